This design comes from an exercise in tuning for a short achievable clock period and few clock cycles on the open sky130 flow, not from production work. At most, simulation tests tie the RTL to the original design; equivalence was not proved. Order is by start time. A run may have started before the one above it ended, and the first run may already hold edits. Not every run is shown, and edits may drop behaviour that the tests do not exercise. The RTL of run 3 was laid out without a check of its function. Power and IR drop assume default switching activity.

==> design/flow/run.sh <==
#!/bin/bash
# synth_recipe.tcl (not shown) runs the flow's synth.tcl, then flattens the netlist and writes it again
# the make line also repeats each setting of config.mk as NAME=value (left out here)
make -C /OpenROAD-flow-scripts/flow DESIGN_CONFIG=/design/flow/config.mk WORK_HOME=/design/flow/orfs CLKGATE_MAP_FILE= SYNTH_SCRIPT=/design/flow/synth_recipe.tcl finish
==> design/flow/config.mk <==
export PLATFORM = sky130hd
export DESIGN_NAME = legv8_core
export DESIGN_NICKNAME = legv8_core
export VERILOG_FILES = /design/flow/design.v
export SDC_FILE = /design/flow/constraint.sdc
export NUM_CORES = 4
export LEC_CHECK = 0
export CAP_MARGIN = 20
export CORE_MARGIN = 2
export CORE_UTILIZATION = 30
export PLACE_DENSITY = 0.5
export SLEW_MARGIN = 20
==> design/flow/constraint.sdc <==
create_clock -name core_clock -period 6.5 [get_ports {CLOCK}]
set_input_delay 1.3000 -clock core_clock [delete_from_list [all_inputs] [get_ports {CLOCK}]]
set_output_delay 1.3000 -clock core_clock [all_outputs]
set_load 0.01 [all_outputs]
==> design/flow/design.v <==
package legv8_pkg;
  typedef logic [32-1:0] xlen_t;
  typedef logic [32-1:0] instr_t;
  typedef logic [$clog2(32)-1:0] reg_idx_t;
  typedef logic [10:0] opcode_t;                  
  typedef logic [3:0] alu_ctl_t;
  typedef logic [1:0] fwd_sel_t;
  localparam alu_ctl_t ALU_AND = 4'b0000;
  localparam alu_ctl_t ALU_OR  = 4'b0001;
  localparam alu_ctl_t ALU_ADD = 4'b0010;
  localparam alu_ctl_t ALU_SUB = 4'b0110;
  localparam alu_ctl_t ALU_XOR = 4'b1101;
  localparam fwd_sel_t FWD_REG   = 2'b00;
  localparam fwd_sel_t FWD_MEMWB = 2'b01;
  localparam fwd_sel_t FWD_EXMEM = 2'b10;
  localparam opcode_t OPC_ADD  = 11'b10001011000;
  localparam opcode_t OPC_SUB  = 11'b11001011000;
  localparam opcode_t OPC_AND  = 11'b10001010000;
  localparam opcode_t OPC_ORR  = 11'b10101010000;
  localparam opcode_t OPC_EOR  = 11'b11001010000;
  localparam opcode_t OPC_LDUR = 11'b11111000010;
  localparam opcode_t OPC_STUR = 11'b11111000000;
  localparam logic [9:0] OPC_ADDI = 10'b1001000100;
  localparam logic [9:0] OPC_SUBI = 10'b1101000100;
  localparam logic [9:0] OPC_ANDI = 10'b1001001000;
  localparam logic [9:0] OPC_ORRI = 10'b1011001000;
  localparam logic [9:0] OPC_EORI = 10'b1101001000;
endpackage
module legv8_fetch (
  input  logic               CLOCK,
  input  logic               arst_n,
  input  logic               stall,
  input  legv8_pkg::instr_t  instr,
  output legv8_pkg::xlen_t   pc,
  output legv8_pkg::xlen_t   if_pc,
  output legv8_pkg::instr_t  if_instr
);
  localparam legv8_pkg::xlen_t PC_STEP  = 4;
  localparam legv8_pkg::xlen_t RESET_PC = 0;
  always_ff @(posedge CLOCK or negedge arst_n) begin
    if (!arst_n) begin
      pc <= RESET_PC;
    end else if (!stall) begin
      pc <= pc + PC_STEP;
    end
  end
  always_ff @(posedge CLOCK or negedge arst_n) begin
    if (!arst_n) begin
      if_pc    <= RESET_PC;
      if_instr <= '0;                     
    end else if (!stall) begin
      if_pc    <= pc;
      if_instr <= instr;
    end
  end
endmodule
module legv8_decode (
  input  logic                  CLOCK,
  input  logic                  arst_n,
  input  legv8_pkg::instr_t     if_instr,
  input  legv8_pkg::xlen_t      rd_data_a,
  input  legv8_pkg::xlen_t      rd_data_b,
  output legv8_pkg::reg_idx_t   rd_idx_a,
  output legv8_pkg::reg_idx_t   rd_idx_b,
  output logic                  stall,
  output legv8_pkg::alu_ctl_t   ex_alu_ctl,
  output logic                  ex_use_imm,
  output logic                  ex_mem_read,
  output logic                  ex_mem_write,
  output logic                  ex_reg_write,
  output legv8_pkg::xlen_t      ex_opnd_a,
  output legv8_pkg::xlen_t      ex_opnd_b,
  output legv8_pkg::xlen_t      ex_imm,
  output legv8_pkg::reg_idx_t   ex_src_a,
  output legv8_pkg::reg_idx_t   ex_src_b,
  output legv8_pkg::reg_idx_t   ex_dst
);
  localparam legv8_pkg::reg_idx_t XZR = 31;
  legv8_pkg::opcode_t  opc;
  legv8_pkg::alu_ctl_t dec_alu_ctl;
  logic                dec_use_imm;
  logic                dec_mem_read;
  logic                dec_mem_write;
  logic                dec_reg_write;
  legv8_pkg::xlen_t    dec_imm;
  legv8_pkg::xlen_t    i_imm;
  legv8_pkg::xlen_t    d_imm;
  logic                uses_a;
  logic                uses_b;
  assign opc   = if_instr[31:21];
  assign i_imm = {{(32-12){1'b0}}, if_instr[21:10]};         
  assign d_imm = {{(32-9){if_instr[20]}}, if_instr[20:12]};   
  always_comb begin
    dec_alu_ctl   = legv8_pkg::ALU_ADD;
    dec_use_imm   = 1'b0;
    dec_mem_read  = 1'b0;
    dec_mem_write = 1'b0;
    dec_reg_write = 1'b0;
    dec_imm       = i_imm;
    case (opc)
      legv8_pkg::OPC_ADD: dec_reg_write = 1'b1;
      legv8_pkg::OPC_SUB: begin
        dec_reg_write = 1'b1;
        dec_alu_ctl   = legv8_pkg::ALU_SUB;
      end
      legv8_pkg::OPC_AND: begin
        dec_reg_write = 1'b1;
        dec_alu_ctl   = legv8_pkg::ALU_AND;
      end
      legv8_pkg::OPC_ORR: begin
        dec_reg_write = 1'b1;
        dec_alu_ctl   = legv8_pkg::ALU_OR;
      end
      legv8_pkg::OPC_EOR: begin
        dec_reg_write = 1'b1;
        dec_alu_ctl   = legv8_pkg::ALU_XOR;
      end
      legv8_pkg::OPC_LDUR: begin
        dec_reg_write = 1'b1;
        dec_mem_read  = 1'b1;
        dec_use_imm   = 1'b1;
        dec_imm       = d_imm;
      end
      legv8_pkg::OPC_STUR: begin
        dec_mem_write = 1'b1;
        dec_use_imm   = 1'b1;
        dec_imm       = d_imm;
      end
      default: begin
        dec_reg_write = 1'b1;             
        dec_use_imm   = 1'b1;
        case (opc[10:1])
          legv8_pkg::OPC_ADDI: dec_alu_ctl = legv8_pkg::ALU_ADD;
          legv8_pkg::OPC_SUBI: dec_alu_ctl = legv8_pkg::ALU_SUB;
          legv8_pkg::OPC_ANDI: dec_alu_ctl = legv8_pkg::ALU_AND;
          legv8_pkg::OPC_ORRI: dec_alu_ctl = legv8_pkg::ALU_OR;
          legv8_pkg::OPC_EORI: dec_alu_ctl = legv8_pkg::ALU_XOR;
          default: begin
            dec_reg_write = 1'b0;         
            dec_use_imm   = 1'b0;
          end
        endcase
      end
    endcase
  end
  assign rd_idx_a = if_instr[9:5];
  assign rd_idx_b = (opc == legv8_pkg::OPC_STUR) ? if_instr[4:0] : if_instr[20:16];
  assign uses_a = dec_reg_write | dec_mem_write;
  assign uses_b = uses_a & (~dec_use_imm | dec_mem_write);
  assign stall = ex_mem_read && (ex_dst != XZR) &&
                 ((uses_a && ex_dst == rd_idx_a) || (uses_b && ex_dst == rd_idx_b));
  always_ff @(posedge CLOCK or negedge arst_n) begin
    if (!arst_n) begin
      ex_mem_read  <= 1'b0;
      ex_mem_write <= 1'b0;
      ex_reg_write <= 1'b0;
    end else begin
      ex_mem_read  <= dec_mem_read & ~stall;
      ex_mem_write <= dec_mem_write & ~stall;
      ex_reg_write <= dec_reg_write & ~stall;
    end
  end
  always_ff @(posedge CLOCK) begin
    ex_alu_ctl <= dec_alu_ctl;
    ex_use_imm <= dec_use_imm;
    ex_opnd_a  <= rd_data_a;
    ex_opnd_b  <= rd_data_b;
    ex_imm     <= dec_imm;
    ex_src_a   <= rd_idx_a;
    ex_src_b   <= rd_idx_b;
    ex_dst     <= if_instr[4:0];
  end
endmodule
module legv8_regfile (
  input  logic                 CLOCK,
  input  logic                 arst_n,
  input  logic                 wb_en,
  input  legv8_pkg::reg_idx_t  rd_idx_a,
  input  legv8_pkg::reg_idx_t  rd_idx_b,
  input  legv8_pkg::reg_idx_t  wb_idx,
  input  legv8_pkg::xlen_t     wb_data,
  output legv8_pkg::xlen_t     rd_data_a,
  output legv8_pkg::xlen_t     rd_data_b
);
  localparam legv8_pkg::reg_idx_t XZR = 31;
  legv8_pkg::xlen_t regs [32];
  function automatic legv8_pkg::xlen_t read_port(input legv8_pkg::reg_idx_t idx);
    if (idx == XZR) read_port = '0;
    else if (wb_en && wb_idx == idx) read_port = wb_data;
    else read_port = regs[idx];
  endfunction
  always_ff @(posedge CLOCK or negedge arst_n) begin
    if (!arst_n) begin
      for (int i = 0; i < 32; i++) begin
        regs[i] <= legv8_pkg::xlen_t'(i);    
      end
    end else if (wb_en && wb_idx != XZR) begin
      regs[wb_idx] <= wb_data;
    end
  end
  always_comb rd_data_a = read_port(rd_idx_a);
  always_comb rd_data_b = read_port(rd_idx_b);
endmodule
module legv8_execute (
  input  logic                 CLOCK,
  input  logic                 arst_n,
  input  legv8_pkg::alu_ctl_t  ex_alu_ctl,
  input  logic                 ex_use_imm,
  input  logic                 ex_mem_read,
  input  logic                 ex_mem_write,
  input  logic                 ex_reg_write,
  input  legv8_pkg::xlen_t     ex_opnd_a,
  input  legv8_pkg::xlen_t     ex_opnd_b,
  input  legv8_pkg::xlen_t     ex_imm,
  input  legv8_pkg::reg_idx_t  ex_src_a,
  input  legv8_pkg::reg_idx_t  ex_src_b,
  input  legv8_pkg::reg_idx_t  ex_dst,
  input  logic                 wb_en,
  input  legv8_pkg::reg_idx_t  wb_idx,
  input  legv8_pkg::xlen_t     wb_data,
  output legv8_pkg::xlen_t     mem_addr,
  output legv8_pkg::xlen_t     mem_wdata,
  output logic                 mem_read,
  output logic                 mem_write,
  output logic                 m_reg_write,
  output legv8_pkg::reg_idx_t  m_dst
);
  localparam legv8_pkg::reg_idx_t XZR = 31;
  legv8_pkg::fwd_sel_t fwd_a;
  legv8_pkg::fwd_sel_t fwd_b;
  legv8_pkg::xlen_t    opnd_a;
  legv8_pkg::xlen_t    opnd_b;
  legv8_pkg::xlen_t    alu_b;
  legv8_pkg::xlen_t    alu_result;
  function automatic legv8_pkg::fwd_sel_t fwd_select(input legv8_pkg::reg_idx_t src);
    if (m_reg_write && m_dst != XZR && m_dst == src) fwd_select = legv8_pkg::FWD_EXMEM;
    else if (wb_en && wb_idx != XZR && wb_idx == src) fwd_select = legv8_pkg::FWD_MEMWB;
    else fwd_select = legv8_pkg::FWD_REG;
  endfunction
  function automatic legv8_pkg::xlen_t fwd_value(input legv8_pkg::fwd_sel_t sel,
                                                 input legv8_pkg::xlen_t reg_val);
    case (sel)
      legv8_pkg::FWD_EXMEM: fwd_value = mem_addr;    
      legv8_pkg::FWD_MEMWB: fwd_value = wb_data;
      default:              fwd_value = reg_val;
    endcase
  endfunction
  always_comb begin
    fwd_a  = fwd_select(ex_src_a);
    fwd_b  = fwd_select(ex_src_b);
    opnd_a = fwd_value(fwd_a, ex_opnd_a);
    opnd_b = fwd_value(fwd_b, ex_opnd_b);       
  end
  assign alu_b = ex_use_imm ? ex_imm : opnd_b;
  always_comb begin
    case (ex_alu_ctl)
      legv8_pkg::ALU_ADD: alu_result = opnd_a + alu_b;
      legv8_pkg::ALU_SUB: alu_result = opnd_a - alu_b;
      legv8_pkg::ALU_AND: alu_result = opnd_a & alu_b;
      legv8_pkg::ALU_OR:  alu_result = opnd_a | alu_b;
      legv8_pkg::ALU_XOR: alu_result = opnd_a ^ alu_b;
      default:            alu_result = '0;
    endcase
  end
  always_ff @(posedge CLOCK or negedge arst_n) begin
    if (!arst_n) begin
      mem_read    <= 1'b0;
      mem_write   <= 1'b0;
      m_reg_write <= 1'b0;
    end else begin
      mem_read    <= ex_mem_read;
      mem_write   <= ex_mem_write;
      m_reg_write <= ex_reg_write;
    end
  end
  always_ff @(posedge CLOCK) begin
    mem_addr  <= alu_result;
    mem_wdata <= opnd_b;
    m_dst     <= ex_dst;
  end
endmodule
module legv8_mem_wb (
  input  logic                 CLOCK,
  input  logic                 arst_n,
  input  logic                 mem_read,
  input  logic                 m_reg_write,
  input  legv8_pkg::xlen_t     mem_addr,
  input  legv8_pkg::xlen_t     mem_rdata,
  input  legv8_pkg::reg_idx_t  m_dst,
  output logic                 wb_en,
  output legv8_pkg::reg_idx_t  wb_idx,
  output legv8_pkg::xlen_t     wb_data
);
  logic             wb_load;              
  legv8_pkg::xlen_t wb_alu;
  legv8_pkg::xlen_t wb_mem;
  always_ff @(posedge CLOCK or negedge arst_n) begin
    if (!arst_n) begin
      wb_en   <= 1'b0;
      wb_load <= 1'b0;
    end else begin
      wb_en   <= m_reg_write;
      wb_load <= mem_read;
    end
  end
  always_ff @(posedge CLOCK) begin
    wb_alu <= mem_addr;
    wb_mem <= mem_rdata;
    wb_idx <= m_dst;
  end
  assign wb_data = wb_load ? wb_mem : wb_alu;
endmodule
module legv8_core (
  input  logic               CLOCK,
  input  logic               arst_n,
  input  legv8_pkg::instr_t  instr,
  input  legv8_pkg::xlen_t   mem_rdata,
  output legv8_pkg::xlen_t   pc,
  output legv8_pkg::xlen_t   mem_addr,
  output legv8_pkg::xlen_t   mem_wdata,
  output logic               mem_read,
  output logic               mem_write
);
  logic                stall;
  legv8_pkg::instr_t   if_instr;
  legv8_pkg::reg_idx_t rd_idx_a;
  legv8_pkg::reg_idx_t rd_idx_b;
  legv8_pkg::xlen_t    rd_data_a;
  legv8_pkg::xlen_t    rd_data_b;
  legv8_pkg::alu_ctl_t ex_alu_ctl;
  logic                ex_use_imm;
  logic                ex_mem_read;
  logic                ex_mem_write;
  logic                ex_reg_write;
  legv8_pkg::xlen_t    ex_opnd_a;
  legv8_pkg::xlen_t    ex_opnd_b;
  legv8_pkg::xlen_t    ex_imm;
  legv8_pkg::reg_idx_t ex_src_a;
  legv8_pkg::reg_idx_t ex_src_b;
  legv8_pkg::reg_idx_t ex_dst;
  logic                m_reg_write;
  legv8_pkg::reg_idx_t m_dst;
  logic                wb_en;
  legv8_pkg::reg_idx_t wb_idx;
  legv8_pkg::xlen_t    wb_data;
  legv8_fetch u_fetch (
    .CLOCK(CLOCK), .arst_n(arst_n), .stall(stall), .instr(instr),
    .pc(pc),
    .if_pc(),                             
    .if_instr(if_instr)
  );
  legv8_decode u_decode (
    .CLOCK(CLOCK), .arst_n(arst_n), .if_instr(if_instr),
    .rd_data_a(rd_data_a), .rd_data_b(rd_data_b),
    .rd_idx_a(rd_idx_a), .rd_idx_b(rd_idx_b), .stall(stall),
    .ex_alu_ctl(ex_alu_ctl), .ex_use_imm(ex_use_imm),
    .ex_mem_read(ex_mem_read), .ex_mem_write(ex_mem_write), .ex_reg_write(ex_reg_write),
    .ex_opnd_a(ex_opnd_a), .ex_opnd_b(ex_opnd_b), .ex_imm(ex_imm),
    .ex_src_a(ex_src_a), .ex_src_b(ex_src_b), .ex_dst(ex_dst)
  );
  legv8_regfile u_regfile (
    .CLOCK(CLOCK), .arst_n(arst_n), .wb_en(wb_en),
    .rd_idx_a(rd_idx_a), .rd_idx_b(rd_idx_b), .wb_idx(wb_idx), .wb_data(wb_data),
    .rd_data_a(rd_data_a), .rd_data_b(rd_data_b)
  );
  legv8_execute u_execute (
    .CLOCK(CLOCK), .arst_n(arst_n),
    .ex_alu_ctl(ex_alu_ctl), .ex_use_imm(ex_use_imm),
    .ex_mem_read(ex_mem_read), .ex_mem_write(ex_mem_write), .ex_reg_write(ex_reg_write),
    .ex_opnd_a(ex_opnd_a), .ex_opnd_b(ex_opnd_b), .ex_imm(ex_imm),
    .ex_src_a(ex_src_a), .ex_src_b(ex_src_b), .ex_dst(ex_dst),
    .wb_en(wb_en), .wb_idx(wb_idx), .wb_data(wb_data),
    .mem_addr(mem_addr), .mem_wdata(mem_wdata),
    .mem_read(mem_read), .mem_write(mem_write),
    .m_reg_write(m_reg_write), .m_dst(m_dst)
  );
  legv8_mem_wb u_mem_wb (
    .CLOCK(CLOCK), .arst_n(arst_n), .mem_read(mem_read), .m_reg_write(m_reg_write),
    .mem_addr(mem_addr), .mem_rdata(mem_rdata), .m_dst(m_dst),
    .wb_en(wb_en), .wb_idx(wb_idx), .wb_data(wb_data)
  );
endmodule
==> metrics.yaml, run 1 <==
grt.met1_usage: 0.397
crit_arrival_ns: 6.76
setup-tns-final_ns: 0
drtIter0Drc: 11100
coreArea_um2: 202000
stdcell_area_um2: 72900
crit_path_max_fanout: 11
worstSetupStartpoint: "u_execute.m_dst[2]"
design.die.area_um2: 207000
cts_hold_buf: 0
syn_inst: 6575
vias_per_cell: 6.31
synth_edf_count: 0
finalClockSkew_ns: 0.0580
start_util: 0.302
relSlewSlack: 0.116
critPathKind: "flop to flop"
firstDrtPassIters: 12
grt_pass1_wl_mm: 453
crit_top_cell: "a31oi_1"
grt-busiest-layer: "met2"
r2r-end: "u_execute.mem_addr[31]"
cts_num_sinks: 1297
switchingPower_mw: 5.97
power_leakage_nw: 30.5
min_period_over_period: 0.937
crit_required_ns: 7.17
min_path_cells: 0
row_count: 165
yosys_warnings: 6
pwr-share-comb: 0.124
netlist_area_um2: 61100
cts_tree: "done"
clockBufferDepth: 3
grt_pass1_vias: 55800
status: "no timing/DRC/antenna violations"
clk_pin_slew_ns: 0.06
avgSynthCellArea_um2: 9.29
ant_nets: 0
clkLatencyLatePin_ns: 0.85
area_growth_pct: 19.4
cellPowerDensity_nw_per_um2: 279
p_int_mw: 14.4
fmax_mhz: 164
vias: 59200
die_w_um: 455
reg2regPathDepth: 24
switching_share: 0.293
hold_class: "flop to flop"
ir_drop_mv: 0.302
dp_hpwl_mm: 197
grt_start_max_net_pins: 156
antenna_found_initial: 25
fin_crit_ns: 6.09
yosysUniqueCellTypes: 89
wl_per_cell_um: 35.1
seq_area_frac_synth: 0.514
slew_viol_final: 0
cp_cell_sequence: "xor2_1 > nor3_2 > and2_4 > o31ai_1 > mux2i_1 > ha_1 > nand2_1 > nor4b_2 > buf_4 > inv_1 > o21ai_0 > xnor2_1 > ha_1 > a21o_1 > a31oi_1 > o21ai_0 > nand2_1 > o211a_1 > a31oi_1 > a221oi_2 > o21bai_1 > a31oi_1 > xnor2_1 > o221ai_1"
ys.flop_type: "dfrtp_1"
final_nets: 6738
seqPwrFrac: 0.428
die_y_um: 455
cts_made_buffers: 150
track_usage: 0.311
cts-root-buf: "clkbuf_16"
drive_above_1_share: 0.124
critPathCapture: "u_execute.mem_addr[31]"
drt-total-wl_mm: 330
placed_area_um2: 67400
ys_ff_latch: 1297
rsz0062_at_grt: "false"
max_cap_violations: 0
cp-end-kind: "flop"
startpoint_type: "flop"
worstMarginPinSlew_ns: 1.32
route.detailed.drc: 0
hold_viol: 0
setup_viol: 0
reg2reg_slack_ns: 0.41
critical_path.reg2reg.startpoint: "u_execute.m_dst[2]"
pwr-share-clk: 0.448
place.gp.congestion: 0.932
cts_max_level: 4
use_met2: 0.449
ios: 164
slowest_delay_ns: 0.63
crit_slowest_cell: "nor3_2"
grt_remaining_overflow: 0
use_met3: 0.104
portBuffers: 161
synthArstFlopShare: 0.819
## registers in the layout, indices dropped and copies added (netlist names), 4 cells and up
register,flops
u_decode.ex_opnd_a,32
u_decode.ex_src_b,5
u_execute.mem_wdata,32
u_decode.ex_alu_ctl,4
u_decode.ex_imm,13
u_regfile.regs,992
u_fetch.if_instr,32
u_decode.ex_opnd_b,32
u_mem_wb.wb_mem,32
u_execute.mem_addr,32
u_decode.ex_src_a,5
u_mem_wb.wb_idx,5
u_mem_wb.wb_alu,32
u_decode.ex_dst,5
u_execute.m_dst,5
u_fetch.pc,30
## layout by cell type (no fill, tap or decap), drive strengths merged, types with 15 or more instances in the layout
cell type	count
a21o	20
a21oi	749
a221oi	146
a222oi	61
a22o	140
a22oi	588
a31oi	17
and3	27
buf	267
bufinv	15
clkbuf	215
clkdlybuf4s50	160
clkinv	38
dfrtp	987
dfstp	75
dfxtp	235
diode	16
ha	98
inv	90
mux2	53
mux2i	46
nand2	617
nand2b	18
nand3	71
nand4	177
nor2	828
nor3	44
o21ai	536
o221ai	27
o31ai	17
o32ai	24
xnor2	92
xor2	38
## power by group through the flow
stage	Sequential, mW	Combinational (mW)	Clock (mW)
finish	8.72	2.53	9.13
global route	8.73	2.61	9.51
CTS	8.71	2.43	9.16
detailed placement	8.86	2.42	0
global placement	8.87	2.41	0
floorplan	8.65	1.16	0
## worst min path at each step
stage	startpoint	endpoint	slack, ns
final	u_decode.ex_mem_write	u_execute.mem_write	0.34
after global routing	u_decode.ex_mem_write	u_execute.mem_write	0.33
after CTS	u_decode.ex_mem_write	u_execute.mem_write	0.34
after detailed placement	u_decode.ex_reg_write	u_execute.m_reg_write	0.34
after global placement	u_decode.ex_reg_write	u_execute.m_reg_write	0.34
after floorplan	u_decode.ex_reg_write	u_execute.m_reg_write	0.33
## cells by family (layout without fill, tap and decap cells)
kind of cell             after synthesis  after routing  share of synthesized area
AO/OA/AOI/OAI                       2404           2404                      0.254
AND/OR/NAND/NOR                     1878           1880                      0.133
flip-flops                          1297           1297                      0.514
buffers and inverters                667            787                     0.0421
XOR/XNOR                             130            130                     0.0186
adder cells (fa/ha/maj)               99             99                     0.0204
multiplexers                          99             99                     0.0175
other                                  1             18                  0.0000614
## critical path, delay by kind of cell (launching register included)
family,cells,cell delay [ns]
AND/OR/NAND/NOR,5,1.51
multiplexers,1,0.36
XOR/XNOR,3,0.45
flip-flops,1,0.35
AO/OA/AOI/OAI,11,2.27
adder cells (fa/ha/maj),2,0.73
buffers and inverters,2,0.24
## metal layers
metal,wire length (um),up-vias
met5,172,-
met4,25300,18
met3,40800,1419
met2,137000,4774
met1,126000,28900
li1,-,24100
## synthesized netlist by cell type, types with 7 or more instances
library cell / number / area share
and4_1: 12 / 0.0017
o32a_1: 14 / 0.0023
nand3_1: 71 / 0.0058
nand2_1: 616 / 0.038
mux2i_1: 44 / 0.0072
nor3_1: 44 / 0.0036
xor2_1: 38 / 0.0054
clkbuf_1: 511 / 0.031
mux2_2: 52 / 0.0096
dfxtp_1: 235 / 0.077
or2_2: 10 / 0.0010
o211ai_1: 8 / 0.00098
o32ai_1: 24 / 0.0034
a21o_1: 20 / 0.0025
nor2b_1: 14 / 0.0014
buf_1: 36 / 0.0022
nand4_1: 176 / 0.018
a31oi_1: 17 / 0.0017
a22oi_1: 588 / 0.072
nor4_1: 8 / 0.00082
a22o_1: 140 / 0.020
a221oi_1: 146 / 0.021
a222oi_1: 61 / 0.010
ha_1: 98 / 0.020
o21ai_1: 7 / 0.00057
a211oi_1: 14 / 0.0017
o221ai_1: 27 / 0.0039
and3_1: 27 / 0.0028
buf_2: 30 / 0.0025
o21ai_0: 527 / 0.043
dfstp_2: 75 / 0.032
inv_1: 80 / 0.0049
dfrtp_1: 987 / 0.40
nand2b_1: 18 / 0.0018
a21oi_1: 749 / 0.061
xnor2_1: 92 / 0.013
or3_1: 12 / 0.0012
nor2_1: 827 / 0.051
o31ai_1: 13 / 0.0016
## metrics by stage
step | setup WS [ns] | power, mW | hold WS [ns] | std cells | utilization
6_report | 0.409 | 20.4 | 0.336 | 9386 | 0.360
2_1_floorplan | 1.44 | 9.81 | 0.331 | 6576 | -
3_5_place_dp | 0.236 | 11.3 | 0.342 | 9083 | 0.333
4_1_cts | 0.227 | 20.3 | 0.335 | 9360 | 0.359
5_1_grt | 0.0189 | 20.9 | 0.334 | 9372 | 0.360
3_3_place_gp | 0.387 | 11.3 | 0.343 | 9080 | 0.333
## layout make-up
class                      count  area [um2]
antenna                       16        40.0
clock buffer                 215        4420
clock inverter                62         838
fill                       20400      129000
inverter                      83         312
multi-input combinational   4614       28400
sequential                  1297       31400
tap                         2672        3340
timing repair buffer         427        4210
## what timing repair did
item / 4_1_cts / 5_1_grt
gates resized for setup: 0 / 4
endpoints found under the setup margin: 0 / 6
setup buffers: 0 / 2
Testbench counts, summed over its fixed seeds: cycles 7,505.
==> run 2: changes to the inputs <==
==> design/flow/design.v (replaced) <==
package legv8_pkg;
  typedef logic [32-1:0] xlen_t;
  typedef logic [32-1:0] instr_t;
  typedef logic [$clog2(32)-1:0] reg_idx_t;
  typedef logic [10:0] opcode_t;                  
  typedef logic [3:0] alu_ctl_t;
  typedef logic [1:0] fwd_sel_t;
  localparam alu_ctl_t ALU_AND = 4'b0000;
  localparam alu_ctl_t ALU_OR  = 4'b0001;
  localparam alu_ctl_t ALU_ADD = 4'b0010;
  localparam alu_ctl_t ALU_SUB = 4'b0110;
  localparam alu_ctl_t ALU_XOR = 4'b1101;
  localparam fwd_sel_t FWD_REG   = 2'b00;
  localparam fwd_sel_t FWD_MEMWB = 2'b01;
  localparam fwd_sel_t FWD_EXMEM = 2'b10;
  localparam opcode_t OPC_ADD  = 11'b10001011000;
  localparam opcode_t OPC_SUB  = 11'b11001011000;
  localparam opcode_t OPC_AND  = 11'b10001010000;
  localparam opcode_t OPC_ORR  = 11'b10101010000;
  localparam opcode_t OPC_EOR  = 11'b11001010000;
  localparam opcode_t OPC_LDUR = 11'b11111000010;
  localparam opcode_t OPC_STUR = 11'b11111000000;
  localparam logic [9:0] OPC_ADDI = 10'b1001000100;
  localparam logic [9:0] OPC_SUBI = 10'b1101000100;
  localparam logic [9:0] OPC_ANDI = 10'b1001001000;
  localparam logic [9:0] OPC_ORRI = 10'b1011001000;
  localparam logic [9:0] OPC_EORI = 10'b1101001000;
endpackage
module legv8_rd_tree #(parameter int W = 32) (
  input  logic [30:0][W-1:0] d,           
  input  logic [30:0]        sel,         
  input  logic               use_n,       
  input  logic [W-1:0]       xn,          
  output logic [W-1:0]       y
);
  for (genvar k = 0; k < W; k++) begin : g_bit
    logic [15:0] n1;
    logic [3:0]  p2;
    logic [1:0]  n3;
    for (genvar j = 0; j < 15; j++) begin : g_l1
      legv8_c_a22oi u (.a1(d[2*j][k]), .a2(sel[2*j]), .b1(d[2*j+1][k]), .b2(sel[2*j+1]),
                       .y(n1[j]));
    end
    legv8_c_nand2 u_l1 (.a(d[30][k]), .b(sel[30]), .y(n1[15]));
    for (genvar j = 0; j < 4; j++) begin : g_l2
      legv8_c_nand4 u (.a(n1[4*j]), .b(n1[4*j+1]), .c(n1[4*j+2]), .d(n1[4*j+3]), .y(p2[j]));
    end
    for (genvar j = 0; j < 2; j++) begin : g_l3
      legv8_c_oai21 u (.a1(p2[2*j]), .a2(p2[2*j+1]), .b1(use_n), .y(n3[j]));
    end
    legv8_c_nand3 u_l4 (.a(n3[0]), .b(n3[1]), .c(xn[k]), .y(y[k]));
  end
endmodule
module legv8_rdec (
  input  logic [4:0]  r,
  output logic [30:0] sel
);
  logic [4:0] rn;
  logic [3:0] lo_n;
  logic [7:0] hi_n;
  for (genvar k = 0; k < 5; k++) begin : g_inv
    legv8_c_inv u (.a(r[k]), .y(rn[k]));
  end
  for (genvar k = 0; k < 4; k++) begin : g_lo
    legv8_c_nand2 u (.a(k[0] ? r[0] : rn[0]), .b(k[1] ? r[1] : rn[1]), .y(lo_n[k]));
  end
  for (genvar k = 0; k < 8; k++) begin : g_hi
    legv8_c_nand3 u (.a(k[0] ? r[2] : rn[2]), .b(k[1] ? r[3] : rn[3]), .c(k[2] ? r[4] : rn[4]),
                     .y(hi_n[k]));
  end
  for (genvar j = 0; j < 31; j++) begin : g_sel
    legv8_c_nor2 u (.a(lo_n[j % 4]), .b(hi_n[j / 4]), .y(sel[j]));
  end
endmodule
module legv8_c_aoi21 (input logic a1, a2, b1, output logic y);
  assign y = ~((a1 & a2) | b1);
endmodule
module legv8_c_oai21 (input logic a1, a2, b1, output logic y);
  assign y = ~((a1 | a2) & b1);
endmodule
module legv8_c_nand2 (input logic a, b, output logic y);
  assign y = ~(a & b);
endmodule
module legv8_c_nor2 (input logic a, b, output logic y);
  assign y = ~(a | b);
endmodule
module legv8_c_nand3 (input logic a, b, c, output logic y);
  assign y = ~(a & b & c);
endmodule
module legv8_c_a22oi (input logic a1, a2, b1, b2, output logic y);
  assign y = ~((a1 & a2) | (b1 & b2));
endmodule
module legv8_c_nand4 (input logic a, b, c, d, output logic y);
  assign y = ~(a & b & c & d);
endmodule
module legv8_c_inv (input logic a, output logic y);
  assign y = ~a;
endmodule
module legv8_c_xor2 (input logic a, b, output logic y);
  assign y = a ^ b;
endmodule
module legv8_c_xnor2 (input logic a, b, output logic y);
  assign y = ~(a ^ b);
endmodule
module legv8_c_gen0 (input logic a, b, c, en, output logic y);
  assign y = ~(en & ((a & b) | (c & (a | b))));
endmodule
module legv8_esel (
  input  logic        a1, l1,             
  input  logic        fb1, fbl1,          
  input  logic        f_r, f_sub,
  output logic [10:0] s
);
  assign s[0]  = ~a1 & ~l1;               
  assign s[1]  = a1;                      
  assign s[2]  = ~a1 & l1;                
  assign s[3]  = f_r & ~fb1 & ~fbl1 & ~f_sub;    
  assign s[4]  = f_r & ~fb1 & ~fbl1 & f_sub;     
  assign s[5]  = ~f_r & ~f_sub;                  
  assign s[6]  = ~f_r & f_sub;                   
  assign s[7]  = fb1 & ~f_sub;                   
  assign s[8]  = fb1 & f_sub;                    
  assign s[9]  = fbl1 & ~f_sub;                  
  assign s[10] = fbl1 & f_sub;                   
endmodule
module legv8_alu #(parameter int W = 32) (
  input  logic [W-1:0] a,
  input  logic [W-1:0] b,
  input  logic         cin,
  input  logic         arith,
  input  logic         f_and,
  input  logic         f_or,
  input  logic         f_xor,
  output logic [W-1:0] res,
  output logic         cout
);
  localparam int L = $clog2(W);
  logic [W-1:0] g [L+1];
  logic [W-1:0] t [L+1];
  logic [W-1:0] p, kx, lres;
  for (genvar i = 0; i < W; i++) begin : g_bit
    legv8_c_xor2 u_p (.a(a[i]), .b(b[i]), .y(p[i]));
    if (i == 0) begin : g_c
      legv8_c_gen0 u_g (.a(a[i]), .b(b[i]), .c(cin), .en(arith), .y(g[0][i]));
    end else begin : g_n
      legv8_c_nand3 u_g (.a(a[i]), .b(b[i]), .c(arith), .y(g[0][i]));
    end
    legv8_c_nor2 u_t (.a(a[i]), .b(b[i]), .y(t[0][i]));
  end
  for (genvar l = 0; l < L; l++) begin : g_lvl
    for (genvar i = 0; i < W; i++) begin : g_bit
      if (i >= (1 << l)) begin : g_op
        if (l % 2 == 0) begin : g_pos          
          legv8_c_oai21 u_g (.a1(t[l][i]), .a2(g[l][i - (1 << l)]), .b1(g[l][i]),
                             .y(g[l+1][i]));
          legv8_c_nor2  u_t (.a(t[l][i]), .b(t[l][i - (1 << l)]), .y(t[l+1][i]));
        end else begin : g_neg                 
          legv8_c_aoi21 u_g (.a1(t[l][i]), .a2(g[l][i - (1 << l)]), .b1(g[l][i]),
                             .y(g[l+1][i]));
          legv8_c_nand2 u_t (.a(t[l][i]), .b(t[l][i - (1 << l)]), .y(t[l+1][i]));
        end
      end else begin : g_pass                  
        legv8_c_inv u_g (.a(g[l][i]), .y(g[l+1][i]));
        assign t[l+1][i] = 1'b0;
      end
    end
  end
  assign lres = ((a & b) & {W{f_and}}) | ((a | b) & {W{f_or}}) | (p & {W{f_xor}});
  assign kx   = arith ? p : lres;
  for (genvar i = 0; i < W; i++) begin : g_sum
    if (i == 0) begin : g_0
      legv8_c_xor2 u_s (.a(kx[i]), .b(cin & arith), .y(res[i]));
    end else if (L % 2 == 0) begin : g_n
      legv8_c_xnor2 u_s (.a(kx[i]), .b(g[L][i-1]), .y(res[i]));
    end else begin : g_p
      legv8_c_xor2 u_s (.a(kx[i]), .b(g[L][i-1]), .y(res[i]));
    end
  end
  if (L % 2 == 0) begin : g_co
    legv8_c_inv u_co (.a(g[L][W-1]), .y(cout));
  end else begin : g_cp
    assign cout = g[L][W-1];
  end
endmodule
module legv8_core (
  input  logic               CLOCK,
  input  logic               arst_n,
  input  legv8_pkg::instr_t  instr,
  input  legv8_pkg::xlen_t   mem_rdata,
  output legv8_pkg::xlen_t   pc,
  output legv8_pkg::xlen_t   mem_addr,
  output legv8_pkg::xlen_t   mem_wdata,
  output logic               mem_read,
  output logic               mem_write
);
  localparam int XL = 32;
  typedef logic [XL-1:0] word_t;
  logic [10:0] f_opc;
  logic        f_r, f_i, f_ld, f_st;
  logic        f_add, f_sub, f_and, f_or, f_xor;
  assign f_opc = instr[31:21];
  always_comb begin
    f_r  = 1'b0; f_i = 1'b0; f_ld = 1'b0; f_st = 1'b0;
    f_add = 1'b0; f_sub = 1'b0; f_and = 1'b0; f_or = 1'b0; f_xor = 1'b0;
    case (f_opc)
      legv8_pkg::OPC_ADD:  begin f_r = 1'b1; f_add = 1'b1; end
      legv8_pkg::OPC_SUB:  begin f_r = 1'b1; f_sub = 1'b1; end
      legv8_pkg::OPC_AND:  begin f_r = 1'b1; f_and = 1'b1; end
      legv8_pkg::OPC_ORR:  begin f_r = 1'b1; f_or  = 1'b1; end
      legv8_pkg::OPC_EOR:  begin f_r = 1'b1; f_xor = 1'b1; end
      legv8_pkg::OPC_LDUR: begin f_ld = 1'b1; f_add = 1'b1; end
      legv8_pkg::OPC_STUR: begin f_st = 1'b1; f_add = 1'b1; end
      default: begin
        case (f_opc[10:1])
          legv8_pkg::OPC_ADDI: begin f_i = 1'b1; f_add = 1'b1; end
          legv8_pkg::OPC_SUBI: begin f_i = 1'b1; f_sub = 1'b1; end
          legv8_pkg::OPC_ANDI: begin f_i = 1'b1; f_and = 1'b1; end
          legv8_pkg::OPC_ORRI: begin f_i = 1'b1; f_or  = 1'b1; end
          legv8_pkg::OPC_EORI: begin f_i = 1'b1; f_xor = 1'b1; end
          default: ;
        endcase
      end
    endcase
  end
  logic [XL-1:2] pc_q;
  word_t       e_a, e_b, e_bn, e_c;       
  word_t       e_i, e_in;                 
  localparam int NG = 4;                  
  logic [NG-1:0][10:0] e_s;               
  logic        e_cm, e_cl;                
  logic        e_arith, e_and, e_or, e_xor, e_sub;
  logic        e_alu_wen, e_ld_wen, e_ld, e_st;
  logic [4:0]  e_dst;
  word_t       m_res, m_res_n;            
  word_t       m_wdata;
  logic        m_ld, m_st, m_wen, m_ld_sel;
  logic [30:0] m_we;                      
  logic [4:0]  m_dst;
  assign pc        = {pc_q, 2'b00};
  assign mem_addr  = m_res;
  assign mem_wdata = m_wdata;
  assign mem_read  = m_ld;
  assign mem_write = m_st;
  always_ff @(posedge CLOCK or negedge arst_n) begin
    if (!arst_n) pc_q <= '0;
    else         pc_q <= pc_q + 1'b1;
  end
  logic [30:0][XL-1:0] rf;
  word_t               wb_data;
  assign wb_data = m_ld_sel ? mem_rdata : m_res;
  always_ff @(posedge CLOCK or negedge arst_n) begin
    if (!arst_n) begin
      for (int j = 0; j < 31; j++) rf[j] <= XL'(j);      
    end else begin
      for (int j = 0; j < 31; j++) if (m_we[j]) rf[j] <= wb_data;
    end
  end
  logic [4:0] rn, rm, rt;
  logic       d_wen;
  word_t      imm;
  assign rn = instr[9:5];
  assign rm = instr[20:16];
  assign rt = instr[4:0];
  assign d_wen = (f_r | f_i | f_ld) & (rt != 5'd31);
  assign imm   = (f_ld | f_st) ? {{(XL-9){instr[20]}}, instr[20:12]}
                               : {{(XL-12){1'b0}}, instr[21:10]};
  logic a1, l1, a2, b1, bl1, b2, c1, cl1, c2;
  assign a1  = e_alu_wen && e_dst == rn;
  assign l1  = e_ld_wen && e_dst == rn;
  assign a2  = m_wen && m_dst == rn;
  assign b1  = e_alu_wen && e_dst == rm;
  assign bl1 = e_ld_wen && e_dst == rm;
  assign b2  = m_wen && m_dst == rm;
  assign c1  = e_alu_wen && e_dst == rt;
  assign cl1 = e_ld_wen && e_dst == rt;
  assign c2  = m_wen && m_dst == rt;
  logic [30:0] sa, sb, sc;
  word_t       va, vb, vc, xa, xb, xc;
  legv8_rdec u_dec_a (.r(rn), .sel(sa));
  legv8_rdec u_dec_b (.r(rm), .sel(sb));
  legv8_rdec u_dec_c (.r(rt), .sel(sc));
  assign xa = ~(wb_data & {XL{a2}});
  assign xb = ~(wb_data & {XL{b2}});
  assign xc = ~(wb_data & {XL{c2}});
  legv8_rd_tree #(.W(XL)) u_rd_a (.d(rf), .sel(sa), .use_n(~a2), .xn(xa), .y(va));
  legv8_rd_tree #(.W(XL)) u_rd_b (.d(rf), .sel(sb), .use_n(~b2), .xn(xb), .y(vb));
  legv8_rd_tree #(.W(XL)) u_rd_c (.d(rf), .sel(sc), .use_n(~c2), .xn(xc), .y(vc));
  logic fb1, fbl1;
  assign fb1  = f_r & b1;
  assign fbl1 = f_r & ~b1 & bl1;
  logic [NG-1:0][10:0] d_s;
  for (genvar g = 0; g < NG; g++) begin : g_sel
    legv8_esel u_sel (.a1(a1), .l1(l1), .fb1(fb1), .fbl1(fbl1), .f_r(f_r), .f_sub(f_sub),
                      .s(d_s[g]));
  end
  always_ff @(posedge CLOCK or negedge arst_n) begin
    if (!arst_n) begin
      e_alu_wen <= 1'b0;
      e_ld_wen  <= 1'b0;
      e_ld      <= 1'b0;
      e_st      <= 1'b0;
    end else begin
      e_alu_wen <= d_wen & ~f_ld;
      e_ld_wen  <= d_wen & f_ld;
      e_ld      <= f_ld;
      e_st      <= f_st;
    end
  end
  always_ff @(posedge CLOCK) begin
    e_a     <= va;
    e_b     <= vb;
    e_bn    <= ~vb;
    e_i     <= imm;
    e_in    <= ~imm;
    e_c     <= vc;
    e_s     <= d_s;
    e_cm    <= c1;
    e_cl    <= ~c1 & cl1;
    e_arith <= f_add | f_sub;
    e_sub   <= f_sub;
    e_and   <= f_and;
    e_or    <= f_or;
    e_xor   <= f_xor;
    e_dst   <= rt;
  end
  word_t a, b, res, sdata, mem_n, ya, yan, yb1, yb2, yb3, yb4;
  for (genvar i = 0; i < XL; i++) begin : g_opnd
    logic [10:0] s;
    assign s = e_s[i / (XL / NG)];
    legv8_c_inv   u_mn  (.a(mem_rdata[i]), .y(mem_n[i]));
    legv8_c_a22oi u_ya  (.a1(m_res[i]), .a2(s[1]), .b1(mem_rdata[i]), .b2(s[2]), .y(ya[i]));
    legv8_c_nand2 u_yan (.a(e_a[i]), .b(s[0]), .y(yan[i]));
    legv8_c_nand2 u_a   (.a(ya[i]), .b(yan[i]), .y(a[i]));
    legv8_c_a22oi u_yb1 (.a1(m_res[i]), .a2(s[7]), .b1(m_res_n[i]), .b2(s[8]), .y(yb1[i]));
    legv8_c_a22oi u_yb2 (.a1(mem_rdata[i]), .a2(s[9]), .b1(mem_n[i]), .b2(s[10]), .y(yb2[i]));
    legv8_c_a22oi u_yb3 (.a1(e_b[i]), .a2(s[3]), .b1(e_bn[i]), .b2(s[4]), .y(yb3[i]));
    legv8_c_a22oi u_yb4 (.a1(e_i[i]), .a2(s[5]), .b1(e_in[i]), .b2(s[6]), .y(yb4[i]));
    legv8_c_nand4 u_b   (.a(yb1[i]), .b(yb2[i]), .c(yb3[i]), .d(yb4[i]), .y(b[i]));
  end
  legv8_alu #(.W(XL)) u_alu (
    .a(a), .b(b), .cin(e_sub), .arith(e_arith), .f_and(e_and), .f_or(e_or),
    .f_xor(e_xor), .res(res), .cout()
  );
  assign sdata = e_cm ? m_res : e_cl ? mem_rdata : e_c;
  always_ff @(posedge CLOCK or negedge arst_n) begin
    if (!arst_n) begin
      m_ld  <= 1'b0;
      m_st  <= 1'b0;
      m_wen <= 1'b0;
      m_we  <= '0;
    end else begin
      m_ld  <= e_ld;
      m_st  <= e_st;
      m_wen <= e_alu_wen | e_ld_wen;
      for (int j = 0; j < 31; j++) m_we[j] <= (e_alu_wen | e_ld_wen) && e_dst == 5'(j);
    end
  end
  always_ff @(posedge CLOCK) begin
    m_res    <= res;
    m_res_n  <= ~res;
    m_wdata  <= sdata;
    m_ld_sel <= e_ld;
    m_dst    <= e_dst;
  end
endmodule
--- a/design/flow/config.mk
+++ b/design/flow/config.mk
@@ -10,3 +10,6 @@
 export CORE_UTILIZATION = 30
 export PLACE_DENSITY = 0.5
+export SETUP_SLACK_MARGIN = 4.0
 export SLEW_MARGIN = 20
+export SYNTH_HIERARCHICAL = 1
+export SYNTH_MINIMUM_KEEP_SIZE = 0
==> run 2 against run 1 <==
- count of clock-buffer cells in the layout increased by 13
- largest power group unchanged
- via count increased by 21%
- clock skew increased by 0.013 ns
- critical path depth decreased by 13
- sequential power increased by 6.1%
- utilization increased by 3.7 points
- clock power increased by 5.1%
- synthesized area increased by 22%
- synthesized cell count increased by 13%
- combinational power increased by 12%
==> metrics.yaml, run 2 <==
status: "no timing/DRC/antenna violations"
worstMarginPinSlew_ns: 1.04
multi_input_area_um2: 43700
grt_pass1_wl_mm: 530
grt_pass1_vias: 66900
drive_above_1_share: 0.444
die_y_um: 503
max_cap_violations: 0
cts_made_buffers: 162
power_leakage_nw: 35.8
setup-tns-final_ns: 0
design.die.area_um2: 253000
grt_remaining_overflow: 0
fmax_mhz: 355
place.gp.congestion: 0.946
grt_start_max_net_pins: 170
ios: 164
cts_num_sinks: 1372
slowest_delay_ns: 0.70
fillCellCount: 24100
setup_viol: 0
final_cell_mix: "1600 x a22oi_2, 1070 x nor2_1, 1025 x a21oi_1"
cts_max_level: 4
hold_viol: 0
relSlewSlack: 0.303
antenna_found_initial: 26
ir_drop_mv: 0.322
avgSynthCellArea_um2: 10.0
crit_arrival_ns: 3.53
hold_class: "flop to flop"
route.detailed.drc: 0
vias_per_cell: 6.09
dp_hpwl_mm: 245
die_w_um: 503
cts_tree: "done"
fin_crit_ns: 2.82
clockBufferDepth: 3
reg_top3: "rf (992), e_s (44)"
cts-root-buf: "clkbuf_16"
yosys_warnings: 12
crit_path_max_fanout: 8
regArea_um2: 33100
largest_register_ffs: 992
netlist_area_um2: 74700
final_nets: 8398
coreArea_um2: 248000
ant_nets: 0
firstDrtPassIters: 6
clkLatencyLatePin_ns: 0.87
wl_per_cell_um: 32.9
final_common_cell: "a22oi_2"
portBuffers: 161
slew_viol_final: 0
drtIter0Drc: 9983
min_period_over_period: 0.433
drt-total-wl_mm: 389
largest-register: "rf"
cellPowerDensity_nw_per_um2: 220
instances_no_fill: 11800
critPathKind: "flop to flop"
cp_cell_sequence: "a22oi_2 > nand4_1 > buf_6 > nor2_4 > nor2_4 > a21oi_4 > o21ai_2 > a21oi_2 > o21ai_4 > xor2_2 > inv_1"
cp-end-kind: "flop"
track_usage: 0.292
finalClockSkew_ns: 0.0713
crit_required_ns: 7.22
crit_slowest_cell: "a22oi_2"
start_util: 0.301
clk_pin_slew_ns: 0.06
rsz0062_at_grt: "true"
row_count: 183
syn_inst: 7437
crit_top_cell: "nor2_4"
area_growth_pct: 32.1
dp.cells: 10800
startpoint_type: "flop"
vias: 71900
-- run 2: path summary, 6_finish.rpt --
kind,start,end,slack [ns],depth (start not counted)
hold / removal,e_st,m_st,0.36,0
max in group asynchronous,arst_n,rf[702],4.38,3
setup / recovery,e_s[25],m_res_n[22],3.68,11
hold reg to reg,e_st,m_st,0.36,0
setup reg to reg,e_s[25],m_res_n[22],3.68,11
min in group asynchronous,arst_n,rf[1],0.55,1
-- run 2: report_power, final --
group          leakage (nW)  internal, mW  total (mW)  switching [mW]
clock network          2.72          5.53        9.60            4.07
registers              12.4          8.83        9.25           0.416
logic                  20.7         0.960        2.84            1.88
-- run 2: metal layers --
| metal | track usage | share of wire |
|---|---|---|
| met4 | 0.183 | 0.078 |
| met5 | 0 | 0.00038 |
| met3 | 0.0842 | 0.11 |
| met1 | 0.371 | 0.39 |
| met2 | 0.433 | 0.43 |
-- run 2: what timing repair did --
item                        CTS  global route
gates cloned                 20            11
pin swaps                   243           283
setup endpoints to repair   780           292
hold buffers                  0             0
setup buffers               424           212
resized for setup          1266           389
-- run 2: final cells by class --
class | instances | share of cell area
Inverter | 190 | 0.00825
Antenna cell | 11 | 0.000279
Clock buffer | 228 | 0.0473
Multi-Input combinational cell | 5527 | 0.442
Timing Repair inverter | 1 | 0.0000760
Sequential cell | 1372 | 0.335
Timing Repair Buffer | 1077 | 0.115
Tap cell | 3330 | 0.0422
Clock inverter | 76 | 0.00919
-- run 2: stage by stage --
step | worst slack [ns] | power, mW | util | instance area [um2] | hold slack (ns)
after global routing | 3.74 | 22.2 | 0.398 | 98700 | 0.376
after CTS | 3.71 | 21.5 | 0.383 | 95100 | 0.363
after floorplan | 3.46 | 10.3 | - | 75700 | 0.329
after global placement | 1.30 | 11.6 | 0.334 | 82900 | 0.336
final | 3.68 | 21.7 | 0.398 | 98700 | 0.364
after detailed placement | 1.29 | 11.6 | 0.334 | 82900 | 0.353
-- run 2: worst max-delay path, delay by kind of cell, from the launching register on --
kind / cells / cell delay, ns
buffers and inverters: 2 / 0.30
and+or+nand+nor: 3 / 0.50
DFF: 1 / 0.40
xor gates and xnor gates: 1 / 0.23
AOI/OAI and AO/OA: 5 / 1.25
Testbench counts for the RTL of run 2, summed over its fixed seeds: cycles 7,296.
==> run 3: changes to the inputs <==
--- a/design/flow/design.v
+++ b/design/flow/design.v
@@ -107,20 +107,17 @@
 endmodule
 module legv8_esel (
-  input  logic        a1, l1,             
-  input  logic        fb1, fbl1,          
-  input  logic        f_r, f_sub,
-  output logic [10:0] s
+  input  logic       a1, l1,              
+  input  logic       b1, bl1,             
+  input  logic       sub,
+  output logic [7:0] s
 );
-  assign s[0]  = ~a1 & ~l1;               
-  assign s[1]  = a1;                      
-  assign s[2]  = ~a1 & l1;                
-  assign s[3]  = f_r & ~fb1 & ~fbl1 & ~f_sub;    
-  assign s[4]  = f_r & ~fb1 & ~fbl1 & f_sub;     
-  assign s[5]  = ~f_r & ~f_sub;                  
-  assign s[6]  = ~f_r & f_sub;                   
-  assign s[7]  = fb1 & ~f_sub;                   
-  assign s[8]  = fb1 & f_sub;                    
-  assign s[9]  = fbl1 & ~f_sub;                  
-  assign s[10] = fbl1 & f_sub;                   
+  assign s[0] = ~a1 & ~l1;                
+  assign s[1] = a1;                       
+  assign s[2] = ~a1 & l1;                 
+  assign s[3] = ~b1 & ~bl1;               
+  assign s[4] = b1 & ~sub;                
+  assign s[5] = b1 & sub;                 
+  assign s[6] = ~b1 & bl1 & ~sub;         
+  assign s[7] = ~b1 & bl1 & sub;          
 endmodule
 module legv8_alu #(parameter int W = 32) (
@@ -195,4 +192,5 @@
 );
   localparam int XL = 32;
+  localparam int NG = 4;                  
   typedef logic [XL-1:0] word_t;
   logic [10:0] f_opc;
@@ -224,8 +222,12 @@
   end
   logic [XL-1:2] pc_q;
-  word_t       e_a, e_b, e_bn, e_c;       
-  word_t       e_i, e_in;                 
-  localparam int NG = 4;                  
-  logic [NG-1:0][10:0] e_s;               
+  logic [31:0] d_instr;
+  logic        d_r, d_sub, d_arith, d_and, d_or, d_xor;
+  logic        d_alu_wen, d_ld_wen, d_ld, d_st;
+  logic [30:0] d_sa, d_sb, d_sc;          
+  logic        d_a2, d_b2, d_c2;          
+  logic        d_a1, d_l1, d_b1, d_bl1, d_c1, d_cl1;    
+  word_t       e_a, e_bv, e_c;            
+  logic [NG-1:0][7:0] e_s;                
   logic        e_cm, e_cl;                
   logic        e_arith, e_and, e_or, e_xor, e_sub;
@@ -236,5 +238,4 @@
   logic        m_ld, m_st, m_wen, m_ld_sel;
   logic [30:0] m_we;                      
-  logic [4:0]  m_dst;
   assign pc        = {pc_q, 2'b00};
   assign mem_addr  = m_res;
@@ -242,7 +243,49 @@
   assign mem_read  = m_ld;
   assign mem_write = m_st;
+  logic [4:0]  rn, rm, rt;
+  logic        f_wen;
+  logic [30:0] sa, sb, sc;
+  assign rn    = instr[9:5];
+  assign rm    = instr[20:16];
+  assign rt    = instr[4:0];
+  assign f_wen = (f_r | f_i | f_ld) & (rt != 5'd31);
+  legv8_rdec u_dec_a (.r(rn), .sel(sa));
+  legv8_rdec u_dec_b (.r(rm), .sel(sb));
+  legv8_rdec u_dec_c (.r(rt), .sel(sc));
   always_ff @(posedge CLOCK or negedge arst_n) begin
-    if (!arst_n) pc_q <= '0;
-    else         pc_q <= pc_q + 1'b1;
+    if (!arst_n) begin
+      pc_q      <= '0;
+      d_alu_wen <= 1'b0;
+      d_ld_wen  <= 1'b0;
+      d_ld      <= 1'b0;
+      d_st      <= 1'b0;
+    end else begin
+      pc_q      <= pc_q + 1'b1;
+      d_alu_wen <= f_wen & ~f_ld;
+      d_ld_wen  <= f_wen & f_ld;
+      d_ld      <= f_ld;
+      d_st      <= f_st;
+    end
+  end
+  always_ff @(posedge CLOCK) begin
+    d_instr <= instr;
+    d_r     <= f_r;
+    d_sub   <= f_sub;
+    d_arith <= f_add | f_sub;
+    d_and   <= f_and;
+    d_or    <= f_or;
+    d_xor   <= f_xor;
+    d_sa    <= sa;
+    d_sb    <= sb;
+    d_sc    <= sc;
+    d_a1    <= d_alu_wen && d_instr[4:0] == rn;
+    d_l1    <= d_ld_wen && d_instr[4:0] == rn;
+    d_b1    <= f_r && d_alu_wen && d_instr[4:0] == rm;
+    d_bl1   <= f_r && d_ld_wen && d_instr[4:0] == rm;
+    d_c1    <= d_alu_wen && d_instr[4:0] == rt;
+    d_cl1   <= d_ld_wen && d_instr[4:0] == rt;
+    d_a2    <= (e_alu_wen | e_ld_wen) && e_dst == rn;
+    d_b2    <= (e_alu_wen | e_ld_wen) && e_dst == rm;
+    d_c2    <= (e_alu_wen | e_ld_wen) && e_dst == rt;
   end
   logic [30:0][XL-1:0] rf;
@@ -256,41 +299,16 @@
     end
   end
-  logic [4:0] rn, rm, rt;
-  logic       d_wen;
-  word_t      imm;
-  assign rn = instr[9:5];
-  assign rm = instr[20:16];
-  assign rt = instr[4:0];
-  assign d_wen = (f_r | f_i | f_ld) & (rt != 5'd31);
-  assign imm   = (f_ld | f_st) ? {{(XL-9){instr[20]}}, instr[20:12]}
-                               : {{(XL-12){1'b0}}, instr[21:10]};
-  logic a1, l1, a2, b1, bl1, b2, c1, cl1, c2;
-  assign a1  = e_alu_wen && e_dst == rn;
-  assign l1  = e_ld_wen && e_dst == rn;
-  assign a2  = m_wen && m_dst == rn;
-  assign b1  = e_alu_wen && e_dst == rm;
-  assign bl1 = e_ld_wen && e_dst == rm;
-  assign b2  = m_wen && m_dst == rm;
-  assign c1  = e_alu_wen && e_dst == rt;
-  assign cl1 = e_ld_wen && e_dst == rt;
-  assign c2  = m_wen && m_dst == rt;
-  logic [30:0] sa, sb, sc;
-  word_t       va, vb, vc, xa, xb, xc;
-  legv8_rdec u_dec_a (.r(rn), .sel(sa));
-  legv8_rdec u_dec_b (.r(rm), .sel(sb));
-  legv8_rdec u_dec_c (.r(rt), .sel(sc));
-  assign xa = ~(wb_data & {XL{a2}});
-  assign xb = ~(wb_data & {XL{b2}});
-  assign xc = ~(wb_data & {XL{c2}});
-  legv8_rd_tree #(.W(XL)) u_rd_a (.d(rf), .sel(sa), .use_n(~a2), .xn(xa), .y(va));
-  legv8_rd_tree #(.W(XL)) u_rd_b (.d(rf), .sel(sb), .use_n(~b2), .xn(xb), .y(vb));
-  legv8_rd_tree #(.W(XL)) u_rd_c (.d(rf), .sel(sc), .use_n(~c2), .xn(xc), .y(vc));
-  logic fb1, fbl1;
-  assign fb1  = f_r & b1;
-  assign fbl1 = f_r & ~b1 & bl1;
-  logic [NG-1:0][10:0] d_s;
+  word_t imm, va, vb, vc, xa, xb, xc;
+  assign imm = (d_ld | d_st) ? {{(XL-9){d_instr[20]}}, d_instr[20:12]}
+                             : {{(XL-12){1'b0}}, d_instr[21:10]};
+  assign xa  = ~(wb_data & {XL{d_a2}});
+  assign xb  = ~((wb_data & {XL{d_r & d_b2}}) | (imm & {XL{~d_r}}));
+  assign xc  = ~(wb_data & {XL{d_c2}});
+  legv8_rd_tree #(.W(XL)) u_rd_a (.d(rf), .sel(d_sa), .use_n(~d_a2), .xn(xa), .y(va));
+  legv8_rd_tree #(.W(XL)) u_rd_b (.d(rf), .sel(d_sb), .use_n(d_r & ~d_b2), .xn(xb), .y(vb));
+  legv8_rd_tree #(.W(XL)) u_rd_c (.d(rf), .sel(d_sc), .use_n(~d_c2), .xn(xc), .y(vc));
+  logic [NG-1:0][7:0] d_s;
   for (genvar g = 0; g < NG; g++) begin : g_sel
-    legv8_esel u_sel (.a1(a1), .l1(l1), .fb1(fb1), .fbl1(fbl1), .f_r(f_r), .f_sub(f_sub),
-                      .s(d_s[g]));
+    legv8_esel u_sel (.a1(d_a1), .l1(d_l1), .b1(d_b1), .bl1(d_bl1), .sub(d_sub), .s(d_s[g]));
   end
   always_ff @(posedge CLOCK or negedge arst_n) begin
@@ -301,30 +319,27 @@
       e_st      <= 1'b0;
     end else begin
-      e_alu_wen <= d_wen & ~f_ld;
-      e_ld_wen  <= d_wen & f_ld;
-      e_ld      <= f_ld;
-      e_st      <= f_st;
+      e_alu_wen <= d_alu_wen;
+      e_ld_wen  <= d_ld_wen;
+      e_ld      <= d_ld;
+      e_st      <= d_st;
     end
   end
   always_ff @(posedge CLOCK) begin
     e_a     <= va;
-    e_b     <= vb;
-    e_bn    <= ~vb;
-    e_i     <= imm;
-    e_in    <= ~imm;
+    e_bv    <= vb ^ {XL{d_sub}};
     e_c     <= vc;
     e_s     <= d_s;
-    e_cm    <= c1;
-    e_cl    <= ~c1 & cl1;
-    e_arith <= f_add | f_sub;
-    e_sub   <= f_sub;
-    e_and   <= f_and;
-    e_or    <= f_or;
-    e_xor   <= f_xor;
-    e_dst   <= rt;
+    e_cm    <= d_c1;
+    e_cl    <= ~d_c1 & d_cl1;
+    e_arith <= d_arith;
+    e_sub   <= d_sub;
+    e_and   <= d_and;
+    e_or    <= d_or;
+    e_xor   <= d_xor;
+    e_dst   <= d_instr[4:0];
   end
-  word_t a, b, res, sdata, mem_n, ya, yan, yb1, yb2, yb3, yb4;
+  word_t a, b, res, sdata, mem_n, ya, yan, yb1, yb2, yb3;
   for (genvar i = 0; i < XL; i++) begin : g_opnd
-    logic [10:0] s;
+    logic [7:0] s;
     assign s = e_s[i / (XL / NG)];
     legv8_c_inv   u_mn  (.a(mem_rdata[i]), .y(mem_n[i]));
@@ -332,9 +347,8 @@
     legv8_c_nand2 u_yan (.a(e_a[i]), .b(s[0]), .y(yan[i]));
     legv8_c_nand2 u_a   (.a(ya[i]), .b(yan[i]), .y(a[i]));
-    legv8_c_a22oi u_yb1 (.a1(m_res[i]), .a2(s[7]), .b1(m_res_n[i]), .b2(s[8]), .y(yb1[i]));
-    legv8_c_a22oi u_yb2 (.a1(mem_rdata[i]), .a2(s[9]), .b1(mem_n[i]), .b2(s[10]), .y(yb2[i]));
-    legv8_c_a22oi u_yb3 (.a1(e_b[i]), .a2(s[3]), .b1(e_bn[i]), .b2(s[4]), .y(yb3[i]));
-    legv8_c_a22oi u_yb4 (.a1(e_i[i]), .a2(s[5]), .b1(e_in[i]), .b2(s[6]), .y(yb4[i]));
-    legv8_c_nand4 u_b   (.a(yb1[i]), .b(yb2[i]), .c(yb3[i]), .d(yb4[i]), .y(b[i]));
+    legv8_c_a22oi u_yb1 (.a1(m_res[i]), .a2(s[4]), .b1(m_res_n[i]), .b2(s[5]), .y(yb1[i]));
+    legv8_c_a22oi u_yb2 (.a1(mem_rdata[i]), .a2(s[6]), .b1(mem_n[i]), .b2(s[7]), .y(yb2[i]));
+    legv8_c_nand2 u_yb3 (.a(e_bv[i]), .b(s[3]), .y(yb3[i]));
+    legv8_c_nand3 u_b   (.a(yb1[i]), .b(yb2[i]), .c(yb3[i]), .y(b[i]));
   end
   legv8_alu #(.W(XL)) u_alu (
@@ -361,5 +375,4 @@
     m_wdata  <= sdata;
     m_ld_sel <= e_ld;
-    m_dst    <= e_dst;
   end
 endmodule
==> run 3 against run 2 <==
- non-clock buffer count down 695
- maximum frequency up 0.59%
- worst setup slack better by 0.016 ns
- clock power up 6%
- count of clock-buffer cells in the layout up 15
- register-to-register slack better by 0.05 ns
- worst hold slack worse by 0.033 ns
- total power about the same
- clock skew down 0.028 ns
- still clean on timing, DRC and antenna
- flip-flop and latch count up 53
- combinational power down 31%
- critical endpoint is now mem_addr[7]
- highest routed layer unchanged
==> metrics.yaml, run 3 <==
power_leakage_nw: 31.5
track_usage: 0.282
min_period_over_period: 0.431
design.die.area_um2: 255000
start_util: 0.302
largest-register: "rf"
cp-end-kind: "output port"
wl_per_cell_um: 33.5
fillCellCount: 24900
fin_ws_ns: 3.70
startpoint_type: "flop"
ios: 164
cts_num_sinks: 1425
cellPowerDensity_nw_per_um2: 244
crit_required_ns: 5.20
crit_family: "flip-flops"
cts_made_buffers: 167
max_cap_violations: 0
crit_slowest_cell: "dfxtp_4"
grt-busiest-layer: "met2"
slowest_delay_ns: 0.48
clk_pin_slew_ns: 0.06
ant_nets: 0
critPathKind: "flop to output port"
final_nets: 7711
drive_above_1_share: 0.346
final_cell_mix: "1536 x a22oi_2, 1200 x nor2_1, 1028 x a21oi_1"
cts_max_level: 4
netlist_area_um2: 75200
critPathBufInv: 1
place.gp.congestion: 0.957
ir_drop_mv: 0.276
syn_inst: 7463
yosys_warnings: 12
reg2regPathDepth: 6
place_ws_ns: 2.25
final_common_cell: "a22oi_2"
grt_pass1_wl_mm: 516
die_y_um: 505
r2r-end: "e_a[18]"
grt_remaining_overflow: 0
cts_hold_buf: 0
die_w_um: 505
crit_path_max_fanout: 5
dp_hpwl_mm: 216
coreArea_um2: 249000
critPathCapture: "mem_addr[7]"
row_count: 183
relSlewSlack: 0.189
drtIter0Drc: 8371
hold_class: "flop to flop"
fin_util: 0.357
cts_tree: "done"
vias_per_cell: 6.15
antenna_found_initial: 21
cp_cell_sequence: "buf_6"
setup_viol: 0
fin_crit_ns: 2.80
rsz0062_at_grt: "true"
grt.met1_usage: 0.357
path_depth: 1
status: "no timing/DRC/antenna violations"
fin_hold_ws_ns: 0.330
clockBufferDepth: 3
use_met3: 0.0991
finalClockSkew_ns: 0.0434
critical_path.reg2reg.startpoint: "d_a2"
area_growth_pct: 18.1
worstMarginPinSlew_ns: 1.22
use_met2: 0.411
avgSynthCellArea_um2: 10.1
clkLatencyLatePin_ns: 0.87
portBuffers: 161
route.detailed.drc: 0
worstSetupStartpoint: "m_res[7]"
fmax_mhz: 357
hold_viol: 0
firstDrtPassIters: 9
largest_register_ffs: 992
vias: 68500
slew_viol_final: 0
setup-tns-final_ns: 0
grt_start_max_net_pins: 161
reg2reg_slack_ns: 3.73
grt_pass1_vias: 66700
drt-total-wl_mm: 373
cts-root-buf: "clkbuf_16"
crit_arrival_ns: 1.50
run 3: final cells by class:
class | count | area, um2 | share of cell area
multi-input combinational | 5522 | 40400 | 0.455
clock buffer | 243 | 4920 | 0.0554
antenna | 14 | 35.0 | 0.000394
tap | 3330 | 4170 | 0.0469
clock inverter | 72 | 992 | 0.0112
sequential | 1425 | 34500 | 0.388
inverter | 146 | 548 | 0.00617
timing repair buffer | 382 | 3270 | 0.0368
run 3: metal layers:
metal  vias to the layer above  wire [um]
li1                      28400          -
met1                     34200     146000
met2                      4566     157000
met3                      1328      43100
met4                         8      26000
met5                         -        108
run 3: how the worst min path moves through the flow:
stage,startpoint,cells after the start,to,slack (ns)
2_1_floorplan,d_and,0,e_and,0.31
3_3_place_gp,d_and,0,e_and,0.32
3_5_place_dp,d_arith,0,e_arith,0.32
4_1_cts,d_arith,0,e_arith,0.33
5_1_grt,d_arith,0,e_arith,0.35
6_report,d_arith,0,e_arith,0.33
run 3: what timing repair did:
| item | 4_1_cts | 5_1_grt |
|---|---|---|
| pin swaps | 16 | 19 |
| cloned | 1 | 0 |
| setup buffers | 63 | 24 |
| resized for setup | 668 | 181 |
| setup endpoints to repair | 570 | 169 |
run 3: power by group:
part	leakage, nW	internal [mW]	total, mW	switching, mW
registers	12.9	9.06	9.50	0.446
logic	15.8	0.636	1.95	1.31
clock network	2.87	6.01	10.2	4.22
total	31.5	15.7	21.7	5.97
run 3: through the flow:
step / instance area, um2 / power [mW] / std cells
floorplan: 75400 / 10.4 / 7464
global placement: 81500 / 11.4 / 10700
detailed placement: 81600 / 11.5 / 10700
CTS: 88100 / 21.6 / 11100
global route: 88800 / 22.3 / 11100
finish: 88800 / 21.7 / 11100
==> run 4: changes to the inputs <==
--- a/design/flow/design.v
+++ b/design/flow/design.v
@@ -27,10 +27,10 @@
   localparam logic [9:0] OPC_EORI = 10'b1101001000;
 endpackage
-module legv8_rd_tree #(parameter int W = 32) (
-  input  logic [30:0][W-1:0] d,           
-  input  logic [30:0]        sel,         
-  input  logic               use_n,       
-  input  logic [W-1:0]       xn,          
-  output logic [W-1:0]       y
+module legv8_rd_tree #(parameter int W = 32, parameter int NS = 2, parameter int NM = 4) (
+  input  logic [30:0][W-1:0]  d,          
+  input  logic [NS-1:0][30:0] sel,        
+  input  logic [NM-1:0]       use_n,      
+  input  logic [W-1:0]        xn,         
+  output logic [W-1:0]        y
 );
   for (genvar k = 0; k < W; k++) begin : g_bit
@@ -38,14 +38,18 @@
     logic [3:0]  p2;
     logic [1:0]  n3;
+    logic [30:0] s;
+    logic        um;
+    assign s = sel[k / (W / NS)];
+    assign um = use_n[k / (W / NM)];
     for (genvar j = 0; j < 15; j++) begin : g_l1
-      legv8_c_a22oi u (.a1(d[2*j][k]), .a2(sel[2*j]), .b1(d[2*j+1][k]), .b2(sel[2*j+1]),
+      legv8_c_a22oi u (.a1(d[2*j][k]), .a2(s[2*j]), .b1(d[2*j+1][k]), .b2(s[2*j+1]),
                        .y(n1[j]));
     end
-    legv8_c_nand2 u_l1 (.a(d[30][k]), .b(sel[30]), .y(n1[15]));
+    legv8_c_nand2 u_l1 (.a(d[30][k]), .b(s[30]), .y(n1[15]));
     for (genvar j = 0; j < 4; j++) begin : g_l2
       legv8_c_nand4 u (.a(n1[4*j]), .b(n1[4*j+1]), .c(n1[4*j+2]), .d(n1[4*j+3]), .y(p2[j]));
     end
     for (genvar j = 0; j < 2; j++) begin : g_l3
-      legv8_c_oai21 u (.a1(p2[2*j]), .a2(p2[2*j+1]), .b1(use_n), .y(n3[j]));
+      legv8_c_oai21 u (.a1(p2[2*j]), .a2(p2[2*j+1]), .b1(um), .y(n3[j]));
     end
     legv8_c_nand3 u_l4 (.a(n3[0]), .b(n3[1]), .c(xn[k]), .y(y[k]));
@@ -73,4 +77,7 @@
   end
 endmodule
+module legv8_cmp5 (input logic [4:0] a, b, input logic en, output logic q);
+  assign q = en && a == b;
+endmodule
 module legv8_c_aoi21 (input logic a1, a2, b1, output logic y);
   assign y = ~((a1 & a2) | b1);
@@ -130,4 +137,5 @@
   input  logic         f_xor,
   output logic [W-1:0] res,
+  output logic [W-1:0] res_o,             
   output logic         cout
 );
@@ -168,8 +176,11 @@
     if (i == 0) begin : g_0
       legv8_c_xor2 u_s (.a(kx[i]), .b(cin & arith), .y(res[i]));
+      legv8_c_xor2 u_o (.a(kx[i]), .b(cin & arith), .y(res_o[i]));
     end else if (L % 2 == 0) begin : g_n
       legv8_c_xnor2 u_s (.a(kx[i]), .b(g[L][i-1]), .y(res[i]));
+      legv8_c_xnor2 u_o (.a(kx[i]), .b(g[L][i-1]), .y(res_o[i]));
     end else begin : g_p
       legv8_c_xor2 u_s (.a(kx[i]), .b(g[L][i-1]), .y(res[i]));
+      legv8_c_xor2 u_o (.a(kx[i]), .b(g[L][i-1]), .y(res_o[i]));
     end
   end
@@ -180,4 +191,7 @@
   end
 endmodule
+module legv8_inc #(parameter int W = 30) (input logic [W-1:0] a, output logic [W-1:0] y);
+  assign y = a + 1'b1;
+endmodule
 module legv8_core (
   input  logic               CLOCK,
@@ -221,10 +235,15 @@
     endcase
   end
-  logic [XL-1:2] pc_q;
+  logic [XL-1:2] pc_q;                    
+  logic [XL-1:2] pc_o;                    
+  logic [XL-1:2] pc_inc, pc_inc_o;
   logic [31:0] d_instr;
   logic        d_r, d_sub, d_arith, d_and, d_or, d_xor;
   logic        d_alu_wen, d_ld_wen, d_ld, d_st;
-  logic [30:0] d_sa, d_sb, d_sc;          
-  logic        d_a2, d_b2, d_c2;          
+  localparam int NS = 2;                  
+  localparam int NM = 4;                  
+  logic [NS-1:0][30:0] d_sa, d_sb, d_sc;  
+  logic [NM-1:0] d_a2, d_b2, d_c2;        
+  logic [NM-1:0] d_bu;                    
   logic        d_a1, d_l1, d_b1, d_bl1, d_c1, d_cl1;    
   word_t       e_a, e_bv, e_c;            
@@ -235,9 +254,10 @@
   logic [4:0]  e_dst;
   word_t       m_res, m_res_n;            
+  word_t       m_addr;                    
   word_t       m_wdata;
   logic        m_ld, m_st, m_wen, m_ld_sel;
   logic [30:0] m_we;                      
-  assign pc        = {pc_q, 2'b00};
-  assign mem_addr  = m_res;
+  assign pc        = {pc_o, 2'b00};
+  assign mem_addr  = m_addr;
   assign mem_wdata = m_wdata;
   assign mem_read  = m_ld;
@@ -245,15 +265,26 @@
   logic [4:0]  rn, rm, rt;
   logic        f_wen;
-  logic [30:0] sa, sb, sc;
+  logic [NS-1:0][30:0] sa, sb, sc;
+  logic [NM-1:0]       f_a2, f_b2, f_c2;
   assign rn    = instr[9:5];
   assign rm    = instr[20:16];
   assign rt    = instr[4:0];
   assign f_wen = (f_r | f_i | f_ld) & (rt != 5'd31);
-  legv8_rdec u_dec_a (.r(rn), .sel(sa));
-  legv8_rdec u_dec_b (.r(rm), .sel(sb));
-  legv8_rdec u_dec_c (.r(rt), .sel(sc));
+  for (genvar g = 0; g < NS; g++) begin : g_dec
+    legv8_rdec u_dec_a (.r(rn), .sel(sa[g]));
+    legv8_rdec u_dec_b (.r(rm), .sel(sb[g]));
+    legv8_rdec u_dec_c (.r(rt), .sel(sc[g]));
+  end
+  for (genvar g = 0; g < NM; g++) begin : g_cmp
+    legv8_cmp5 u_cmp_a (.a(e_dst), .b(rn), .en(e_alu_wen | e_ld_wen), .q(f_a2[g]));
+    legv8_cmp5 u_cmp_b (.a(e_dst), .b(rm), .en(e_alu_wen | e_ld_wen), .q(f_b2[g]));
+    legv8_cmp5 u_cmp_c (.a(e_dst), .b(rt), .en(e_alu_wen | e_ld_wen), .q(f_c2[g]));
+  end
+  legv8_inc #(.W(XL-2)) u_inc   (.a(pc_q), .y(pc_inc));
+  legv8_inc #(.W(XL-2)) u_inc_o (.a(pc_q), .y(pc_inc_o));
   always_ff @(posedge CLOCK or negedge arst_n) begin
     if (!arst_n) begin
       pc_q      <= '0;
+      pc_o      <= '0;
       d_alu_wen <= 1'b0;
       d_ld_wen  <= 1'b0;
@@ -261,5 +292,6 @@
       d_st      <= 1'b0;
     end else begin
-      pc_q      <= pc_q + 1'b1;
+      pc_q      <= pc_inc;
+      pc_o      <= pc_inc_o;
       d_alu_wen <= f_wen & ~f_ld;
       d_ld_wen  <= f_wen & f_ld;
@@ -285,7 +317,8 @@
     d_c1    <= d_alu_wen && d_instr[4:0] == rt;
     d_cl1   <= d_ld_wen && d_instr[4:0] == rt;
-    d_a2    <= (e_alu_wen | e_ld_wen) && e_dst == rn;
-    d_b2    <= (e_alu_wen | e_ld_wen) && e_dst == rm;
-    d_c2    <= (e_alu_wen | e_ld_wen) && e_dst == rt;
+    d_a2    <= f_a2;
+    d_b2    <= f_b2;
+    d_c2    <= f_c2;
+    d_bu    <= {NM{f_r}} & ~f_b2;
   end
   logic [30:0][XL-1:0] rf;
@@ -302,10 +335,20 @@
   assign imm = (d_ld | d_st) ? {{(XL-9){d_instr[20]}}, d_instr[20:12]}
                              : {{(XL-12){1'b0}}, d_instr[21:10]};
-  assign xa  = ~(wb_data & {XL{d_a2}});
-  assign xb  = ~((wb_data & {XL{d_r & d_b2}}) | (imm & {XL{~d_r}}));
-  assign xc  = ~(wb_data & {XL{d_c2}});
-  legv8_rd_tree #(.W(XL)) u_rd_a (.d(rf), .sel(d_sa), .use_n(~d_a2), .xn(xa), .y(va));
-  legv8_rd_tree #(.W(XL)) u_rd_b (.d(rf), .sel(d_sb), .use_n(d_r & ~d_b2), .xn(xb), .y(vb));
-  legv8_rd_tree #(.W(XL)) u_rd_c (.d(rf), .sel(d_sc), .use_n(~d_c2), .xn(xc), .y(vc));
+  word_t ma, mb, mc, mi;
+  for (genvar i = 0; i < XL; i++) begin : g_byp
+    assign ma[i] = d_a2[i / (XL / NM)];
+    assign mb[i] = d_b2[i / (XL / NM)] & d_r;
+    assign mc[i] = d_c2[i / (XL / NM)];
+    assign mi[i] = ~d_r;
+  end
+  assign xa  = ~(wb_data & ma);
+  assign xb  = ~((wb_data & mb) | (imm & mi));
+  assign xc  = ~(wb_data & mc);
+  legv8_rd_tree #(.W(XL), .NS(NS), .NM(NM)) u_rd_a (.d(rf), .sel(d_sa), .use_n(~d_a2),
+                                                    .xn(xa), .y(va));
+  legv8_rd_tree #(.W(XL), .NS(NS), .NM(NM)) u_rd_b (.d(rf), .sel(d_sb), .use_n(d_bu),
+                                                    .xn(xb), .y(vb));
+  legv8_rd_tree #(.W(XL), .NS(NS), .NM(NM)) u_rd_c (.d(rf), .sel(d_sc), .use_n(~d_c2),
+                                                    .xn(xc), .y(vc));
   logic [NG-1:0][7:0] d_s;
   for (genvar g = 0; g < NG; g++) begin : g_sel
@@ -339,5 +382,5 @@
     e_dst   <= d_instr[4:0];
   end
-  word_t a, b, res, sdata, mem_n, ya, yan, yb1, yb2, yb3;
+  word_t a, b, res, res_o, sdata, mem_n, ya, yan, yb1, yb2, yb3;
   for (genvar i = 0; i < XL; i++) begin : g_opnd
     logic [7:0] s;
@@ -354,5 +397,5 @@
   legv8_alu #(.W(XL)) u_alu (
     .a(a), .b(b), .cin(e_sub), .arith(e_arith), .f_and(e_and), .f_or(e_or),
-    .f_xor(e_xor), .res(res), .cout()
+    .f_xor(e_xor), .res(res), .res_o(res_o), .cout()
   );
   assign sdata = e_cm ? m_res : e_cl ? mem_rdata : e_c;
@@ -372,4 +415,5 @@
   always_ff @(posedge CLOCK) begin
     m_res    <= res;
+    m_addr   <= res_o;
     m_res_n  <= ~res;
     m_wdata  <= sdata;
==> run 4 against run 3 <==
- register-to-register slack better by 0.27 ns
- non-clock buffer count up 67
- wire length down 5.9%
- maximum frequency up 2.9%
- critical endpoint is now mem_write
- clock skew down 0.0096 ns
- largest cell class unchanged
- via count up 1.4%
- critical path type unchanged
- critical path depth unchanged
- final area up 7.1%
- still clean on timing, DRC and antenna
==> metrics.yaml, run 4 <==
cts_hold_buf: 0
vias_per_cell: 5.82
cts_num_sinks: 1593
fin_crit_ns: 2.72
grt_start_max_net_pins: 154
crit_required_ns: 5.20
grt_remaining_overflow: 0
clockBufferDepth: 3
multi_input_area_um2: 42800
start_util: 0.302
status: "no timing/DRC/antenna violations"
syn_inst: 7973
relSlewSlack: 0.172
slowest_delay_ns: 0.43
cts_tree: "done"
hold_viol: 0
largest-register: "rf"
clk_pin_slew_ns: 0.06
area_growth_pct: 17.5
regArea_um2: 37600
worstMarginPinSlew_ns: 1.24
finalClockSkew_ns: 0.0338
vias: 69500
wl_met2_mm: 154
power_leakage_nw: 34.7
max_cap_violations: 0
drive_above_1_share: 0.328
fin_hold_ws_ns: 0.333
cellPowerDensity_nw_per_um2: 242
crit_family: "flip-flops"
cp_cell_sequence: "buf_2"
fillCellCount: 26900
largest_register_ffs: 992
slew_viol_final: 0
setup_viol: 0
yosys_warnings: 12
coreArea_um2: 268000
firstDrtPassIters: 6
final_common_cell: "a22oi_2"
ios: 164
crit_slowest_cell: "dfrtp_1"
rsz0062_at_grt: "true"
final_nets: 8290
antenna_found_initial: 20
design.die.area_um2: 274000
dp_hpwl_mm: 228
hold_class: "flop to flop"
fmax_mhz: 368
die_w_um: 524
grt_pass1_wl_mm: 496
critPathBufInv: 1
ant_nets: 0
grt_pass1_vias: 67500
cts_max_level: 4
row_count: 190
place.gp.congestion: 0.941
top_layer_used: "met5"
route.detailed.drc: 0
critPathKind: "flop to output port"
avgSynthCellArea_um2: 10.2
final_cell_mix: "1536 x a22oi_2, 1248 x nor2_1, 1044 x a21oi_1"
crit_arrival_ns: 1.42
netlist_area_um2: 81000
cts-root-buf: "clkbuf_16"
die_y_um: 524
ir_drop_mv: 0.198
portBuffers: 161
clkLatencyLatePin_ns: 0.85
crit_path_max_fanout: 1
drt-total-wl_mm: 350
track_usage: 0.248
wl_met1_mm: 145
cts_made_buffers: 169
cp-end-kind: "output port"
startpoint_type: "flop"
wl_per_cell_um: 29.4
drtIter0Drc: 8134
min_period_over_period: 0.418
setup-tns-final_ns: 0
wl_met3_mm: 31.9
[run 4: power by group]
part,total [mW],leakage [nW],switching [mW],internal (mW)
Combinational,2.27,17.4,1.60,0.666
Sequential,10.4,14.3,0.279,10.1
Clock,10.4,2.92,4.40,5.96
Total,23.0,34.7,6.29,16.8
[run 4: area by class of cell]
cell class	count	share of cell area
Antenna cell	8	0.000210
Tap cell	3552	0.0467
Inverter	172	0.00690
Multi-Input combinational cell	5837	0.450
Timing Repair Buffer	449	0.0387
Clock buffer	248	0.0543
Sequential cell	1593	0.395
Clock inverter	68	0.00798
[run 4: worst paths after layout]
check,slack [ns],cells after the start,to,start
hold / removal,0.33,0,e_arith,d_arith
setup reg to reg,4.00,5,e_c[22],d_sc[35]
min in group asynchronous,0.42,1,rf[358],arst_n
max in group asynchronous,4.51,3,rf[559],arst_n
setup / recovery,3.78,1,mem_write,m_st
hold reg to reg,0.33,0,e_arith,d_arith
[run 4: per-layer routing]
layer / vias to the layer above / track usage
met3: 861 / 0.0599
met1: 34800 / 0.326
met5: - / 0
met4: 2 / 0.126
li1: 30200 / -
met2: 3650 / 0.378
[run 4: stage by stage]
| step | cells | util | total power, mW | cell area (um2) | worst slack, ns |
|---|---|---|---|---|---|
| 4_1_cts | 11900 | 0.352 | 23.1 | 94500 | 3.73 |
| 3_3_place_gp | 11600 | 0.330 | 12.7 | 88400 | 2.42 |
| 2_1_floorplan | 7974 | - | 11.6 | 81300 | 3.68 |
| 5_1_grt | 11900 | 0.355 | 23.7 | 95100 | 3.74 |
| 3_5_place_dp | 11600 | 0.330 | 12.7 | 88400 | 2.42 |
| 6_report | 11900 | 0.355 | 23.0 | 95100 | 3.78 |
[run 4: worst register-to-register path, stage by stage, from the launching register on]
cell and delay (ns):
dfxtp_1 0.56, buf_4 0.33, a22oi_2 0.19, nand4_1 0.29, o21ai_2 0.49, nand3_1 0.40
[run 4: repair_timing]
item,4_1_cts,5_1_grt
endpoints found under the setup margin,733,180
cloned,0,1
setup buffers,9,8
resized for setup,627,197
pin swaps,2,40
Testbench counts for the RTL of run 4, summed over its fixed seeds: cycles 7,344.
==> run 5: changes to the inputs <==
--- a/design/flow/config.mk
+++ b/design/flow/config.mk
@@ -9,4 +9,6 @@
 export CORE_MARGIN = 2
 export CORE_UTILIZATION = 30
+export CTS_CLUSTER_DIAMETER = 80
+export CTS_CLUSTER_SIZE = 20
 export PLACE_DENSITY = 0.5
 export SETUP_SLACK_MARGIN = 4.0
==> run 5 against run 4 <==
- still clean
- register-to-register slack lost 0.02 ns
- die area did not move
- wire length down 0.41%
- worst setup slack better by 0.042 ns
- non-clock buffer count rose by 8
- sequential share of layout area is 1.1 points higher
- worst hold slack gained 0.0057 ns
- utilization fell by 0.98 points
- via count shrank 0.85%
- sequential power hardly changed
- largest power group unchanged
==> metrics.yaml, run 5 <==
grt_pass1_vias: 66500
wl_per_cell_um: 29.6
crit_family: "flip-flops"
largest-register: "rf"
regArea_um2: 37600
final_cell_mix: "1536 x a22oi_2, 1244 x nor2_1, 1044 x a21oi_1"
netlist_area_um2: 81000
clkLatencyLatePin_ns: 0.79
placed_area_um2: 88400
grt_start_max_net_pins: 154
startpoint_type: "flop"
die_w_um: 524
hold_class: "flop to flop"
area_growth_pct: 14.3
ir_drop_mv: 0.195
cts_tree: "done"
setup_viol: 0
hold_viol: 0
cellPowerDensity_nw_per_um2: 212
dp_hpwl_mm: 228
stdcell_area_um2: 92500
final_nets: 8228
start_util: 0.302
portBuffers: 161
p_int_mw: 13.9
critPathBufInv: 1
slowest_delay_ns: 0.46
design.die.area_um2: 274000
multi_input_area_um2: 42900
clockBufferDepth: 3
fin_ws_ns: 3.82
cp_cell_sequence: "buf_6"
relSlewSlack: 0.155
drtIter0Drc: 8092
max_cap_violations: 0
fmax_mhz: 374
crit_slowest_cell: "dfrtp_1"
critPathKind: "flop to output port"
path_depth: 1
pwr-share-comb: 0.117
power_leakage_nw: 33.3
cts_num_sinks: 1593
min_period_over_period: 0.412
fillCellCount: 27100
antenna_found_initial: 21
switchingPower_mw: 5.69
use_met3: 0.0553
final_common_cell: "a22oi_2"
reg2reg_slack_ns: 3.98
largest_register_ffs: 992
grt.met1_usage: 0.327
worstMarginPinSlew_ns: 1.27
finalClockSkew_ns: 0.0473
crit_arrival_ns: 1.38
rsz0062_at_grt: "true"
grt_pass1_wl_mm: 493
syn_inst: 7973
cts_max_level: 3
cts_made_buffers: 99
coreArea_um2: 268000
crit_required_ns: 5.20
vias: 68900
ios: 164
grt_remaining_overflow: 0
slew_viol_final: 0
critPathCapture: "mem_read"
critical_path.reg2reg.startpoint: "d_sb[12]"
die_y_um: 524
pwr-share-clk: 0.352
avgSynthCellArea_um2: 10.2
setup-tns-final_ns: 0
drt-total-wl_mm: 349
place_ws_ns: 2.42
r2r-end: "e_bv[15]"
grt-busiest-layer: "met2"
firstDrtPassIters: 8
crit_path_max_fanout: 1
seqPwrFrac: 0.531
track_usage: 0.246
switching_share: 0.291
place.gp.congestion: 0.941
drive_above_1_share: 0.318
cts-root-buf: "clkbuf_16"
worstSetupStartpoint: "m_ld"
clk_pin_slew_ns: 0.08
ant_nets: 0
status: "no timing/DRC/antenna violations"
route.detailed.drc: 0
use_met2: 0.380
yosys_warnings: 12
fin_crit_ns: 2.68
vias_per_cell: 5.83
reg2regPathDepth: 6
cp-end-kind: "output port"
row_count: 190
run 5: changes by cell type in the layout (fill, tap and decap cells not counted), sizes merged, moves of 2 or more:
cell / previous run / this run
clkdlybuf4s18: 5 / 0
bufinv: 10 / 0
clkinv: 36 / 19
clkinvlp: 10 / 2
clkbuf: 255 / 162
diode: 8 / 10
inv: 184 / 181
clkdlybuf4s15: 5 / 2
buf: 399 / 416
run 5: worst min-delay path by stage:
stage | start | endpoint | slack [ns] | cells after the start
2_1_floorplan | d_and | e_and | 0.31 | 0
3_3_place_gp | d_xor | e_xor | 0.32 | 0
3_5_place_dp | d_xor | e_xor | 0.31 | 0
4_1_cts | d_arith | e_arith | 0.34 | 0
5_1_grt | d_arith | e_arith | 0.35 | 0
6_report | d_arith | e_arith | 0.34 | 0
run 5: what timing repair did:
action | in CTS | in global routing
hold buffers | 0 | 0
resized for setup | 681 | 196
pin swaps | 15 | 65
setup buffers | 11 | 14
cloned | 0 | 1
endpoints found under the setup margin | 751 | 193
run 5: metrics by stage:
stage	hold slack (ns)	total power [mW]	utilization	instances
4_1_cts	0.343	19.6	0.343	11800
6_report	0.338	19.6	0.345	11800
5_1_grt	0.345	20.2	0.345	11800
3_3_place_gp	0.317	12.7	0.330	11600
2_1_floorplan	0.310	11.6	-	7974
3_5_place_dp	0.315	12.7	0.330	11600
run 5: layout make-up:
class	instances	area share
clock inverters	30	0.00329
diodes	10	0.000270
clock buffers	156	0.0308
flip-flops and latches	1593	0.407
inverters	172	0.00710
repair buffers	457	0.0400
multi-input cells	5837	0.464
well taps	3552	0.0480
run 5: power groups by stage:
| stage | Sequential [mW] | Clock, mW | Combinational [mW] |
|---|---|---|---|
| CTS | 10.4 | 7.06 | 2.15 |
| finish | 10.4 | 6.90 | 2.29 |
| global placement | 10.6 | 0 | 2.12 |
| floorplan | 10.6 | 0 | 0.944 |
| detailed placement | 10.6 | 0 | 2.14 |
| global route | 10.4 | 7.42 | 2.39 |
run 5: metal layers:
layer,vias to the layer above,share of wire
li1,30000,-
met5,-,0.000074
met4,4,0.052
met1,34600,0.42
met3,777,0.091
met2,3554,0.44
==> run 6: changes to the inputs <==
--- a/design/flow/design.v
+++ b/design/flow/design.v
@@ -117,14 +117,15 @@
   input  logic       b1, bl1,             
   input  logic       sub,
-  output logic [7:0] s
+  output logic [8:0] s
 );
   assign s[0] = ~a1 & ~l1;                
   assign s[1] = a1;                       
   assign s[2] = ~a1 & l1;                 
-  assign s[3] = ~b1 & ~bl1;               
+  assign s[3] = ~b1 & ~bl1 & ~sub;        
   assign s[4] = b1 & ~sub;                
   assign s[5] = b1 & sub;                 
   assign s[6] = ~b1 & bl1 & ~sub;         
   assign s[7] = ~b1 & bl1 & sub;          
+  assign s[8] = ~b1 & ~bl1 & sub;         
 endmodule
 module legv8_alu #(parameter int W = 32) (
@@ -138,4 +139,5 @@
   output logic [W-1:0] res,
   output logic [W-1:0] res_o,             
+  output logic [W-1:0] res_n,             
   output logic         cout
 );
@@ -175,12 +177,15 @@
   for (genvar i = 0; i < W; i++) begin : g_sum
     if (i == 0) begin : g_0
-      legv8_c_xor2 u_s (.a(kx[i]), .b(cin & arith), .y(res[i]));
-      legv8_c_xor2 u_o (.a(kx[i]), .b(cin & arith), .y(res_o[i]));
+      legv8_c_xor2  u_s (.a(kx[i]), .b(cin & arith), .y(res[i]));
+      legv8_c_xor2  u_o (.a(kx[i]), .b(cin & arith), .y(res_o[i]));
+      legv8_c_xnor2 u_n (.a(kx[i]), .b(cin & arith), .y(res_n[i]));
     end else if (L % 2 == 0) begin : g_n
       legv8_c_xnor2 u_s (.a(kx[i]), .b(g[L][i-1]), .y(res[i]));
       legv8_c_xnor2 u_o (.a(kx[i]), .b(g[L][i-1]), .y(res_o[i]));
+      legv8_c_xor2  u_n (.a(kx[i]), .b(g[L][i-1]), .y(res_n[i]));
     end else begin : g_p
-      legv8_c_xor2 u_s (.a(kx[i]), .b(g[L][i-1]), .y(res[i]));
-      legv8_c_xor2 u_o (.a(kx[i]), .b(g[L][i-1]), .y(res_o[i]));
+      legv8_c_xor2  u_s (.a(kx[i]), .b(g[L][i-1]), .y(res[i]));
+      legv8_c_xor2  u_o (.a(kx[i]), .b(g[L][i-1]), .y(res_o[i]));
+      legv8_c_xnor2 u_n (.a(kx[i]), .b(g[L][i-1]), .y(res_n[i]));
     end
   end
@@ -245,8 +250,9 @@
   logic [NS-1:0][30:0] d_sa, d_sb, d_sc;  
   logic [NM-1:0] d_a2, d_b2, d_c2;        
+  logic [NM-1:0] d_a2n, d_c2n;            
   logic [NM-1:0] d_bu;                    
   logic        d_a1, d_l1, d_b1, d_bl1, d_c1, d_cl1;    
-  word_t       e_a, e_bv, e_c;            
-  logic [NG-1:0][7:0] e_s;                
+  word_t       e_a, e_b, e_bn, e_c;       
+  logic [NG-1:0][8:0] e_s;                
   logic        e_cm, e_cl;                
   logic        e_arith, e_and, e_or, e_xor, e_sub;
@@ -320,4 +326,6 @@
     d_b2    <= f_b2;
     d_c2    <= f_c2;
+    d_a2n   <= ~f_a2;
+    d_c2n   <= ~f_c2;
     d_bu    <= {NM{f_r}} & ~f_b2;
   end
@@ -345,11 +353,11 @@
   assign xb  = ~((wb_data & mb) | (imm & mi));
   assign xc  = ~(wb_data & mc);
-  legv8_rd_tree #(.W(XL), .NS(NS), .NM(NM)) u_rd_a (.d(rf), .sel(d_sa), .use_n(~d_a2),
+  legv8_rd_tree #(.W(XL), .NS(NS), .NM(NM)) u_rd_a (.d(rf), .sel(d_sa), .use_n(d_a2n),
                                                     .xn(xa), .y(va));
   legv8_rd_tree #(.W(XL), .NS(NS), .NM(NM)) u_rd_b (.d(rf), .sel(d_sb), .use_n(d_bu),
                                                     .xn(xb), .y(vb));
-  legv8_rd_tree #(.W(XL), .NS(NS), .NM(NM)) u_rd_c (.d(rf), .sel(d_sc), .use_n(~d_c2),
+  legv8_rd_tree #(.W(XL), .NS(NS), .NM(NM)) u_rd_c (.d(rf), .sel(d_sc), .use_n(d_c2n),
                                                     .xn(xc), .y(vc));
-  logic [NG-1:0][7:0] d_s;
+  logic [NG-1:0][8:0] d_s;
   for (genvar g = 0; g < NG; g++) begin : g_sel
     legv8_esel u_sel (.a1(d_a1), .l1(d_l1), .b1(d_b1), .bl1(d_bl1), .sub(d_sub), .s(d_s[g]));
@@ -370,5 +378,6 @@
   always_ff @(posedge CLOCK) begin
     e_a     <= va;
-    e_bv    <= vb ^ {XL{d_sub}};
+    e_b     <= vb;
+    e_bn    <= ~vb;
     e_c     <= vc;
     e_s     <= d_s;
@@ -382,7 +391,7 @@
     e_dst   <= d_instr[4:0];
   end
-  word_t a, b, res, res_o, sdata, mem_n, ya, yan, yb1, yb2, yb3;
+  word_t a, b, res, res_o, res_n, sdata, mem_n, ya, yan, yb1, yb2, yb3;
   for (genvar i = 0; i < XL; i++) begin : g_opnd
-    logic [7:0] s;
+    logic [8:0] s;
     assign s = e_s[i / (XL / NG)];
     legv8_c_inv   u_mn  (.a(mem_rdata[i]), .y(mem_n[i]));
@@ -392,10 +401,10 @@
     legv8_c_a22oi u_yb1 (.a1(m_res[i]), .a2(s[4]), .b1(m_res_n[i]), .b2(s[5]), .y(yb1[i]));
     legv8_c_a22oi u_yb2 (.a1(mem_rdata[i]), .a2(s[6]), .b1(mem_n[i]), .b2(s[7]), .y(yb2[i]));
-    legv8_c_nand2 u_yb3 (.a(e_bv[i]), .b(s[3]), .y(yb3[i]));
+    legv8_c_a22oi u_yb3 (.a1(e_b[i]), .a2(s[3]), .b1(e_bn[i]), .b2(s[8]), .y(yb3[i]));
     legv8_c_nand3 u_b   (.a(yb1[i]), .b(yb2[i]), .c(yb3[i]), .y(b[i]));
   end
   legv8_alu #(.W(XL)) u_alu (
     .a(a), .b(b), .cin(e_sub), .arith(e_arith), .f_and(e_and), .f_or(e_or),
-    .f_xor(e_xor), .res(res), .res_o(res_o), .cout()
+    .f_xor(e_xor), .res(res), .res_o(res_o), .res_n(res_n), .cout()
   );
   assign sdata = e_cm ? m_res : e_cl ? mem_rdata : e_c;
@@ -416,5 +425,5 @@
     m_res    <= res;
     m_addr   <= res_o;
-    m_res_n  <= ~res;
+    m_res_n  <= res_n;
     m_wdata  <= sdata;
     m_ld_sel <= e_ld;
--- a/design/flow/config.mk
+++ b/design/flow/config.mk
@@ -8,8 +8,8 @@
 export CAP_MARGIN = 20
 export CORE_MARGIN = 2
-export CORE_UTILIZATION = 30
+export CORE_UTILIZATION = 40
 export CTS_CLUSTER_DIAMETER = 80
 export CTS_CLUSTER_SIZE = 20
-export PLACE_DENSITY = 0.5
+export PLACE_DENSITY = 0.6
 export SETUP_SLACK_MARGIN = 4.0
 export SLEW_MARGIN = 20
==> run 6 against run 5 <==
- register-to-register slack improved by 0.07 ns
- clock skew fell by 0.0052 ns
- total power rose by 0.69%
- worst setup slack improved by 0.0022 ns
- wire length fell by 5.7%
- clock power fell by 2%
- first-iteration DRC count rose by 7.9%
- non-clock buffer count fell by 6
- flip-flop and latch count rose by 44
- maximum frequency barely moved
- combinational power barely moved
- synthesized cell count rose by 0.63%
==> metrics.yaml, run 6 <==
clockBufferDepth: 3
setup-tns-final_ns: 0
finalClockSkew_ns: 0.0421
crit_slowest_cell: "dfrtp_1"
grt_pass1_vias: 66900
placed_area_um2: 88400
clkLatencyLatePin_ns: 0.77
min_path_cells: 0
grt_start_max_net_pins: 177
ant_nets: 0
min_to: "e_xor"
hold_class: "flop to flop"
coreArea_um2: 205000
slew_viol_final: 0
cts_max_level: 3
grt_remaining_overflow: 0
row_count: 166
track_usage: 0.302
drt-total-wl_mm: 329
final_common_cell: "a22oi_2"
fin_crit_ns: 2.67
final_nets: 8273
cts_made_buffers: 97
critPathKind: "flop to output port"
status: "no timing/DRC/antenna violations"
firstDrtPassIters: 8
rsz0062_at_grt: "true"
wl_per_cell_um: 30.0
power_leakage_nw: 33.5
place.gp.congestion: 0.956
critical_path.reg2reg.startpoint: "d_sb[14]"
crit_path_max_fanout: 1
vias: 70000
cts_num_sinks: 1637
ir_drop_mv: 0.180
cp-end-kind: "output port"
cp_cell_sequence: "buf_2"
final_cell_mix: "1568 x a22oi_2, 1256 x nor2_1, 1004 x a21oi_1"
die_w_um: 458
avgSynthCellArea_um2: 10.3
area_growth_pct: 12.0
syn_inst: 8023
worstMarginPinSlew_ns: 1.20
ios: 164
crit_family: "flip-flops"
dp_hpwl_mm: 215
setup_viol: 0
critPathBufInv: 1
start_util: 0.403
cts_tree: "done"
yosys_warnings: 12
portBuffers: 161
grt_pass1_wl_mm: 471
largest_register_ffs: 992
hold_start: "d_xor"
stdcell_area_um2: 92400
crit_arrival_ns: 1.37
vias_per_cell: 6.37
crit_required_ns: 5.20
netlist_area_um2: 82500
die_y_um: 458
route.detailed.drc: 0
drive_above_1_share: 0.321
reg2reg_slack_ns: 4.05
clk_pin_slew_ns: 0.08
largest-register: "rf"
startpoint_type: "flop"
hold_viol: 0
design.die.area_um2: 210000
cts-root-buf: "clkbuf_16"
max_cap_violations: 0
drtIter0Drc: 8729
antenna_found_initial: 13
slowest_delay_ns: 0.45
r2r-end: "e_b[6]"
reg2regPathDepth: 5
relSlewSlack: 0.197
cellPowerDensity_nw_per_um2: 213
fmax_mhz: 374
min_period_over_period: 0.411
## run 6: routing by layer
| layer | GRT usage | share of wire |
|---|---|---|
| met1 | 0.393 | 0.40 |
| met2 | 0.456 | 0.44 |
| met3 | 0.0943 | 0.11 |
| met4 | 0.145 | 0.055 |
| met5 | 0 | 0.00059 |
## run 6: power breakdown
| part | switching [mW] | internal (mW) | total (mW) |
|---|---|---|---|
| logic | 1.59 | 0.678 | 2.27 |
| registers | 0.292 | 10.4 | 10.7 |
| clock network | 3.68 | 3.09 | 6.77 |
## run 6: worst max-delay path by stage
stage / startpoint / end / slack (ns) / depth (start not counted)
6_report: m_ld / mem_read / 3.83 / 1
5_1_grt: m_ld / mem_read / 3.81 / 1
4_1_cts: m_ld / mem_read / 3.79 / 1
3_5_place_dp: mem_rdata[0] / m_res_n[24] / 2.53 / 11
3_3_place_gp: mem_rdata[0] / m_addr[24] / 2.56 / 11
2_1_floorplan: mem_rdata[0] / m_addr[28] / 3.71 / 10
## run 6: area by class of cell
cell class	instances	area, um2
timing repair buffer	451	3670
multi-input combinational	5845	43200
fill	19200	112000
sequential	1637	38500
tap	2688	3360
clock inverter	15	148
inverter	173	649
clock buffer	168	2900
antenna	7	17.5
## run 6: repair_timing
action	in CTS	in global routing
pin swaps	10	41
hold buffers	0	0
setup endpoints to repair	732	190
resized for setup	663	193
setup buffers	7	21
## run 6: per-stage QoR
stage	hold WS (ns)	total power [mW]	cells	setup slack, ns	utilization
detailed placement	0.318	13.0	10800	2.53	0.432
global route	0.336	20.3	11000	3.81	0.451
CTS	0.333	19.7	11000	3.79	0.448
global placement	0.315	12.9	10800	2.56	0.431
floorplan	0.310	11.8	8024	3.71	-
finish	0.331	19.7	11000	3.83	0.451
Testbench counts for the RTL of run 6, summed over its fixed seeds: cycles 7,344.
==> run 7: changes to the inputs <==
--- a/design/flow/config.mk
+++ b/design/flow/config.mk
@@ -8,8 +8,8 @@
 export CAP_MARGIN = 20
 export CORE_MARGIN = 2
-export CORE_UTILIZATION = 40
+export CORE_UTILIZATION = 30
 export CTS_CLUSTER_DIAMETER = 80
 export CTS_CLUSTER_SIZE = 20
-export PLACE_DENSITY = 0.6
+export PLACE_DENSITY = 0.5
 export SETUP_SLACK_MARGIN = 4.0
 export SLEW_MARGIN = 20
==> run 7 against run 6 <==
- register-to-register slack got worse by 0.09 ns
- die area increased by 33%
- total power increased by 1.4%
- still clean on timing, DRC and antenna
- flip-flop and latch count unchanged
- largest cell class unchanged
- sequential power about the same
- final area increased by 1.3%
- sequential share of layout area decreased by 0.58 points
- first-iteration DRC count decreased by 7.0%
- worst hold slack improved by 0.0011 ns
- count of clock-buffer cells in the layout decreased by 5
- clock skew decreased by 0.0043 ns
==> metrics.yaml, run 7 <==
antenna_found_initial: 24
drtIter0Drc: 8114
final_cell_mix: "1568 x a22oi_2, 1256 x nor2_1, 1004 x a21oi_1"
critPathKind: "flop to output port"
grt_pass1_vias: 67400
dp_hpwl_mm: 228
setup_viol: 0
crit_arrival_ns: 1.36
design.die.area_um2: 279000
setup-tns-final_ns: 0
max_cap_violations: 0
crit_family: "flip-flops"
r2r-end: "e_b[26]"
reg2regPathDepth: 5
wl_met1_mm: 144
ios: 164
yosys_warnings: 12
cts_made_buffers: 100
vias_per_cell: 5.86
largest_register_ffs: 992
cts_hold_buf: 0
fin_hold_ws_ns: 0.333
instances_no_fill: 11900
power_leakage_nw: 33.6
clkLatencyLatePin_ns: 0.78
ant_nets: 0
finalClockSkew_ns: 0.0378
final_common_cell: "a22oi_2"
grt_start_max_net_pins: 154
cellPowerDensity_nw_per_um2: 213
crit_path_max_fanout: 1
vias: 69700
clk_pin_slew_ns: 0.09
critPathBufInv: 1
hold_viol: 0
hold_start: "d_or"
clockBufferDepth: 3
route.detailed.drc: 0
die_w_um: 528
fmax_mhz: 376
netlist_area_um2: 82500
startpoint_type: "flop"
cts-root-buf: "clkbuf_16"
cts_tree: "done"
place.gp.congestion: 0.980
power_mw: 20.0
cts_max_level: 3
portBuffers: 161
dp.cells: 11700
grt_pass1_wl_mm: 498
fin_crit_ns: 2.66
crit_slowest_cell: "dfrtp_1"
row_count: 192
cp_cell_sequence: "buf_6"
cp-end-kind: "output port"
worstMarginPinSlew_ns: 1.28
slowest_delay_ns: 0.45
ir_drop_mv: 0.193
min_path_cells: 0
hold_class: "flop to flop"
coreArea_um2: 274000
firstDrtPassIters: 8
wl_met3_mm: 34.8
crit_required_ns: 5.20
final_nets: 8290
drive_above_1_share: 0.320
largest-register: "rf"
top_layer_used: "met5"
grt_remaining_overflow: 0
critical_path.reg2reg.startpoint: "d_sb[31]"
reg2reg_slack_ns: 3.96
fin_util: 0.342
drt-total-wl_mm: 353
syn_inst: 8023
relSlewSlack: 0.148
min_to: "e_or"
min_period_over_period: 0.410
area_growth_pct: 13.5
wl_per_cell_um: 29.7
start_util: 0.302
track_usage: 0.244
slew_viol_final: 0
rsz0062_at_grt: "true"
wl_met2_mm: 154
avgSynthCellArea_um2: 10.3
die_y_um: 528
status: "no timing/DRC/antenna violations"
cts_num_sinks: 1637
[run 7: layer usage]
metal / GRT usage / vias to the layer above
li1: - / 30300
met1: 0.314 / 34900
met2: 0.371 / 3674
met3: 0.0668 / 886
met4: 0.128 / 6
met5: 0 / -
[run 7: where the power goes]
group	switching, mW	total (mW)	internal, mW
registers	0.280	10.7	10.4
clock network	3.82	7.06	3.23
logic	1.61	2.27	0.663
[run 7: cell type report]
type                            instances  area, um2
Sequential cell                      1637      38500
Fill cell                           27400     180000
Antenna cell                           13       32.5
Tap cell                             3589       4490
Clock inverter                         25        265
Multi-Input combinational cell       5846      43100
Clock buffer                          163       2960
Inverter                              173        649
Timing Repair Buffer                  464       3720
[run 7: what timing repair did]
item                                    4_1_cts  5_1_grt
setup buffers                                 6       20
pin swaps                                    11       42
gates resized for setup                     638      202
endpoints found under the setup margin      766      190
cloned                                        0        1
[run 7: worst max path at each step]
| stage | start | end | slack [ns] | cells after the start |
|---|---|---|---|---|
| final | m_ld | mem_read | 3.84 | 1 |
| after detailed placement | mem_rdata[7] | m_addr[29] | 2.45 | 11 |
| after floorplan | mem_rdata[0] | m_addr[28] | 3.71 | 10 |
| after CTS | m_ld | mem_read | 3.78 | 1 |
| after global placement | mem_rdata[7] | m_res[29] | 2.45 | 11 |
| after global routing | m_ld | mem_read | 3.81 | 1 |
[run 7: per-stage QoR]
step                setup WS (ns)  area (um2)
floorplan                    3.71       82700
global placement             2.45       89600
detailed placement           2.45       89600
CTS                          3.78       92900
global route                 3.81       93700
finish                       3.84       93700
==> run 8: changes to the inputs <==
==> design/flow/design.v: back to that of run 4 <==
--- a/design/flow/config.mk
+++ b/design/flow/config.mk
@@ -8,8 +8,8 @@
 export CAP_MARGIN = 20
 export CORE_MARGIN = 2
-export CORE_UTILIZATION = 30
+export CORE_UTILIZATION = 40
 export CTS_CLUSTER_DIAMETER = 80
 export CTS_CLUSTER_SIZE = 20
-export PLACE_DENSITY = 0.5
+export PLACE_DENSITY = 0.6
 export SETUP_SLACK_MARGIN = 4.0
 export SLEW_MARGIN = 20
==> run 8 against run 7 <==
- die area down 26%
- still clean on timing, DRC and antenna
- final area decreased by 2.7%
- non-clock buffer count fell by 14
- highest routed layer unchanged
- clock skew fell by 0.0083 ns
==> metrics.yaml, run 8 <==
cts-root-buf: "clkbuf_16"
vias_per_cell: 6.38
ios: 164
drt-total-wl_mm: 328
placed_area_um2: 87200
crit_required_ns: 5.20
cts_made_buffers: 96
stdcell_area_um2: 91100
slowest_delay_ns: 0.44
cts_num_sinks: 1593
critPathKind: "flop to output port"
ant_nets: 0
fin_crit_ns: 2.66
crit_path_max_fanout: 1
crit_family: "flip-flops"
fillCellCount: 18900
crit_slowest_cell: "dfrtp_1"
clk_pin_slew_ns: 0.09
syn_inst: 7973
wl_per_cell_um: 30.1
final_nets: 8218
grt_pass1_vias: 66300
dp_hpwl_mm: 212
critPathBufInv: 1
relSlewSlack: 0.225
status: "no timing/DRC/antenna violations"
grt_pass1_wl_mm: 467
cp-end-kind: "output port"
design.die.area_um2: 206000
row_count: 165
power_leakage_nw: 33.2
slew_viol_final: 0
clockBufferDepth: 3
grt_start_max_net_pins: 168
crit_arrival_ns: 1.36
vias: 69600
avgSynthCellArea_um2: 10.2
firstDrtPassIters: 9
max_cap_violations: 0
clkLatencyLatePin_ns: 0.78
area_growth_pct: 12.5
route.detailed.drc: 0
netlist_area_um2: 81000
finalClockSkew_ns: 0.0295
hold_class: "flop to flop"
setup_viol: 0
startpoint_type: "flop"
worstMarginPinSlew_ns: 1.16
drive_above_1_share: 0.316
cts_max_level: 3
grt_remaining_overflow: 0
rsz0062_at_grt: "true"
start_util: 0.401
coreArea_um2: 202000
fmax_mhz: 376
min_period_over_period: 0.409
antenna_found_initial: 14
largest_register_ffs: 992
die_w_um: 454
cellPowerDensity_nw_per_um2: 213
power_mw: 19.4
yosys_warnings: 12
cts_hold_buf: 0
cp_cell_sequence: "buf_6"
cts_tree: "done"
largest-register: "rf"
setup-tns-final_ns: 0
portBuffers: 161
die_y_um: 454
final_common_cell: "a22oi_2"
dp.cells: 10700
place.gp.congestion: 0.970
track_usage: 0.308
instances_no_fill: 10900
final_cell_mix: "1536 x a22oi_2, 1248 x nor2_1, 1044 x a21oi_1"
hold_viol: 0
drtIter0Drc: 8699
ir_drop_mv: 0.205
fin_hold_ws_ns: 0.336
[run 8: routing by layer]
metal | vias to the layer above | share of wire | wire (um) | track usage
li1 | 29900 | - | - | -
met1 | 34600 | 0.40 | 130000 | 0.400
met2 | 4155 | 0.43 | 142000 | 0.462
met3 | 922 | 0.11 | 37800 | 0.0954
met4 | 8 | 0.056 | 18500 | 0.152
met5 | - | 0.00015 | 48 | 0
[run 8: power by group]
group | total [mW] | switching (mW) | internal, mW | leakage (nW)
clock | 6.73 | 3.66 | 3.07 | 1.47
combinational | 2.27 | 1.60 | 0.670 | 17.4
sequential | 10.4 | 0.266 | 10.1 | 14.3
[run 8: final timing paths]
check                         from        to  slack [ns]  cells past startpoint
max                           m_ld  mem_read        3.84                      1
min                          d_and     e_and        0.34                      0
max reg2reg                d_a2[0]    e_a[7]        3.98                      3
min reg2reg                  d_and     e_and        0.34                      0
max in group asynchronous   arst_n   rf[200]        4.34                      2
min in group asynchronous   arst_n   rf[859]        0.59                      1
[run 8: timing repair]
item / CTS / global route
pin swaps: 12 / 50
setup buffers: 8 / 17
gates resized for setup: 625 / 225
endpoints found under the setup margin: 718 / 219
cloned: 0 / 1
[run 8: through the flow]
stage                     worst slack (ns)  utilization
after floorplan                       3.68            -
after global placement                2.52        0.432
after detailed placement              2.56        0.432
after CTS                             3.80        0.448
after global routing                  3.83        0.452
final                                 3.84        0.452
[run 8: area by class of cell]
type / count / area (um2) / area share
Antenna cell: 9 / 22.5 / 0.000247
Clock buffer: 159 / 2830 / 0.0310
Tap cell: 2672 / 3340 / 0.0367
Clock inverter: 21 / 204 / 0.00224
Sequential cell: 1593 / 37600 / 0.413
Multi-Input combinational cell: 5837 / 42900 / 0.471
Timing Repair Buffer: 450 / 3510 / 0.0386
Inverter: 172 / 656 / 0.00719
Testbench counts for the RTL of run 8, summed over its fixed seeds: cycles 7,344.
==> run 9: changes to the inputs <==
==> design/flow/design.v: back to that of run 6 <==
--- a/design/flow/config.mk
+++ b/design/flow/config.mk
@@ -8,8 +8,8 @@
 export CAP_MARGIN = 20
 export CORE_MARGIN = 2
-export CORE_UTILIZATION = 40
+export CORE_UTILIZATION = 55
 export CTS_CLUSTER_DIAMETER = 80
 export CTS_CLUSTER_SIZE = 20
-export PLACE_DENSITY = 0.6
+export PLACE_DENSITY = 0.72
 export SETUP_SLACK_MARGIN = 4.0
 export SLEW_MARGIN = 20
==> run 9 against run 8 <==
- sequential share of layout area grew 1.1 points
- wire length shrank 2.8%
- final area shrank 0.27%
==> metrics.yaml, run 9 <==
use_met3: 0.175
row_count: 142
grt_remaining_overflow: 0
rsz0062_at_grt: "true"
ios: 164
drive_above_1_share: 0.316
stdcell_area_um2: 90900
syn_inst: 8023
largest_register_ffs: 992
design.die.area_um2: 153000
crit_required_ns: 5.20
grt_pass1_wl_mm: 457
die_y_um: 391
hold_class: "flop to flop"
cts_max_level: 3
cts_hold_buf: 0
die_w_um: 391
final_nets: 8232
cellPowerDensity_nw_per_um2: 213
min_period_over_period: 0.409
portBuffers: 161
cp-end-kind: "output port"
instances_no_fill: 10300
antenna_found_initial: 24
ir_drop_mv: 0.224
clkLatencyLatePin_ns: 0.77
slowest_delay_ns: 0.45
crit_slowest_cell: "dfrtp_1"
cts_num_sinks: 1637
power_leakage_nw: 33.1
cp_cell_sequence: "buf_2"
crit_family: "flip-flops"
avgSynthCellArea_um2: 10.3
setup-tns-final_ns: 0
worstMarginPinSlew_ns: 1.25
fin_ws_ns: 3.84
largest-register: "rf"
wl_per_cell_um: 31.1
vias_per_cell: 6.99
setup_viol: 0
grt_start_max_net_pins: 146
final_common_cell: "a22oi_2"
crit_arrival_ns: 1.36
final_cell_mix: "1568 x a22oi_2, 1261 x nor2_1, 1004 x a21oi_1"
fillCellCount: 12300
track_usage: 0.405
drtIter0Drc: 10600
place_ws_ns: 2.64
area_growth_pct: 10.1
yosys_warnings: 12
fin_crit_ns: 2.66
vias: 71800
drt-total-wl_mm: 319
max_cap_violations: 0
relSlewSlack: 0.166
critPathKind: "flop to output port"
placed_area_um2: 87400
grt.met1_usage: 0.522
firstDrtPassIters: 7
hold_viol: 0
grt_pass1_vias: 67200
dp.cells: 10100
start_util: 0.552
grt-busiest-layer: "met2"
cts-root-buf: "clkbuf_16"
ant_nets: 0
status: "no timing/DRC/antenna violations"
power_mw: 19.4
cts_tree: "done"
coreArea_um2: 149000
clockBufferDepth: 3
route.detailed.drc: 0
fmax_mhz: 376
startpoint_type: "flop"
cts_made_buffers: 95
netlist_area_um2: 82500
crit_path_max_fanout: 1
place.gp.congestion: 1.00
critPathBufInv: 1
slew_viol_final: 0
finalClockSkew_ns: 0.0392
use_met2: 0.583
clk_pin_slew_ns: 0.08
dp_hpwl_mm: 206
-- run 9: through the flow --
stage / hold WS, ns / util
final: 0.334 / 0.608
after detailed placement: 0.316 / 0.585
after global placement: 0.313 / 0.585
after floorplan: 0.310 / -
after CTS: 0.336 / 0.605
after global routing: 0.338 / 0.608
-- run 9: per-layer routing --
| layer | vias up | wire, um |
|---|---|---|
| met4 | 24 | 17700 |
| li1 | 30100 | - |
| met3 | 1177 | 48200 |
| met1 | 35300 | 120000 |
| met2 | 5157 | 134000 |
| met5 | - | 157 |
-- run 9: repair_timing --
action	in CTS	in global routing
setup buffers	2	13
pin swaps	11	42
endpoints found under the setup margin	698	173
gates cloned	0	0
resized for setup	634	190
-- run 9: final cells by class --
type	instances	area (um2)	area share
multi-input cells	5845	43000	0.473
flip-flops and latches	1637	38500	0.424
repair buffers	412	3320	0.0366
clock buffers	162	2730	0.0301
well taps	2016	2520	0.0278
inverters	173	652	0.00717
clock inverters	15	121	0.00134
diodes	4	10.0	0.000110
-- run 9: worst paths after layout --
kind	slack [ns]	start	depth (start not counted)	to
min reg2reg	0.33	d_xor	0	e_xor
max in group asynchronous	4.42	arst_n	2	m_we[3]
min	0.33	d_xor	0	e_xor
max reg2reg	3.93	d_sc[41]	5	e_c[26]
max	3.84	m_st	1	mem_write
min in group asynchronous	0.55	arst_n	1	pc_o[13]
-- run 9: where the power goes --
part           leakage (nW)  internal, mW  switching, mW
logic                  17.1         0.655           1.54
registers              14.7          10.4          0.320
clock network          1.37          2.90           3.58
total                  33.1          14.0           5.45
Testbench counts for the RTL of run 9, summed over its fixed seeds: cycles 7,344.
==> run 10: changes to the inputs <==
--- a/design/flow/config.mk
+++ b/design/flow/config.mk
@@ -8,9 +8,9 @@
 export CAP_MARGIN = 20
 export CORE_MARGIN = 2
-export CORE_UTILIZATION = 55
+export CORE_UTILIZATION = 40
 export CTS_CLUSTER_DIAMETER = 80
 export CTS_CLUSTER_SIZE = 20
-export PLACE_DENSITY = 0.72
-export SETUP_SLACK_MARGIN = 4.0
+export PLACE_DENSITY = 0.6
+export SETUP_SLACK_MARGIN = 4.6
 export SLEW_MARGIN = 20
 export SYNTH_HIERARCHICAL = 1
==> run 10 against run 9 <==
- still clean on timing, DRC and antenna
- synthesized area unchanged
- synthesized cell count stayed put
- non-clock buffer count increased by 152
- worst setup slack worse by 0.074 ns
- maximum frequency decreased by 2.7%
- critical path depth unchanged
- critical path type unchanged
- largest power group unchanged
==> metrics.yaml, run 10 <==
status: "no timing/DRC/antenna violations"
critical_path.reg2reg.startpoint: "e_s[3]"
area_growth_pct: 17.1
drt-total-wl_mm: 360
crit_family: "flip-flops"
pwr-share-comb: 0.119
cts_num_sinks: 1637
wl_per_cell_um: 32.4
syn_inst: 8023
vias_per_cell: 6.51
startpoint_type: "flop"
vias: 72500
worstMarginPinSlew_ns: 1.17
hold_viol: 0
power_leakage_nw: 35.2
fillCellCount: 18800
setup-tns-final_ns: 0
clkLatencyLatePin_ns: 0.83
ir_drop_mv: 0.231
dp_hpwl_mm: 228
coreArea_um2: 205000
cp_cell_sequence: "buf_6"
grt_start_max_net_pins: 162
route.detailed.drc: 0
ant_nets: 0
drtIter0Drc: 9673
final_nets: 8398
slowest_delay_ns: 0.48
pwr-share-clk: 0.364
crit_arrival_ns: 1.43
largest_register_ffs: 992
switchingPower_mw: 6.01
hold_start: "d_xor"
cellPowerDensity_nw_per_um2: 214
cp-end-kind: "output port"
fmax_mhz: 366
design.die.area_um2: 210000
cts-root-buf: "clkbuf_16"
finalClockSkew_ns: 0.0535
die_y_um: 458
grt_remaining_overflow: 0
power_mw: 20.6
worstSetupStartpoint: "m_addr[0]"
track_usage: 0.327
grt_pass1_vias: 68600
crit_slowest_cell: "dfxtp_4"
grt_pass1_wl_mm: 500
yosys_warnings: 12
min_period_over_period: 0.420
fin_util: 0.472
fin_crit_ns: 2.73
netlist_area_um2: 82500
relSlewSlack: 0.216
final_cell_mix: "1569 x a22oi_2, 1245 x nor2_1, 988 x a21oi_1"
path_depth: 1
cts_max_level: 3
largest-register: "rf"
cts_tree: "done"
rsz0062_at_grt: "true"
die_w_um: 458
start_util: 0.403
reg2regPathDepth: 11
clockBufferDepth: 3
seqPwrFrac: 0.517
clk_pin_slew_ns: 0.09
crit_path_max_fanout: 1
firstDrtPassIters: 9
cts_made_buffers: 107
setup_viol: 0
p_int_mw: 14.6
crit_required_ns: 5.20
critPathKind: "flop to output port"
stdcell_area_um2: 96600
antenna_found_initial: 24
placed_area_um2: 88600
fin_hold_ws_ns: 0.346
critPathBufInv: 1
portBuffers: 161
min_path_cells: 0
place.gp.congestion: 0.999
avgSynthCellArea_um2: 10.3
ios: 164
hold_class: "flop to flop"
row_count: 166
final_common_cell: "a22oi_2"
drive_above_1_share: 0.365
slew_viol_final: 0
max_cap_violations: 0
switching_share: 0.291
run 10: power by group through the flow:
stage               combinational, mW  sequential [mW]  clock (mW)
floorplan                       0.935             10.9           0
global placement                 2.05             10.9           0
detailed placement               2.08             10.9           0
CTS                              2.25             10.7        7.59
global route                     2.52             10.7        7.96
finish                           2.45             10.7        7.52
run 10: through the flow:
| step | setup WS, ns | instances |
|---|---|---|
| floorplan | 3.71 | 8024 |
| global placement | 2.46 | 10800 |
| detailed placement | 2.46 | 10800 |
| CTS | 3.72 | 11100 |
| global route | 3.77 | 11100 |
| finish | 3.77 | 11100 |
run 10: final cells by class:
class                      count  area, um2  area share
tap                         2688       3360      0.0348
inverter                     173        759     0.00786
sequential                  1637      38700       0.400
multi-input combinational   5847      44500       0.461
timing repair buffer         564       5680      0.0588
antenna                       25       62.6    0.000648
clock buffer                 148       3000      0.0310
clock inverter                49        597     0.00618
run 10: path summary, 6_finish.rpt:
kind / to / slack (ns)
worst max-delay path: mem_addr[0] / 3.77
worst min-delay path: e_xor / 0.35
min in group asynchronous: rf[456] / 0.45
max in group asynchronous: rf[598] / 4.76
worst min register to register: e_xor / 0.35
worst max register to register: m_res[15] / 4.09
run 10: what timing repair did:
action                      CTS  global route
setup buffers                74            38
setup endpoints to repair  1947          1053
hold buffers                  0             0
resized for setup          1309           223
pin swaps                   100            66
cloned                       11             9
run 10: layer usage:
layer,vias to the layer above,global-route usage,share of wire
met5,-,0,0.0017
met4,28,0.202,0.072
met3,1130,0.112,0.12
met2,4818,0.475,0.42
met1,36000,0.418,0.38
li1,30500,-,-
==> run 11: changes to the inputs <==
--- a/design/flow/config.mk
+++ b/design/flow/config.mk
@@ -12,5 +12,5 @@
 export CTS_CLUSTER_SIZE = 20
 export PLACE_DENSITY = 0.6
-export SETUP_SLACK_MARGIN = 4.6
+export SETUP_SLACK_MARGIN = 5.0
 export SLEW_MARGIN = 20
 export SYNTH_HIERARCHICAL = 1
==> run 11 against run 10 <==
- highest routed layer unchanged
- global-route usage is 4.6 points higher
- final area is 17% higher
- clock power is 2% lower
- largest power group unchanged
- still clean
- wire length is 14% higher
- maximum frequency is 4.6% higher
- critical path depth stayed put
- utilization is 8.1 points higher
- synthesized area stayed put
==> metrics.yaml, run 11 <==
final_nets: 8904
portBuffers: 161
r2r-end: "m_addr[11]"
largest-register: "rf"
track_usage: 0.373
vias: 77300
dp_hpwl_mm: 222
die_y_um: 458
setup-tns-final_ns: 0
row_count: 166
yosys_warnings: 12
cts_tree: "done"
min_path_cells: 0
drt-total-wl_mm: 410
min_to: "e_xor"
startpoint_type: "flop"
wl_per_cell_um: 35.3
rsz0062_at_grt: "true"
cellPowerDensity_nw_per_um2: 186
design.die.area_um2: 210000
ios: 164
syn_inst: 8023
fmax_mhz: 383
die_w_um: 458
reg2regPathDepth: 12
critical_path.reg2reg.startpoint: "e_s[3]"
worstMarginPinSlew_ns: 1.23
fin_util: 0.553
fin_crit_ns: 2.61
crit_slowest_cell: "dfxtp_4"
grt_pass1_wl_mm: 564
grt_pass1_vias: 72800
clkLatencyLatePin_ns: 0.81
vias_per_cell: 6.65
hold_viol: 0
grt_start_max_net_pins: 106
cp_cell_sequence: "buf_6"
crit_required_ns: 5.20
cts_made_buffers: 105
largest_register_ffs: 992
crit_arrival_ns: 1.31
fin_hold_ws_ns: 0.337
avgSynthCellArea_um2: 10.3
hold_class: "flop to flop"
clk_pin_slew_ns: 0.09
ant_nets: 0
critPathKind: "flop to output port"
setup_viol: 0
cts-root-buf: "clkbuf_16"
drtIter0Drc: 10900
ir_drop_mv: 0.224
clockBufferDepth: 3
status: "no timing/DRC/antenna violations"
final_cell_mix: "1568 x a22oi_2, 1207 x nor2_1, 965 x dfrtp_1"
area_growth_pct: 37.1
netlist_area_um2: 82500
start_util: 0.403
crit_family: "flip-flops"
regArea_um2: 38700
slowest_delay_ns: 0.41
coreArea_um2: 205000
reg2reg_slack_ns: 4.12
cts_max_level: 3
critPathBufInv: 1
fillCellCount: 17100
slew_viol_final: 0
crit_path_max_fanout: 1
drive_above_1_share: 0.550
place.gp.congestion: 0.976
hold_start: "d_xor"
final_common_cell: "a22oi_2"
route.detailed.drc: 0
multi_input_area_um2: 51400
max_cap_violations: 0
min_period_over_period: 0.402
relSlewSlack: 0.180
finalClockSkew_ns: 0.0429
grt_remaining_overflow: 0
power_leakage_nw: 41.9
cts_num_sinks: 1637
cp-end-kind: "output port"
antenna_found_initial: 13
firstDrtPassIters: 6
run 11: layout make-up:
cell class	instances	area share
diodes	7	0.000155
clock inverters	41	0.00365
well taps	2688	0.0297
multi-input cells	5848	0.454
flip-flops and latches	1637	0.342
inverters	173	0.0109
repair buffers	1071	0.133
clock buffers	157	0.0262
run 11: worst max-delay path by stage:
stage / startpoint / cells after the start / end
floorplan: mem_rdata[0] / 10 / m_addr[28]
CTS: pc_o[27] / 1 / pc[27]
detailed placement: mem_rdata[0] / 12 / m_res[12]
global route: pc_o[25] / 1 / pc[25]
global placement: mem_rdata[0] / 12 / m_res[12]
finish: m_addr[28] / 1 / mem_addr[28]
run 11: per-layer routing:
layer,vias to the layer above,part of all wire,track usage
met1,38700,0.37,0.478
met4,22,0.069,0.200
li1,31500,-,-
met3,1405,0.14,0.148
met2,5650,0.41,0.537
met5,-,0.0014,0
run 11: power by group:
group          internal, mW  switching [mW]  leakage [nW]
combinational          1.03            1.95          25.5
clock                  3.35            4.01          1.65
sequential             10.4           0.299          14.7
run 11: worst reg2reg max path: stages, from the launching register on:
cell and delay [ns]:
dfxtp_4 0.41, a22oi_2 0.32, nand3_2 0.14, maj3_2 0.35, nand2_4 0.10, buf_6 0.11, inv_6 0.03, a21oi_4 0.16
buf_6 0.14, inv_8 0.04, a21oi_4 0.20, inv_2 0.09, xor2_1 0.16
run 11: timing repair:
action,in CTS,in global routing
gates cloned,96,12
gates resized for setup,2053,487
setup endpoints to repair,2554,2136
hold buffers,0,0
setup buffers,345,194
pin swaps,238,161
run 11: metrics by stage:
step	setup WS [ns]	instance area (um2)	power (mW)	cells
2_1_floorplan	3.71	88700	12.0	8024
3_3_place_gp	2.62	93600	13.1	10800
3_5_place_dp	2.55	93600	13.1	10800
4_1_cts	3.85	109000	20.7	11400
5_1_grt	3.86	113000	21.5	11600
6_report	3.89	113000	21.0	11600
==> run 12: changes to the inputs <==
--- a/design/flow/config.mk
+++ b/design/flow/config.mk
@@ -12,5 +12,5 @@
 export CTS_CLUSTER_SIZE = 20
 export PLACE_DENSITY = 0.6
-export SETUP_SLACK_MARGIN = 5.0
+export SETUP_SLACK_MARGIN = 4.3
 export SLEW_MARGIN = 20
 export SYNTH_HIERARCHICAL = 1
==> run 12 against run 11 <==
- combinational power decreased by 19%
- worst hold slack got worse by 0.0062 ns
- sequential share of layout area increased by 6.8 points
- non-clock buffer count decreased by 559
- count of clock-buffer cells in the layout increased by 4
- critical path type unchanged
- largest cell class unchanged
==> metrics.yaml, run 12 <==
cts_tree: "done"
vias_per_cell: 6.40
clk_pin_slew_ns: 0.08
syn_inst: 8023
fillCellCount: 19100
avgSynthCellArea_um2: 10.3
place.gp.congestion: 1.01
cts_max_level: 3
grt_remaining_overflow: 0
ios: 164
fin_crit_ns: 2.60
portBuffers: 161
fin_util: 0.459
status: "no timing/DRC/antenna violations"
relSlewSlack: 0.117
wl_per_cell_um: 30.6
crit_family: "flip-flops"
yosys_warnings: 12
start_util: 0.403
die_w_um: 458
final_nets: 8339
cp_cell_sequence: "buf_2"
min_period_over_period: 0.399
netlist_area_um2: 82500
slowest_delay_ns: 0.38
ant_nets: 0
dp_hpwl_mm: 218
grt_pass1_vias: 67700
cellPowerDensity_nw_per_um2: 213
max_cap_violations: 0
design.die.area_um2: 210000
multi_input_area_um2: 43900
worstSetupStartpoint: "pc_o[13]"
setup_viol: 0
power_leakage_nw: 34.0
min_path_cells: 0
hold_start: "d_xor"
cp-end-kind: "output port"
crit_arrival_ns: 1.30
firstDrtPassIters: 12
critical_path.reg2reg.startpoint: "d_sb[35]"
antenna_found_initial: 17
route.detailed.drc: 0
cts_made_buffers: 100
startpoint_type: "flop"
final_common_cell: "a22oi_2"
grt_pass1_wl_mm: 482
drt-total-wl_mm: 338
largest-register: "rf"
row_count: 166
crit_slowest_cell: "dfrtp_1"
critPathKind: "flop to output port"
final_cell_mix: "1569 x a22oi_2, 1245 x nor2_1, 1004 x a21oi_1"
reg2regPathDepth: 5
clockBufferDepth: 3
grt_start_max_net_pins: 172
crit_required_ns: 5.20
setup-tns-final_ns: 0
worstMarginPinSlew_ns: 1.30
largest_register_ffs: 992
fmax_mhz: 385
clkLatencyLatePin_ns: 0.78
hold_viol: 0
slew_viol_final: 0
track_usage: 0.310
area_growth_pct: 13.9
ir_drop_mv: 0.206
regArea_um2: 38500
drtIter0Drc: 9391
hold_class: "flop to flop"
coreArea_um2: 205000
vias: 70800
cts-root-buf: "clkbuf_16"
drive_above_1_share: 0.341
cts_hold_buf: 0
finalClockSkew_ns: 0.0405
crit_path_max_fanout: 1
cts_num_sinks: 1637
critPathBufInv: 1
die_y_um: 458
rsz0062_at_grt: "true"
path_depth: 1
## run 12: area by class of cell
cell class,instances,area share
antenna,6,0.000160
clock buffer,161,0.0302
clock inverter,29,0.00311
inverter,173,0.00739
multi-input combinational,5847,0.467
sequential,1637,0.410
tap,2688,0.0358
timing repair buffer,512,0.0465
## run 12: timing repair
item | in CTS | in global routing
setup endpoints to repair | 978 | 607
cloned | 1 | 2
resized for setup | 989 | 179
setup buffers | 55 | 18
pin swaps | 103 | 92
## run 12: power breakdown
part	switching [mW]	total (mW)	internal [mW]
Clock	3.79	6.90	3.11
Combinational	1.68	2.42	0.744
Sequential	0.288	10.7	10.4
Total	5.76	20.0	14.3
## run 12: final timing paths
path | to | slack (ns)
setup reg to reg | e_b[24] | 4.14
max in group asynchronous | rf[499] | 4.53
setup / recovery | pc[13] | 3.90
min in group asynchronous | rf[515] | 0.41
hold reg to reg | e_xor | 0.33
hold / removal | e_xor | 0.33
## run 12: through the flow
stage	area (um2)	setup slack, ns	hold WS [ns]	instances	power, mW
global route	94000	3.86	0.353	11000	20.6
detailed placement	88500	2.46	0.319	10800	13.0
floorplan	82700	3.71	0.310	8024	11.8
finish	94000	3.90	0.331	11100	20.0
CTS	93100	3.85	0.334	11000	19.9
global placement	88500	2.45	0.317	10800	13.0
## run 12: metal layers
layer / GRT usage / vias up / wire (um)
met2: 0.464 / 4275 / 146000
met4: 0.150 / 10 / 18400
met1: 0.404 / 35200 / 133000
li1: - / 30300 / -
met5: 0.00597 / - / 242
met3: 0.101 / 973 / 40200

==> re-timing with driven ports <==
The flow's constraints put no driver on any port. The routed layouts listed below were extracted and timed again, unchanged, in two steps.
Step 1, drivers: a clkbuf_16 drives CLOCK and a buf_2 each remaining input, both assumed.
Step 2 times the ports against the registers' clock, not the clock port: input delays grow and output delays shrink by t, the midpoint of the rising clock arrivals with the driver on.
a / b / c = no drivers / after step 1 / after step 2; a / b = the first two.
| run | t (ns) | setup WS [ns] | worst setup path after step 2 | latest minus earliest clock arrival (ns) | worst slew at a driven data input, ns |
|---|---|---|---|---|---|
| run 1 | 0.918 | 0.409 / 0.409 / 0.409 | register to register | 0.061 / 0.061 | 0.08 |
| run 2 | 0.928 | 3.685 / 3.670 / 2.742 | input to register | 0.071 / 0.072 | 0.28 |
| run 3 | 0.943 | 3.701 / 3.608 / 3.063 | input to register | 0.050 / 0.050 | 0.28 |
| run 4 | 0.930 | 3.781 / 3.684 / 3.090 | input to register | 0.040 / 0.040 | 0.13 |
| run 5 | 0.866 | 3.823 / 3.729 / 3.104 | input to register | 0.049 / 0.050 | 0.13 |
| run 6 | 0.853 | 3.826 / 3.724 / 3.128 | input to register | 0.042 / 0.042 | 0.11 |
| run 7 | 0.854 | 3.838 / 3.748 / 3.166 | input to register | 0.043 / 0.042 | 0.14 |
| run 8 | 0.858 | 3.843 / 3.750 / 3.206 | input to register | 0.029 / 0.030 | 0.10 |
| run 9 | 0.843 | 3.842 / 3.753 / 3.154 | input to register | 0.041 / 0.041 | 0.17 |
| run 10 | 0.908 | 3.768 / 3.670 / 3.170 | input to register | 0.073 / 0.073 | 0.44 |
| run 11 | 0.887 | 3.888 / 3.792 / 3.214 | input to register | 0.048 / 0.047 | 0.33 |
| run 12 | 0.855 | 3.904 / 3.810 / 3.272 | input to register | 0.040 / 0.041 | 0.11 |
After both steps setup and hold are still met in every run listed. For run 2, which loses most, drivers alone change the setup slack by -0.015 ns; drivers and shift together by -0.943 ns.
